This is an optimization exercise on Yosys and OpenROAD, whose aim is small area, not a production implementation. At most, simulation tests tie the RTL to the original design; equivalence was not proved. Order is by start time. A run may have started before the one above it ended, and the first run may already hold edits. Some runs may be left out. An edit can pass the tests and still lose a function that they never use. Function not checked in run 5: the RTL went through the layout flow alone.

File: design/flow/run.sh
#!/bin/bash
# synth_recipe.tcl (not shown) runs the flow's synth.tcl, then flattens the netlist and writes it again
# the make line also repeats each setting of config.mk as NAME=value (left out here)
make -C /OpenROAD-flow-scripts/flow DESIGN_CONFIG=/design/flow/config.mk WORK_HOME=/design/flow/orfs CLKGATE_MAP_FILE= SYNTH_SCRIPT=/design/flow/synth_recipe.tcl finish
File: design/flow/config.mk
export PLATFORM = sky130hd
export DESIGN_NAME = aes_key_sched_ctrl
export DESIGN_NICKNAME = aes_key_sched_ctrl
export VERILOG_FILES = /design/flow/design.v
export SDC_FILE = /design/flow/constraint.sdc
export NUM_CORES = 8
export LEC_CHECK = 0
export CAP_MARGIN = 20
export CORE_MARGIN = 2
export CORE_UTILIZATION = 40
export PLACE_DENSITY = 0.6
export SLEW_MARGIN = 20
File: design/flow/constraint.sdc
create_clock -name core_clock -period 30.0 [get_ports {clk}]
set_input_delay 6.0000 -clock core_clock [delete_from_list [all_inputs] [get_ports {clk}]]
set_output_delay 6.0000 -clock core_clock [all_outputs]
set_load 0.01 [all_outputs]
File: design/flow/design.v
package aes_pkg;
    localparam int RK_W   = 128;
    localparam int NUM_RK = 15;
    typedef enum logic [1:0] {
        KL_128 = 2'b00,
        KL_192 = 2'b01,
        KL_256 = 2'b10,
        KL_BAD = 2'b11
    } key_len_t;
    typedef enum logic [1:0] {
        ST_IDLE,
        ST_LOAD,
        ST_EXPAND,
        ST_DONE
    } state_t;
    function automatic logic [3:0] nk_of(input logic [1:0] kl);
        case (kl)
            2'b00:   nk_of = 4'd4;
            2'b01:   nk_of = 4'd6;
            default: nk_of = 4'd8;
        endcase
    endfunction
    function automatic logic [3:0] nr_of(input logic [1:0] kl);
        case (kl)
            2'b00:   nr_of = 4'd10;
            2'b01:   nr_of = 4'd12;
            default: nr_of = 4'd14;
        endcase
    endfunction
    function automatic logic [5:0] nw_of(input logic [1:0] kl);
        case (kl)
            2'b00:   nw_of = 6'd44;
            2'b01:   nw_of = 6'd52;
            default: nw_of = 6'd60;
        endcase
    endfunction
    function automatic logic [7:0] xtime(input logic [7:0] b);
        xtime = {b[6:0], 1'b0} ^ (b[7] ? 8'h1b : 8'h00);
    endfunction
endpackage
module aes_sbox (
    input  logic [7:0] a,
    output logic [7:0] s
);
    function automatic logic [7:0] gmul(input logic [7:0] x, input logic [7:0] y);
        logic [7:0] p;
        logic [7:0] xa;
        logic [7:0] yb;
        p  = 8'h00;
        xa = x;
        yb = y;
        for (int k = 0; k < 8; k++) begin
            if (yb[0]) p = p ^ xa;
            xa = {xa[6:0], 1'b0} ^ (xa[7] ? 8'h1b : 8'h00);
            yb = {1'b0, yb[7:1]};
        end
        gmul = p;
    endfunction
    function automatic logic [7:0] ginv(input logic [7:0] x);
        logic [7:0] r;
        logic [7:0] sq;
        r  = 8'h01;
        sq = x;
        for (int k = 1; k < 8; k++) begin
            sq = gmul(sq, sq);
            r  = gmul(r, sq);
        end
        ginv = r;
    endfunction
    function automatic logic [7:0] affine(input logic [7:0] x);
        affine = x ^ {x[6:0], x[7]} ^ {x[5:0], x[7:6]} ^ {x[4:0], x[7:5]}
                 ^ {x[3:0], x[7:4]} ^ 8'h63;
    endfunction
    always_comb begin
        s = affine(ginv(a));
    end
endmodule
module aes_key_sched_ctrl
(
    input  logic         clk,
    input  logic         rst,
    input  logic         start,
    input  logic [1:0]   key_len,
    input  logic [255:0] key_in,
    output logic         busy,
    output logic         ready,
    output logic [3:0]   nr,
    output logic         err,
    input  logic         rk_req,
    input  logic [3:0]   rk_idx,
    output logic         rk_valid,
    output logic [127:0] rk_data
);
    aes_pkg::state_t state;
    aes_pkg::state_t state_nxt;
    logic [255:0] key_q;
    logic [3:0]   nk_q;
    logic [5:0]   w_last_q;
    logic [5:0]   i_q;
    logic [2:0]   j_q;
    logic [7:0]   rcon_q;
    logic [31:0]  win [0:7];
    logic [31:0]  kw  [0:7];
    logic [aes_pkg::RK_W-1:0] rk_mem [0:aes_pkg::NUM_RK-1];
    logic         idle_or_done;
    logic         start_ok;
    logic         start_bad;
    logic [2:0]   back_idx;
    logic [31:0]  w_prev;
    logic [31:0]  w_back;
    logic [31:0]  sub_in;
    logic [31:0]  sub_out;
    logic [31:0]  temp;
    logic [31:0]  w_new;
    assign idle_or_done = (state == aes_pkg::ST_IDLE) || (state == aes_pkg::ST_DONE);
    assign start_ok     = idle_or_done && start && (key_len != 2'b11);
    assign start_bad    = idle_or_done && start && (key_len == 2'b11);
    assign busy         = (state == aes_pkg::ST_LOAD) || (state == aes_pkg::ST_EXPAND);
    assign ready        = (state == aes_pkg::ST_DONE);
    assign back_idx = 3'(4'd8 - nk_q);
    assign w_prev   = win[7];
    assign w_back   = win[back_idx];
    assign sub_in   = (j_q == 3'd0) ? {w_prev[23:0], w_prev[31:24]} : w_prev;
    for (genvar b = 0; b < 4; b++) begin : g_subword
        aes_sbox u_sbox (
            .a (sub_in[8*b +: 8]),
            .s (sub_out[8*b +: 8])
        );
    end
    always_comb begin
        for (int k = 0; k < 8; k++) begin
            kw[k] = key_q[255 - 32*k -: 32];
        end
    end
    always_comb begin
        temp = w_prev;
        if (j_q == 3'd0) begin
            temp = sub_out ^ {rcon_q, 24'h0};
        end else if ((nk_q == 4'd8) && (j_q == 3'd4)) begin
            temp = sub_out;
        end
        w_new = w_back ^ temp;
    end
    always_ff @(posedge clk) begin
        if (rst) state <= aes_pkg::ST_IDLE;
        else     state <= state_nxt;
    end
    always_comb begin
        state_nxt = state;
        case (state)
            aes_pkg::ST_IDLE:   if (start_ok) state_nxt = aes_pkg::ST_LOAD;
            aes_pkg::ST_LOAD:   state_nxt = aes_pkg::ST_EXPAND;
            aes_pkg::ST_EXPAND: if (i_q == w_last_q) state_nxt = aes_pkg::ST_DONE;
            aes_pkg::ST_DONE:   if (start_ok) state_nxt = aes_pkg::ST_LOAD;
            default:   state_nxt = aes_pkg::ST_IDLE;
        endcase
    end
    always_ff @(posedge clk) begin
        if (start_ok) begin
            key_q    <= key_in;
            nk_q     <= aes_pkg::nk_of(key_len);
            w_last_q <= aes_pkg::nw_of(key_len) - 6'd1;
        end
        if (state == aes_pkg::ST_LOAD) begin
            for (int m = 0; m < 8; m++) begin
                win[m] <= kw[3'(4'(m) + nk_q)];
            end
            rk_mem[0] <= key_q[255:128];
            rk_mem[1] <= key_q[127:0];
            i_q       <= {2'b00, nk_q};
            j_q       <= 3'd0;
            rcon_q    <= 8'h01;
        end
        if (state == aes_pkg::ST_EXPAND) begin
            for (int m = 0; m < 7; m++) begin
                win[m] <= win[m+1];
            end
            win[7] <= w_new;
            rk_mem[i_q[5:2]][{~i_q[1:0], 5'd0} +: 32] <= w_new;
            i_q <= i_q + 6'd1;
            j_q <= ({1'b0, j_q} == nk_q - 4'd1) ? 3'd0 : j_q + 3'd1;
            if (j_q == 3'd0) rcon_q <= aes_pkg::xtime(rcon_q);
        end
    end
    always_ff @(posedge clk) begin
        if (rst) begin
            nr       <= 4'd0;
            err      <= 1'b0;
            rk_valid <= 1'b0;
            rk_data  <= '0;
        end else begin
            err      <= start_bad;
            rk_valid <= 1'b0;
            if (start_ok) nr <= aes_pkg::nr_of(key_len);
            if ((state == aes_pkg::ST_DONE) && rk_req) begin
                rk_valid <= 1'b1;
                if (rk_idx <= nr) begin
                    rk_data <= rk_mem[rk_idx];
                end else begin
                    rk_data <= '0;
                    err     <= 1'b1;
                end
            end
        end
    end
endmodule
==> metrics.yaml, run 1 <==
route:
  antenna_left: 0
  firstDrtPassIters: 14
  wl_per_cell_microns: 29.4
  routed_via_density: 6.16
  drc: 0
  vias: 129000
  drt_iter0_drc: 19200
  routed_wl_mm: 618
critical_path:
  cp_common_cell: "xnor2_1"
  critPathTopFamily: "XOR/XNOR gates"
  crit_path_max_fanout: 20
  endpoint_kind: "register"
  crit_arrival_ns: 24.57
  r2r_slack_ns: 6.10
  critPathLaunchType: "register"
  criticalPathCategory: "reg2reg"
  path_buf_inv: 5
  crit_required_ns: 30.67
  slowest_stage: "xnor3_1"
  max_stage_delay_ns: 0.85
clock_network:
  clock_sinks: 2717
  clock_latency_ns: 0.96
  clk_pin_slew_worst_paths_ns: 0.07
  root_buffer: "clkbuf_16"
  hold_buffers: 0
  numCtsBuffers: 300
  ctsResizeCount: 0
  cts.htree.levels: 5
  cts_tree: "built"
  cts.path.max_buffers: 4
  post_cts_buffers: 0
timing:
  slew_viol_final: 0
  worst_slew_pin_slew_ns: 1.27
  post-route-period-util: 0.797
  hold_viol_final: 0
  setup_viol: 0
  rsz0062_at_grt: "false"
  fin_worst_skew_ns: 0.0719
  maxSlewHeadroom: 0.151
  setup_tns_ns: 0
  fmax_mhz: 41.8
  period_needed_ns: 23.90
status:
  outcome: "no timing/DRC/antenna violations"
finish:
  layout_commonest_cell: "edfxtp_1"
  multiInputGateArea_sq_um: 91000
  nets: 15300
  mostFrequentLayoutCells: "2574 x edfxtp_1, 1646 x xnor2_1, 1617 x nor2_1"
  drive_gt1_frac: 0.146
  register_area_sq_um: 80200
  nFillCells: 39800
  area_growth_syn_to_layout_pct: 11.5
logic_synthesis:
  yosys.area.top_type: "edfxtp_1"
  synth_nets: 15200
  synth_seq_cells: 2717
  synthCells: 14900
  yosys_most_used_dff: "edfxtp_1"
  avgSynthCellArea_sq_um: 11.8
  synth_top_area_frac: 0.440
  synth_seq_area_share: 0.456
  synth_area_sq_um: 176000
  synthDistinctLibCells: 156
  yosys_warnings: 4
  synthTopCellsByArea: "edfxtp_1 44%, xnor2_1 8.5%, mux4_2 8.3%"
  async_flop_share: 0
  synth_edf_count: 2574
grt:
  track_usage: 0.268
  overflow: 0
  grt_pass1_vias: 119000
  grt_first_pass_wirelength_mm: 876
  antenna_found_initial: 60
  grt_max_degree: 192
placed_design:
  dp_hpwl_mm: 416
  io_buffers: 400
  gp_congestion: 0.921
min_path:
  hold_path_class: "reg2reg"
floorplan:
  placementRows: 243
  initial_utilization: 0.401
  ios: 402
  die_w_microns: 667
  core_sq_um: 438000
  fp.dieArea_sq_um: 445000
  die_h_microns: 667
flow_run:
  max-cap-violations: 0
layer usage:
metal	vias up	wire (microns)	GRT usage
met1	64600	240000	0.359
li1	56300	-	-
met2	7381	274000	0.406
met3	1177	64500	0.0551
met5	-	100	0
met4	16	39900	0.150
cell families (layout without fill, tap and decap cells):
group                      Yosys count  after routing  share of synthesized area
and+or+nand+nor                   4006           4006                      0.101
AOI/OAI and AO/OA                 3159           3159                      0.129
xor gates and xnor gates          2725           2725                      0.172
DFF                               2717           2717                      0.456
buffers and inverters             1256           1528                     0.0340
muxes                             1003           1003                      0.105
adders and majority gates           50             50                    0.00356
other                                1             65                  0.0000213
cell usage after synthesis (41+ instances only):
master and instances:
edfxtp_1 2574, xnor2_1 1706, nor2_1 1680, nand2_1 1121
clkbuf_1 650, mux4_2 644, a21oi_1 515, xor2_1 491
o21ai_0 411, a22oi_1 363, nand3_1 284, mux2i_1 268
nor3_1 254, xnor3_1 249, a222oi_1 171, buf_2 170
a22o_1 168, a21o_1 161, xnor2_2 157, o21ai_1 153
dfxtp_1 143, o22ai_1 142, o211a_1 130, buf_1 129
a31oi_1 123, and2_1 113, inv_1 108, a211oi_1 100
o211ai_1 94, and3_1 73, nand2b_1 71, a221oi_1 66
o21a_1 66, nor2b_1 59, buf_6 58, buf_4 55
mux2_2 55, nor4_1 51, ha_1 50, nand4_1 48
o31ai_1 44, or3_1 44, o221ai_1 41
layout make-up:
class,instances,share of cell area
repair buffers,872,0.0390
clock inverters,123,0.00568
inverters,145,0.00292
diodes,64,0.000817
flip-flops and latches,2717,0.409
multi-input cells,10900,0.464
well taps,5757,0.0368
clock buffers,388,0.0414
final timing paths:
kind / start / end / depth (start not counted)
hold / removal: rcon_q[1] / rcon_q[2] / 2
setup reg to reg: j_q[0] / rk_mem[15][73] / 67
setup / recovery: j_q[0] / rk_mem[15][73] / 67
hold reg to reg: rcon_q[1] / rcon_q[2] / 2
sequential cells by signal (all words and copies together) (netlist names):
name and cells:
rk_valid 1, rcon_q 8, rk_mem 2048, rk_data 128
i_q 6, j_q 3, err 1, key_q 256
nr 3, w_last_q 2, state 2, win 256
nk_q 3
stage by stage:
step / utilization / setup WS (ns) / area (sq um) / instances / hold slack, ns
4_1_cts: 0.447 / 6.43 / 196000 / 20900 / 0.496
2_1_floorplan: - / 11.60 / 176000 / 14900 / 0.470
3_3_place_gp: 0.426 / 6.57 / 186000 / 20400 / 0.477
3_5_place_dp: 0.426 / 6.54 / 186000 / 20400 / 0.482
5_1_grt: 0.447 / 4.29 / 196000 / 21000 / 0.512
6_report: 0.448 / 6.10 / 196000 / 21000 / 0.492
tightest hold or removal path, delay by kind of cell, from the launching register on:
family	cells	cell delay, ns
and+or+nand+nor	2	0.12
DFF	1	0.33
Power of run 1 is left out: the tool's default activity adds up to more than one toggle a clock period on the data nets, which glitch-free logic cannot reach.
==> run 2: changes to the inputs <==
==> design/flow/design.v (replaced) <==
package aes_pkg;
    localparam int RK_W   = 128;
    localparam int NUM_RK = 15;
    localparam int NPOS   = 15;
    typedef enum logic [1:0] {
        KL_128 = 2'b00,
        KL_192 = 2'b01,
        KL_256 = 2'b10,
        KL_BAD = 2'b11
    } key_len_t;
    function automatic logic [3:0] nr_of(input logic [1:0] kl);
        case (kl)
            2'b00:   nr_of = 4'd10;
            2'b01:   nr_of = 4'd12;
            default: nr_of = 4'd14;
        endcase
    endfunction
    function automatic logic [7:0] xtime(input logic [7:0] b);
        xtime = {b[6:0], 1'b0} ^ (b[7] ? 8'h1b : 8'h00);
    endfunction
endpackage
module aes_sbox (
    input  logic [7:0] a,
    output logic [7:0] s
);
    logic x0, x1, x2, x3, x4, x5, x6, x7;
    logic y1, y2, y3, y4, y5, y6, y7, y8, y9, y10, y11, y12, y13, y14, y15;
    logic y16, y17, y18, y19, y20, y21;
    logic t0, t1, t2, t3, t4, t5, t6, t7, t8, t9, t10, t11, t12, t13, t14, t15;
    logic t16, t17, t18, t19, t20, t21, t22, t23, t24, t25, t26, t27, t28, t29;
    logic t30, t31, t32, t33, t34, t35, t36, t37, t38, t39, t40, t41, t42, t43;
    logic t44, t45, t46, t47, t48, t49, t50, t51, t52, t53, t54, t55, t56, t57;
    logic t58, t59, t60, t61, t62, t63, t64, t65, t66, t67;
    logic z0, z1, z2, z3, z4, z5, z6, z7, z8, z9, z10, z11, z12, z13, z14, z15;
    logic z16, z17;
    logic s0, s1, s2, s3, s4, s5, s6, s7;
    assign {x0, x1, x2, x3, x4, x5, x6, x7} = a;
    assign y14 = x3 ^ x5;
    assign y13 = x0 ^ x6;
    assign y9  = x0 ^ x3;
    assign y8  = x0 ^ x5;
    assign t0  = x1 ^ x2;
    assign y1  = t0 ^ x7;
    assign y4  = y1 ^ x3;
    assign y12 = y13 ^ y14;
    assign y2  = y1 ^ x0;
    assign y5  = y1 ^ x6;
    assign y3  = y5 ^ y8;
    assign t1  = x4 ^ y12;
    assign y15 = t1 ^ x5;
    assign y20 = t1 ^ x1;
    assign y6  = y15 ^ x7;
    assign y10 = y15 ^ t0;
    assign y11 = y20 ^ y9;
    assign y7  = x7 ^ y11;
    assign y17 = y10 ^ y11;
    assign y19 = y10 ^ y8;
    assign y16 = t0 ^ y11;
    assign y21 = y13 ^ y16;
    assign y18 = x0 ^ y16;
    assign t2  = y12 & y15;
    assign t3  = y3 & y6;
    assign t4  = t3 ^ t2;
    assign t5  = y4 & x7;
    assign t6  = t5 ^ t2;
    assign t7  = y13 & y16;
    assign t8  = y5 & y1;
    assign t9  = t8 ^ t7;
    assign t10 = y2 & y7;
    assign t11 = t10 ^ t7;
    assign t12 = y9 & y11;
    assign t13 = y14 & y17;
    assign t14 = t13 ^ t12;
    assign t15 = y8 & y10;
    assign t16 = t15 ^ t12;
    assign t17 = t4 ^ t14;
    assign t18 = t6 ^ t16;
    assign t19 = t9 ^ t14;
    assign t20 = t11 ^ t16;
    assign t21 = t17 ^ y20;
    assign t22 = t18 ^ y19;
    assign t23 = t19 ^ y21;
    assign t24 = t20 ^ y18;
    assign t25 = t21 ^ t22;
    assign t26 = t21 & t23;
    assign t27 = t24 ^ t26;
    assign t28 = t25 & t27;
    assign t29 = t28 ^ t22;
    assign t30 = t23 ^ t24;
    assign t31 = t22 ^ t26;
    assign t32 = t31 & t30;
    assign t33 = t32 ^ t24;
    assign t34 = t23 ^ t33;
    assign t35 = t27 ^ t33;
    assign t36 = t24 & t35;
    assign t37 = t36 ^ t34;
    assign t38 = t27 ^ t36;
    assign t39 = t29 & t38;
    assign t40 = t25 ^ t39;
    assign t41 = t40 ^ t37;
    assign t42 = t29 ^ t33;
    assign t43 = t29 ^ t40;
    assign t44 = t33 ^ t37;
    assign t45 = t42 ^ t41;
    assign z0  = t44 & y15;
    assign z1  = t37 & y6;
    assign z2  = t33 & x7;
    assign z3  = t43 & y16;
    assign z4  = t40 & y1;
    assign z5  = t29 & y7;
    assign z6  = t42 & y11;
    assign z7  = t45 & y17;
    assign z8  = t41 & y10;
    assign z9  = t44 & y12;
    assign z10 = t37 & y3;
    assign z11 = t33 & y4;
    assign z12 = t43 & y13;
    assign z13 = t40 & y5;
    assign z14 = t29 & y2;
    assign z15 = t42 & y9;
    assign z16 = t45 & y14;
    assign z17 = t41 & y8;
    assign t46 = z15 ^ z16;
    assign t47 = z10 ^ z11;
    assign t48 = z5 ^ z13;
    assign t49 = z9 ^ z10;
    assign t50 = z2 ^ z12;
    assign t51 = z2 ^ z5;
    assign t52 = z7 ^ z8;
    assign t53 = z0 ^ z3;
    assign t54 = z6 ^ z7;
    assign t55 = z16 ^ z17;
    assign t56 = z12 ^ t48;
    assign t57 = t50 ^ t53;
    assign t58 = z4 ^ t46;
    assign t59 = z3 ^ t54;
    assign t60 = t46 ^ t57;
    assign t61 = z14 ^ t57;
    assign t62 = t52 ^ t58;
    assign t63 = t49 ^ t58;
    assign t64 = z4 ^ t59;
    assign t65 = t61 ^ t62;
    assign t66 = z1 ^ t63;
    assign s0  = t59 ^ t63;
    assign s6  = ~(t56 ^ t62);
    assign s7  = ~(t48 ^ t60);
    assign t67 = t64 ^ t65;
    assign s3  = t53 ^ t66;
    assign s4  = t51 ^ t66;
    assign s5  = t47 ^ t65;
    assign s1  = ~(t64 ^ s3);
    assign s2  = ~(t55 ^ t67);
    assign s = {s0, s1, s2, s3, s4, s5, s6, s7};
endmodule
module aes_key_sched_ctrl
(
    input  logic         clk,
    input  logic         rst,
    input  logic         start,
    input  logic [1:0]   key_len,
    input  logic [255:0] key_in,
    output logic         busy,
    output logic         ready,
    output logic [3:0]   nr,
    output logic         err,
    input  logic         rk_req,
    input  logic [3:0]   rk_idx,
    output logic         rk_valid,
    output logic [127:0] rk_data
);
    localparam int NP = aes_pkg::NPOS;
    logic [31:0]  ring [0:3][0:NP-1];
    logic [3:0]   ph;         
    logic [5:0]   cnt;        
    logic [2:0]   j_q;        
    logic [7:0]   rcon_q;
    logic [31:0]  w_prev;     
    logic         idle_or_done;
    logic         start_ok;
    logic         start_bad;
    logic         nk4, nk6, nk8;
    logic [5:0]   cnt_last;
    logic         wr;
    logic [1:0]   wr_lane;
    logic [1:0]   back_lane;
    logic [31:0]  w_back;
    logic [31:0]  sub_out;
    logic [31:0]  temp;
    logic [31:0]  w_new;
    logic         rd;
    logic         rd_ok;
    logic [3:0]   rd_pos;
    logic [NP-1:0] rd_hot;
    logic [31:0]  rd_word [0:3];
    assign idle_or_done = ~busy;
    assign start_ok     = idle_or_done && start && (key_len != 2'b11);
    assign start_bad    = idle_or_done && start && (key_len == 2'b11);
    assign nk4 = (nr[2:1] == 2'b01);
    assign nk6 = (nr[2:1] == 2'b10);
    assign nk8 = (nr[2:1] == 2'b11);
    assign cnt_last = nk4 ? 6'd40 : nk6 ? 6'd46 : 6'd52;
    assign wr        = busy && (cnt != cnt_last);
    assign back_lane = cnt[1:0];
    assign wr_lane   = nk6 ? (cnt[1:0] + 2'd2) : cnt[1:0];
    always_comb begin
        w_back = ring[0][3];
        for (int l = 0; l < 4; l++) begin
            if (back_lane == 2'(l)) w_back = ring[l][3];
        end
    end
    for (genvar b = 0; b < 4; b++) begin : g_subword
        aes_sbox u_sbox (
            .a (w_prev[8*b +: 8]),
            .s (sub_out[8*b +: 8])
        );
    end
    always_comb begin
        temp = w_prev;
        if (j_q == 3'd0) begin
            temp = {sub_out[23:0], sub_out[31:24]} ^ {rcon_q, 24'h0};
        end else if (nk8 && (j_q == 3'd4)) begin
            temp = sub_out;
        end
        w_new = w_back ^ temp;
    end
    always_ff @(posedge clk) begin
        if (rst) begin
            busy  <= 1'b0;
            ready <= 1'b0;
        end else if (start_ok) begin
            busy  <= 1'b1;
            ready <= 1'b0;
        end else if (busy && (cnt == cnt_last)) begin
            busy  <= 1'b0;
            ready <= 1'b1;
        end
    end
    always_ff @(posedge clk) begin
        if (start_ok) begin
            ph     <= 4'd0;
            cnt    <= 6'd0;
            j_q    <= 3'd0;
            rcon_q <= 8'h01;
        end else begin
            ph  <= (ph == 4'(NP-1)) ? 4'd0 : ph + 4'd1;
            cnt <= cnt + 6'd1;
            j_q <= ((nk4 && j_q == 3'd3) || (nk6 && j_q == 3'd5) || (j_q == 3'd7)) ? 3'd0 : j_q + 3'd1;
            if (j_q == 3'd0) rcon_q <= aes_pkg::xtime(rcon_q);
        end
    end
    always_ff @(posedge clk) begin
        if (start_ok) begin
            case (key_len)
                2'b00:   w_prev <= key_in[255-32*3 -: 32];
                2'b01:   w_prev <= key_in[255-32*5 -: 32];
                default: w_prev <= key_in[255-32*7 -: 32];
            endcase
        end else begin
            w_prev <= w_new;
        end
    end
    always_ff @(posedge clk) begin
        for (int l = 0; l < 4; l++) begin
            for (int p = 0; p < NP; p++) begin
                ring[l][p] <= ring[l][(p + NP - 1) % NP];
            end
        end
        if (start_ok) begin
            for (int k = 0; k < 8; k++) begin
                ring[k % 4][(3 - k + NP) % NP] <= key_in[255 - 32*k -: 32];
            end
        end
        if (wr) begin
            for (int l = 0; l < 4; l++) begin
                if (wr_lane == 2'(l)) begin
                    if (nk4) ring[l][0]  <= w_new;
                    if (nk6) ring[l][13] <= w_new;
                    if (nk8) ring[l][11] <= w_new;
                end
            end
        end
    end
    assign rd    = ready && rk_req;
    assign rd_ok = rd && (rk_idx <= nr);
    always_comb begin
        logic [6:0] t;
        t = 7'(ph) + 7'd63 - 7'(4 * rk_idx);
        rd_pos = 4'(t % 7'd15);
        for (int p = 0; p < NP; p++) begin
            rd_hot[p] = rd_ok && (rd_pos == 4'(p));
        end
    end
    always_comb begin
        for (int l = 0; l < 4; l++) begin
            rd_word[l] = '0;
            for (int p = 0; p < NP; p++) begin
                rd_word[l] = rd_word[l] | ({32{rd_hot[(p + l) % NP]}} & ring[l][p]);
            end
        end
    end
    always_ff @(posedge clk) begin
        if (rst) begin
            nr       <= 4'd0;
            err      <= 1'b0;
            rk_valid <= 1'b0;
            rk_data  <= '0;
        end else begin
            err      <= start_bad || (rd && !(rk_idx <= nr));
            rk_valid <= rd;
            if (start_ok) nr <= aes_pkg::nr_of(key_len);
            if (rd) rk_data <= {rd_word[0], rd_word[1], rd_word[2], rd_word[3]};
        end
    end
endmodule
==> run 2 against run 1 <==
Global-route usage up 6.5 points. Non-clock buffer count down 314. Clock skew down 0.045 ns. Clock-buffer cell count down 93. Wire length down 46%. Die area down 57%. Cell area down 55%. Core utilization up 2.8 points. Critical path depth down 38. Largest cell class is now flip-flops and latches.
==> metrics.yaml, run 2 <==
route:
  antenna_left: 0  # unchanged
  wl_per_cell_microns: 31.2  # was 29.4 microns
  drc: 0  # unchanged
  routed_via_density: 6.12  # was 6.16
  drt_iter0_drc: 9452  # was 19.2k
  vias: 65000  # was 129k
  firstDrtPassIters: 9  # was 14
  routed_wl_mm: 331  # was 618 mm
logic_synthesis:
  synth_nets: 8099  # was 15.2k
  synth_edf_count: 0  # was 2574
  synth_common_cells: "2108 x dfxtp_1, 1406 x nand2_1, 533 x a21oi_1"  # was 2574 x edfxtp_1, 1706 x xnor2_1, 1680 x nor2_1
  yosysMostFrequentCell: "dfxtp_1"  # was edfxtp_1
  avgSynthCellArea_sq_um: 9.63  # was 11.8 sq um
  synth_top_area_frac: 0.562  # was 0.440
  synthDistinctLibCells: 99  # was 156
  synth_area_sq_um: 75000  # was 176000 sq um
  yosys_warnings: 3  # was 4
  async_flop_share: 0  # unchanged
  synthCells: 7795  # was 14.9k
  yosys.area.top_type: "dfxtp_1"  # was edfxtp_1
  synth_seq_area_share: 0.562  # was 0.456
  yosys_most_used_dff: "dfxtp_1"  # was edfxtp_1
  synthTopCellsByArea: "dfxtp_1 56%, nand2_1 7.0%, a21oi_1 3.6%"  # was edfxtp_1 44%, xnor2_1 8.5%, mux4_2 8.3%
  synth_seq_cells: 2108  # was 2717
finish:
  mostFrequentLayoutCells: "2108 x dfxtp_1, 1397 x nand2_1, 532 x a21oi_1"  # was 2574 x edfxtp_1, 1646 x xnor2_1, 1617 x nor2_1
  largest_reg_flops: 1920  # was 2048
  layout_commonest_cell: "dfxtp_1"  # was edfxtp_1
  area_growth_syn_to_layout_pct: 17.6  # was 11.5%
  finalInstanceArea_sq_um: 88300  # was 196000 sq um
  nFillCells: 17300  # was 39.8k
  largestRegisters: "ring: 1920 flops, rk_data: 128 flops, w_prev: 32 flops"  # was rk_mem: 2048 flops, key_q: 256 flops, win: 256 flops
  stdcell_count: 10600  # was 21.0k
  nets: 8275  # was 15.3k
  drive_gt1_frac: 0.0769  # was 0.146
  regMostFlops: "ring"  # was rk_mem
timing:
  setup_viol: 0  # unchanged
  hold_viol_final: 0  # unchanged
  fin_worst_skew_ns: 0.0270  # was 0.0719 ns
  worst_slew_pin_slew_ns: 1.33  # was 1.27 ns
  maxSlewHeadroom: 0.113  # was 0.151
  setup_tns_ns: 0  # unchanged
  post-route-period-util: 0.492  # was 0.797
  slew_viol_final: 0  # unchanged
  worst_hold_slack_ns: 0.330  # was 0.492 ns
  rsz0062_at_grt: "false"  # unchanged
  fmax_mhz: 67.8  # was 41.8 MHz
  period_needed_ns: 14.75  # was 23.90 ns
grt:
  antenna_found_initial: 28  # was 60
  track_usage: 0.333  # was 0.268
  grt_pass1_vias: 62000  # was 119k
  overflow: 0  # unchanged
  grt_first_pass_wirelength_mm: 462  # was 876 mm
  grt_max_degree: 178  # was 192
critical_path:
  crit_arrival_ns: 15.50  # was 24.57 ns
  critPathLaunchType: "input pin"  # was register
  startpoint: "rk_idx[0]"  # was j_q[0]
  max_stage_delay_ns: 0.84  # was 0.85 ns
  slowest_stage: "nor3_1"  # was xnor3_1
  crit_path_max_fanout: 94  # was 20
  r2r-end: "rk_data[61]"  # was rk_mem[15][73]
  r2r_slack_ns: 20.32  # was 6.10 ns
  endpoint_kind: "register"  # unchanged
  crit_required_ns: 30.76  # was 30.67 ns
  criticalPathCategory: "in2reg"  # was reg2reg
  r2r_cells: 28  # was 67
  cp-endpoint: "rk_data[61]"  # was rk_mem[15][73]
  r2r_start: "ph[0]"  # was j_q[0]
floorplan:
  die_w_microns: 437  # was 667 microns
  ios: 402  # unchanged
  placementRows: 158  # was 243
  core_sq_um: 186000  # was 438000 sq um
  fp.dieArea_sq_um: 191000  # was 445000 sq um
  die_h_microns: 437  # was 667 microns
  initial_utilization: 0.404  # was 0.401
placed_design:
  gp_congestion: 0.937  # was 0.921
  dp_hpwl_mm: 213  # was 416 mm
  place_inst: 10300  # was 20.4k
  io_buffers: 400  # unchanged
  post_dp_cell_area_sq_um: 81700  # was 186000 sq um
clock_network:
  post_cts_buffers: 0  # unchanged
  clk_pin_slew_worst_paths_ns: 0.06  # was 0.07 ns
  cts_tree: "built"  # unchanged
  cts.path.max_buffers: 3  # was 4
  numCtsBuffers: 195  # was 300
  clock_sinks: 2108  # was 2717
  root_buffer: "clkbuf_16"  # unchanged
  hold_buffers: 0  # unchanged
  ctsResizeCount: 0  # unchanged
  cts.htree.levels: 4  # was 5
  clock_latency_ns: 0.85  # was 0.96 ns
min_path:
  hold_path_class: "reg2reg"  # unchanged
  hold_start: "ring[11][29]"  # was rcon_q[1]
status:
  outcome: "no timing/DRC/antenna violations"  # unchanged
flow_run:
  max-cap-violations: 0  # unchanged
==> run 2: changes by cell type in the layout (fill, tap and decap cells not counted), sizes merged, moves of 453 or more <==
cell    delta
dfxtp   +1965
edfxtp  -2574
mux4     -643
nor2    -1275
xnor2   -1722
xor2     -453
==> run 2: cells by family (layout without fill, tap and decap cells) <==
kind of cell,Yosys count,in the layout,synth area share
AND/OR/NAND/NOR,2321,2321,0.130
AO/OA/AOI/OAI,2182,2182,0.193
flip-flops,2108,2108,0.562
buffers and inverters,632,967,0.0331
XOR/XNOR,308,308,0.0468
multiplexers,205,205,0.0280
adder cells (fa/ha/maj),38,38,0.00634
other,1,9,0.0000500
==> run 2: cell type report <==
cell class                      count  area [sq um]  share of cell area
Antenna cell                        8          20.0            0.000227
Clock buffer                      295          5830              0.0661
Clock inverter                     61           747             0.00846
Inverter                           53           199             0.00225
Multi-Input combinational cell   5055         30900               0.350
Sequential cell                  2108         42200               0.478
Tap cell                         2480          3100              0.0352
Timing Repair Buffer              558          5300              0.0601
==> run 2: how the worst min path moves through the flow <==
| stage | slack (ns) | to | cells past startpoint |
|---|---|---|---|
| floorplan | 0.32 | ring[16][20] | 0 |
| global placement | 0.33 | ring[16][20] | 0 |
| detailed placement | 0.33 | ring[23][8] | 0 |
| CTS | 0.34 | ring[46][25] | 0 |
| global route | 0.34 | ring[39][2] | 0 |
| finish | 0.33 | ring[12][29] | 0 |
==> run 2: per-stage QoR <==
step | utilization | setup WS, ns
final | 0.475 | 15.25
after CTS | 0.475 | 15.61
after floorplan | - | 18.08
after global routing | 0.475 | 15.01
after detailed placement | 0.439 | 14.77
after global placement | 0.439 | 14.82
==> run 2: critical path: cells and delay by family <==
kind                     cells  cell delay (ns)
AO/OA/AOI/OAI               10             2.17
XOR/XNOR                     2             0.51
adder cells (fa/ha/maj)      2             0.65
buffers and inverters        8             3.18
AND/OR/NAND/NOR              7             2.76
==> run 2: routing by layer <==
| layer | vias up | share of wire | track usage |
|---|---|---|---|
| met2 | 4357 | 0.43 | 0.500 |
| met4 | 18 | 0.072 | 0.210 |
| met5 | - | 0.00038 | 0 |
| met1 | 31700 | 0.39 | 0.430 |
| met3 | 893 | 0.11 | 0.0789 |
| li1 | 28000 | - | - |
Power of run 2 is left out for the same reason.
==> run 3: changes to the inputs <==
==> design/flow/design.v (replaced) <==
package aes_pkg;
    localparam int RK_W   = 128;
    localparam int NUM_RK = 15;
    localparam int NPOS   = 15;
    typedef enum logic [1:0] {
        KL_128 = 2'b00,
        KL_192 = 2'b01,
        KL_256 = 2'b10,
        KL_BAD = 2'b11
    } key_len_t;
    function automatic logic [3:0] nr_of(input logic [1:0] kl);
        case (kl)
            2'b00:   nr_of = 4'd10;
            2'b01:   nr_of = 4'd12;
            default: nr_of = 4'd14;
        endcase
    endfunction
    function automatic logic [7:0] xtime(input logic [7:0] b);
        xtime = {b[6:0], 1'b0} ^ (b[7] ? 8'h1b : 8'h00);
    endfunction
endpackage
module aes_g_nand2 (input logic a, input logic b, output logic y);
    assign y = ~(a & b);
endmodule
module aes_g_xor2 (input logic a, input logic b, output logic y);
    assign y = a ^ b;
endmodule
module aes_g_xnor2 (input logic a, input logic b, output logic y);
    assign y = ~(a ^ b);
endmodule
module aes_g_ao22 (input logic a1, input logic b1, input logic a2, input logic b2, output logic y);
    assign y = (a1 & b1) | (a2 & b2);
endmodule
module aes_g_aoi222 (input logic a1, input logic b1, input logic a2, input logic b2,
                     input logic a3, input logic b3, output logic y);
    assign y = ~((a1 & b1) | (a2 & b2) | (a3 & b3));
endmodule
module aes_g_nand3 (input logic a, input logic b, input logic c, output logic y);
    assign y = ~(a & b & c);
endmodule
module aes_g_nand4b (input logic an, input logic b, input logic c, input logic d, output logic y);
    assign y = ~(~an & b & c & d);
endmodule
module aes_sbox (
    input  logic [7:0] a,
    output logic [7:0] s
);
    logic x0, x1, x2, x3, x4, x5, x6, x7;
    logic s0, s1, s2, s3, s4, s5, s6, s7, t0, t1, t2, t3;
    logic t4, t5, t6, t7, t8, t9, t10, t11, t12, t13, t14, t15;
    logic t16, t17, t18, t19, t20, t21, t22, t23, t24, t25, t26, t27;
    logic t28, t29, t30, t31, t32, t33, t34, t35, t36, t37, t38, t39;
    logic t40, t41, t42, t43, t44, t45, t46, t47, t48, t49, t50, t51;
    logic t52, t53, t54, t55, t56, t57, t58, t59, t60, t61, t62, t63;
    logic t64, t65, t66, t67, y1, y2, y3, y4, y5, y6, y7, y8;
    logic y9, y10, y11, y12, y13, y14, y15, y16, y17, y18, y19, y20;
    logic y21, z0, z1, z2, z3, z4, z5, z6, z7, z8, z9, z10;
    logic z11, z12, z13, z14, z15, z16, z17;
    assign {x0, x1, x2, x3, x4, x5, x6, x7} = a;
    aes_g_xor2 g0 (.a(x3), .b(x5), .y(y14));
    aes_g_xor2 g1 (.a(x0), .b(x6), .y(y13));
    aes_g_xor2 g2 (.a(x0), .b(x3), .y(y9));
    aes_g_xor2 g3 (.a(x0), .b(x5), .y(y8));
    aes_g_xor2 g4 (.a(x1), .b(x2), .y(t0));
    aes_g_xor2 g5 (.a(t0), .b(x7), .y(y1));
    aes_g_xor2 g6 (.a(y1), .b(x3), .y(y4));
    aes_g_xor2 g7 (.a(y13), .b(y14), .y(y12));
    aes_g_xor2 g8 (.a(y1), .b(x0), .y(y2));
    aes_g_xor2 g9 (.a(y1), .b(x6), .y(y5));
    aes_g_xor2 g10 (.a(y5), .b(y8), .y(y3));
    aes_g_xor2 g11 (.a(x4), .b(y12), .y(t1));
    aes_g_xor2 g12 (.a(t1), .b(x5), .y(y15));
    aes_g_xor2 g13 (.a(t1), .b(x1), .y(y20));
    aes_g_xor2 g14 (.a(y15), .b(x7), .y(y6));
    aes_g_xor2 g15 (.a(y15), .b(t0), .y(y10));
    aes_g_xor2 g16 (.a(y20), .b(y9), .y(y11));
    aes_g_xor2 g17 (.a(x7), .b(y11), .y(y7));
    aes_g_xor2 g18 (.a(y10), .b(y11), .y(y17));
    aes_g_xor2 g19 (.a(y10), .b(y8), .y(y19));
    aes_g_xor2 g20 (.a(t0), .b(y11), .y(y16));
    aes_g_xor2 g21 (.a(y13), .b(y16), .y(y21));
    aes_g_xor2 g22 (.a(x0), .b(y16), .y(y18));
    aes_g_nand2 g23 (.a(y12), .b(y15), .y(t2));
    aes_g_nand2 g24 (.a(y3), .b(y6), .y(t3));
    aes_g_xor2 g25 (.a(t3), .b(t2), .y(t4));
    aes_g_nand2 g26 (.a(y4), .b(x7), .y(t5));
    aes_g_xor2 g27 (.a(t5), .b(t2), .y(t6));
    aes_g_nand2 g28 (.a(y13), .b(y16), .y(t7));
    aes_g_nand2 g29 (.a(y5), .b(y1), .y(t8));
    aes_g_xor2 g30 (.a(t8), .b(t7), .y(t9));
    aes_g_nand2 g31 (.a(y2), .b(y7), .y(t10));
    aes_g_xor2 g32 (.a(t10), .b(t7), .y(t11));
    aes_g_nand2 g33 (.a(y9), .b(y11), .y(t12));
    aes_g_nand2 g34 (.a(y14), .b(y17), .y(t13));
    aes_g_xor2 g35 (.a(t13), .b(t12), .y(t14));
    aes_g_nand2 g36 (.a(y8), .b(y10), .y(t15));
    aes_g_xor2 g37 (.a(t15), .b(t12), .y(t16));
    aes_g_xor2 g38 (.a(t4), .b(t14), .y(t17));
    aes_g_xor2 g39 (.a(t6), .b(t16), .y(t18));
    aes_g_xor2 g40 (.a(t9), .b(t14), .y(t19));
    aes_g_xor2 g41 (.a(t11), .b(t16), .y(t20));
    aes_g_xor2 g42 (.a(t17), .b(y20), .y(t21));
    aes_g_xor2 g43 (.a(t18), .b(y19), .y(t22));
    aes_g_xor2 g44 (.a(t19), .b(y21), .y(t23));
    aes_g_xor2 g45 (.a(t20), .b(y18), .y(t24));
    aes_g_xor2 g46 (.a(t21), .b(t22), .y(t25));
    aes_g_nand2 g47 (.a(t21), .b(t23), .y(t26));
    aes_g_xnor2 g48 (.a(t24), .b(t26), .y(t27));
    aes_g_nand2 g49 (.a(t25), .b(t27), .y(t28));
    aes_g_xnor2 g50 (.a(t28), .b(t22), .y(t29));
    aes_g_xor2 g51 (.a(t23), .b(t24), .y(t30));
    aes_g_xnor2 g52 (.a(t22), .b(t26), .y(t31));
    aes_g_nand2 g53 (.a(t31), .b(t30), .y(t32));
    aes_g_xnor2 g54 (.a(t32), .b(t24), .y(t33));
    aes_g_xor2 g55 (.a(t23), .b(t33), .y(t34));
    aes_g_xor2 g56 (.a(t27), .b(t33), .y(t35));
    aes_g_nand2 g57 (.a(t24), .b(t35), .y(t36));
    aes_g_xnor2 g58 (.a(t36), .b(t34), .y(t37));
    aes_g_xnor2 g59 (.a(t27), .b(t36), .y(t38));
    aes_g_nand2 g60 (.a(t29), .b(t38), .y(t39));
    aes_g_xnor2 g61 (.a(t25), .b(t39), .y(t40));
    aes_g_xor2 g62 (.a(t40), .b(t37), .y(t41));
    aes_g_xor2 g63 (.a(t29), .b(t33), .y(t42));
    aes_g_xor2 g64 (.a(t29), .b(t40), .y(t43));
    aes_g_xor2 g65 (.a(t33), .b(t37), .y(t44));
    aes_g_xor2 g66 (.a(t42), .b(t41), .y(t45));
    aes_g_nand2 g67 (.a(t44), .b(y15), .y(z0));
    aes_g_nand2 g68 (.a(t37), .b(y6), .y(z1));
    aes_g_nand2 g69 (.a(t33), .b(x7), .y(z2));
    aes_g_nand2 g70 (.a(t43), .b(y16), .y(z3));
    aes_g_nand2 g71 (.a(t40), .b(y1), .y(z4));
    aes_g_nand2 g72 (.a(t29), .b(y7), .y(z5));
    aes_g_nand2 g73 (.a(t42), .b(y11), .y(z6));
    aes_g_nand2 g74 (.a(t45), .b(y17), .y(z7));
    aes_g_nand2 g75 (.a(t41), .b(y10), .y(z8));
    aes_g_nand2 g76 (.a(t44), .b(y12), .y(z9));
    aes_g_nand2 g77 (.a(t37), .b(y3), .y(z10));
    aes_g_nand2 g78 (.a(t33), .b(y4), .y(z11));
    aes_g_nand2 g79 (.a(t43), .b(y13), .y(z12));
    aes_g_nand2 g80 (.a(t40), .b(y5), .y(z13));
    aes_g_nand2 g81 (.a(t29), .b(y2), .y(z14));
    aes_g_nand2 g82 (.a(t42), .b(y9), .y(z15));
    aes_g_nand2 g83 (.a(t45), .b(y14), .y(z16));
    aes_g_nand2 g84 (.a(t41), .b(y8), .y(z17));
    aes_g_xor2 g85 (.a(z15), .b(z16), .y(t46));
    aes_g_xor2 g86 (.a(z10), .b(z11), .y(t47));
    aes_g_xor2 g87 (.a(z5), .b(z13), .y(t48));
    aes_g_xor2 g88 (.a(z9), .b(z10), .y(t49));
    aes_g_xor2 g89 (.a(z2), .b(z12), .y(t50));
    aes_g_xor2 g90 (.a(z2), .b(z5), .y(t51));
    aes_g_xor2 g91 (.a(z7), .b(z8), .y(t52));
    aes_g_xor2 g92 (.a(z0), .b(z3), .y(t53));
    aes_g_xor2 g93 (.a(z6), .b(z7), .y(t54));
    aes_g_xor2 g94 (.a(z16), .b(z17), .y(t55));
    aes_g_xnor2 g95 (.a(z12), .b(t48), .y(t56));
    aes_g_xor2 g96 (.a(t50), .b(t53), .y(t57));
    aes_g_xnor2 g97 (.a(z4), .b(t46), .y(t58));
    aes_g_xnor2 g98 (.a(z3), .b(t54), .y(t59));
    aes_g_xor2 g99 (.a(t46), .b(t57), .y(t60));
    aes_g_xnor2 g100 (.a(z14), .b(t57), .y(t61));
    aes_g_xor2 g101 (.a(t52), .b(t58), .y(t62));
    aes_g_xor2 g102 (.a(t49), .b(t58), .y(t63));
    aes_g_xnor2 g103 (.a(z4), .b(t59), .y(t64));
    aes_g_xor2 g104 (.a(t61), .b(t62), .y(t65));
    aes_g_xnor2 g105 (.a(z1), .b(t63), .y(t66));
    aes_g_xor2 g106 (.a(t59), .b(t63), .y(s0));
    aes_g_xnor2 g107 (.a(t56), .b(t62), .y(s6));
    aes_g_xnor2 g108 (.a(t48), .b(t60), .y(s7));
    aes_g_xor2 g109 (.a(t64), .b(t65), .y(t67));
    aes_g_xor2 g110 (.a(t53), .b(t66), .y(s3));
    aes_g_xor2 g111 (.a(t51), .b(t66), .y(s4));
    aes_g_xor2 g112 (.a(t47), .b(t65), .y(s5));
    aes_g_xnor2 g113 (.a(t64), .b(s3), .y(s1));
    aes_g_xnor2 g114 (.a(t55), .b(t67), .y(s2));
    assign s = {s0, s1, s2, s3, s4, s5, s6, s7};
endmodule
module aes_key_sched_ctrl
(
    input  logic         clk,
    input  logic         rst,
    input  logic         start,
    input  logic [1:0]   key_len,
    input  logic [255:0] key_in,
    output logic         busy,
    output logic         ready,
    output logic [3:0]   nr,
    output logic         err,
    input  logic         rk_req,
    input  logic [3:0]   rk_idx,
    output logic         rk_valid,
    output logic [127:0] rk_data
);
    localparam int NP = aes_pkg::NPOS;
    logic [31:0]  ring [0:3][0:NP-1];
    logic [3:0]   ph;         
    logic [5:0]   cnt;        
    logic [2:0]   j_q;        
    logic [7:0]   rcon_q;
    logic [31:0]  w_prev;     
    logic         start_ok;
    logic         busy_nxt, ready_nxt, err_nxt, valid_nxt;
    logic [3:0]   nr_nxt, ph_nxt;
    logic [5:0]   cnt_nxt;
    logic [2:0]   j_nxt;
    logic         rcon_step;
    logic [NP-1:0] rd_hot;
    logic         rd_hold;
    logic [3:0]   back_hot;
    logic [2:0]   temp_hot;
    logic [3:0]   prev_hot;
    logic [3:0][2:0] e_new;     
    logic [3:0][2:0] e_keep;   
    logic [3:0][2:0] e_keep_nc;  
    logic         start_keep;       
    logic [31:0]  w_back;
    logic [31:0]  sub_out;
    logic [31:0]  temp;
    logic [31:0]  w_new;
    logic [31:0]  kw [0:7];
    logic [31:0]  sub_rot;
    logic [31:0]  prev_d;
    logic [31:0]  ring_d [0:3][0:NP-1];
    logic [127:0] rd_d;
    aes_ks_dec u_dec (
        .rst       (rst),
        .start     (start),
        .key_len   (key_len),
        .rk_req    (rk_req),
        .rk_idx    (rk_idx),
        .busy      (busy),
        .ready     (ready),
        .nr        (nr),
        .ph        (ph),
        .cnt       (cnt),
        .j_q       (j_q),
        .start_ok  (start_ok),
        .busy_nxt  (busy_nxt),
        .ready_nxt (ready_nxt),
        .err_nxt   (err_nxt),
        .valid_nxt (valid_nxt),
        .nr_nxt    (nr_nxt),
        .ph_nxt    (ph_nxt),
        .cnt_nxt   (cnt_nxt),
        .j_nxt     (j_nxt),
        .rcon_step (rcon_step),
        .rd_hot    (rd_hot),
        .rd_hold   (rd_hold),
        .back_hot  (back_hot),
        .temp_hot  (temp_hot),
        .prev_hot  (prev_hot),
        .e_new     (e_new),
        .e_keep    (e_keep),
        .e_keep_nc (e_keep_nc),
        .start_keep(start_keep)
    );
    always_comb begin
        for (int k = 0; k < 8; k++) kw[k] = key_in[255 - 32*k -: 32];
    end
    for (genvar b = 0; b < 4; b++) begin : g_subword
        aes_sbox u_sbox (
            .a (w_prev[8*b +: 8]),
            .s (sub_out[8*b +: 8])
        );
    end
    assign sub_rot = {sub_out[23:0], sub_out[31:24]} ^ {rcon_q, 24'h0};
    for (genvar b = 0; b < 32; b++) begin : g_bit
        logic bk_lo, bk_hi, tmp_n, pv_lo, pv_hi;
        aes_g_aoi222 u_bk0 (.a1(back_hot[0]), .b1(ring[0][3][b]), .a2(back_hot[1]), .b2(ring[1][3][b]),
                            .a3(back_hot[2]), .b3(ring[2][3][b]), .y(bk_lo));
        aes_g_nand2  u_bk1 (.a(back_hot[3]), .b(ring[3][3][b]), .y(bk_hi));
        aes_g_nand2 u_bk2 (.a(bk_lo), .b(bk_hi), .y(w_back[b]));
        aes_g_aoi222 u_tmp (.a1(temp_hot[0]), .b1(sub_rot[b]), .a2(temp_hot[1]), .b2(sub_out[b]),
                            .a3(temp_hot[2]), .b3(w_prev[b]), .y(tmp_n));
        aes_g_xnor2 u_new (.a(w_back[b]), .b(tmp_n), .y(w_new[b]));
        aes_g_aoi222 u_pv0 (.a1(prev_hot[0]), .b1(kw[3][b]), .a2(prev_hot[1]), .b2(kw[5][b]),
                            .a3(prev_hot[2]), .b3(kw[7][b]), .y(pv_lo));
        aes_g_nand2  u_pv1 (.a(prev_hot[3]), .b(w_new[b]), .y(pv_hi));
        aes_g_nand2 u_pv2 (.a(pv_lo), .b(pv_hi), .y(prev_d[b]));
    end
    for (genvar l = 0; l < 4; l++) begin : g_lane
        for (genvar p = 0; p < NP; p++) begin : g_pos
            localparam int PP = (p + NP - 1) % NP;
            localparam int EX = (p == 0) ? 0 : (p == 13) ? 1 : (p == 11) ? 2 : 3;
            localparam int CK = ((3 - p + NP) % NP) % 4 == l ? ((3 - p + NP) % NP) :
                                ((3 - p + NP) % NP + NP) % 4 == l && ((3 - p + NP) % NP + NP) < 8 ? ((3 - p + NP) % NP + NP) : 8;
            if (EX < 3 && CK < 8) begin : g_ec
                for (genvar b = 0; b < 32; b++) begin : g_b
                    logic dn;
                    aes_g_aoi222 u_m (.a1(start_ok), .b1(kw[CK][b]), .a2(e_new[l][EX]), .b2(w_new[b]),
                                      .a3(e_keep_nc[l][EX]), .b3(ring[l][PP][b]), .y(dn));
                    assign ring_d[l][p][b] = ~dn;
                end
            end else if (EX < 3) begin : g_e
                for (genvar b = 0; b < 32; b++) begin : g_b
                    aes_g_ao22 u_m (.a1(e_new[l][EX]), .b1(w_new[b]), .a2(e_keep[l][EX]), .b2(ring[l][PP][b]),
                                    .y(ring_d[l][p][b]));
                end
            end else if (CK < 8) begin : g_c
                for (genvar b = 0; b < 32; b++) begin : g_b
                    aes_g_ao22 u_m (.a1(start_ok), .b1(kw[CK][b]), .a2(start_keep), .b2(ring[l][PP][b]),
                                    .y(ring_d[l][p][b]));
                end
            end else begin : g_s
                assign ring_d[l][p] = ring[l][PP];
            end
        end
    end
    always_ff @(posedge clk) begin
        busy     <= busy_nxt;
        ready    <= ready_nxt;
        err      <= err_nxt;
        rk_valid <= valid_nxt;
        nr       <= nr_nxt;
        ph       <= ph_nxt;
        cnt      <= cnt_nxt;
        j_q      <= j_nxt;
        if (start_ok)       rcon_q <= 8'h01;
        else if (rcon_step) rcon_q <= aes_pkg::xtime(rcon_q);
        w_prev   <= prev_d;
        for (int l = 0; l < 4; l++) begin
            for (int p = 0; p < NP; p++) begin
                ring[l][p] <= ring_d[l][p];
            end
        end
        rk_data  <= rd_d;
    end
    for (genvar l = 0; l < 4; l++) begin : g_rd
        for (genvar b = 0; b < 32; b++) begin : g_b
            logic [4:0] g;
            logic h, u;
            for (genvar q = 0; q < 5; q++) begin : g_grp
                aes_g_aoi222 u_a (
                    .a1(rd_hot[(3*q + 0 + l) % NP]), .b1(ring[l][3*q + 0][b]),
                    .a2(rd_hot[(3*q + 1 + l) % NP]), .b2(ring[l][3*q + 1][b]),
                    .a3(rd_hot[(3*q + 2 + l) % NP]), .b3(ring[l][3*q + 2][b]),
                    .y (g[q]));
            end
            aes_g_nand2  u_h (.a(rd_hold), .b(rk_data[127 - 32*l - (31 - b)]), .y(h));
            aes_g_nand3  u_c0 (.a(g[0]), .b(g[1]), .c(g[2]), .y(u));
            aes_g_nand4b u_c1 (.an(u), .b(g[3]), .c(g[4]), .d(h), .y(rd_d[127 - 32*l - (31 - b)]));
        end
    end
endmodule
module aes_ks_dec (
    input  logic        rst,
    input  logic        start,
    input  logic [1:0]  key_len,
    input  logic        rk_req,
    input  logic [3:0]  rk_idx,
    input  logic        busy,
    input  logic        ready,
    input  logic [3:0]  nr,
    input  logic [3:0]  ph,
    input  logic [5:0]  cnt,
    input  logic [2:0]  j_q,
    output logic        start_ok,
    output logic        busy_nxt,
    output logic        ready_nxt,
    output logic        err_nxt,
    output logic        valid_nxt,
    output logic [3:0]  nr_nxt,
    output logic [3:0]  ph_nxt,
    output logic [5:0]  cnt_nxt,
    output logic [2:0]  j_nxt,
    output logic        rcon_step,
    output logic [14:0] rd_hot,
    output logic        rd_hold,
    output logic [3:0]  back_hot,
    output logic [2:0]  temp_hot,
    output logic [3:0]  prev_hot,
    output logic [3:0][2:0] e_new,
    output logic [3:0][2:0] e_keep,
    output logic [3:0][2:0] e_keep_nc,
    output logic        start_keep
);
    logic       start_bad;
    logic       nk4, nk6, nk8;
    logic [5:0] cnt_last;
    logic       last;
    logic       rd, rd_ok;
    logic [3:0] rd_pos;
    logic [1:0] wr_lane;
    logic [3:0] wr_hot;
    assign start_ok  = ~busy && start && (key_len != 2'b11);
    assign start_bad = ~busy && start && (key_len == 2'b11);
    assign nk4 = (nr[2:1] == 2'b01);
    assign nk6 = (nr[2:1] == 2'b10);
    assign nk8 = (nr[2:1] == 2'b11);
    assign cnt_last = nk4 ? 6'd40 : nk6 ? 6'd46 : 6'd52;
    assign last = (cnt == cnt_last);
    always_comb begin
        busy_nxt  = busy;
        ready_nxt = ready;
        if (start_ok) begin
            busy_nxt  = 1'b1;
            ready_nxt = 1'b0;
        end else if (busy && last) begin
            busy_nxt  = 1'b0;
            ready_nxt = 1'b1;
        end
        if (rst) begin
            busy_nxt  = 1'b0;
            ready_nxt = 1'b0;
        end
    end
    assign rd    = ready && rk_req;
    assign rd_ok = rd && (rk_idx <= nr);
    assign err_nxt   = ~rst && (start_bad || (rd && !(rk_idx <= nr)));
    assign valid_nxt = ~rst && rd;
    assign rd_hold   = ~rst && ~rd;
    always_comb begin
        nr_nxt = nr;
        if (start_ok) nr_nxt = aes_pkg::nr_of(key_len);
        if (rst) nr_nxt = 4'd0;
    end
    assign ph_nxt    = start_ok ? 4'd0 : (ph == 4'd14) ? 4'd0 : ph + 4'd1;
    assign cnt_nxt   = start_ok ? 6'd0 : cnt + 6'd1;
    assign j_nxt     = start_ok ? 3'd0 :
                       ((nk4 && j_q == 3'd3) || (nk6 && j_q == 3'd5) || (j_q == 3'd7)) ? 3'd0 : j_q + 3'd1;
    assign rcon_step = (j_q == 3'd0);
    always_comb begin
        logic [6:0] t;
        t = 7'(ph) + 7'd63 - 7'(4 * rk_idx);
        rd_pos = 4'(t % 7'd15);
        for (int p = 0; p < 15; p++) begin
            rd_hot[p] = ~rst && rd_ok && (rd_pos == 4'(p));
        end
    end
    assign wr_lane = nk6 ? (cnt[1:0] + 2'd2) : cnt[1:0];
    always_comb begin
        for (int l = 0; l < 4; l++) begin
            back_hot[l] = (cnt[1:0] == 2'(l));
            wr_hot[l]   = busy && !last && (wr_lane == 2'(l));
            e_new[l]     = {3{wr_hot[l]}} & {nk8, nk6, nk4};
            e_keep[l]    = ~e_new[l];
            e_keep_nc[l] = ~e_new[l] & {3{~start_ok}};
        end
    end
    assign start_keep = ~start_ok;
    assign temp_hot[0] = (j_q == 3'd0);
    assign temp_hot[1] = nk8 && (j_q == 3'd4);
    assign temp_hot[2] = (j_q != 3'd0) && !(nk8 && (j_q == 3'd4));
    assign prev_hot[0] = start_ok && (key_len == 2'b00);
    assign prev_hot[1] = start_ok && (key_len == 2'b01);
    assign prev_hot[2] = start_ok && (key_len == 2'b10);
    assign prev_hot[3] = ~start_ok;
endmodule
--- a/design/flow/config.mk
+++ b/design/flow/config.mk
@@ -12 +12,2 @@
 export SLEW_MARGIN = 20
+export SYNTH_HIERARCHICAL = 1
==> run 3 against run 2 <==
Critical path depth down 8. Hold slack worse by 0.0062 ns. Setup slack better by 2.5 ns. Sequential share of layout area up 6.5 points. Final cell count down 27%. Wire length down 28%. Non-clock buffer count down 53. Core utilization up 1.7 points. Maximum frequency up 20%.
==> metrics.yaml, run 3 <==
logic_synthesis:
  synthCells: 4829  # was 7795
  avgSynthCellArea_sq_um: 13.1  # was 9.63 sq um
  synth_nets: 5119  # was 8099
  yosys_warnings: 14  # was 3
  synth_area_sq_um: 63400  # was 75000 sq um
timing:
  setup_viol: 0  # unchanged
  post-route-period-util: 0.409  # was 0.492
  maxSlewHeadroom: 0.192  # was 0.113
  worst_slew_pin_slew_ns: 1.21  # was 1.33 ns
  fmax_mhz: 81.5  # was 67.8 MHz
  slew_viol_final: 0  # unchanged
  setup_tns_ns: 0  # unchanged
  hold_viol_final: 0  # unchanged
  rsz0062_at_grt: "false"  # unchanged
  period_needed_ns: 12.28  # was 14.75 ns
  fin_worst_skew_ns: 0.0280  # was 0.0270 ns
  worst_hold_slack_ns: 0.324  # was 0.330 ns
  fin_ws_ns: 17.72  # was 15.25 ns
grt:
  overflow: 0  # unchanged
  grt_pass1_vias: 47700  # was 62.0k
  use_met2: 0.462  # was 0.500
  grt_max_degree: 129  # was 178
  track_usage: 0.284  # was 0.333
  antenna_found_initial: 2  # was 28
  met3_usage: 0.0588  # was 0.0789
  grt_first_pass_wirelength_mm: 338  # was 462 mm
  busiest_layer: "met2"  # unchanged
  gr-usage-met1: 0.364  # was 0.430
placed_design:
  dpl_worst_slack_ns: 16.99  # was 14.77 ns
  dp_hpwl_mm: 135  # was 213 mm
  gp_congestion: 0.913  # was 0.937
  io_buffers: 401  # was 400
clock_network:
  post_cts_buffers: 0  # unchanged
  cts.htree.levels: 4  # unchanged
  ctsResizeCount: 0  # unchanged
  cts.path.max_buffers: 3  # unchanged
  numCtsBuffers: 201  # was 195
  hold_buffers: 0  # unchanged
  root_buffer: "clkbuf_16"  # unchanged
  clock_sinks: 2109  # was 2108
  clk_pin_slew_worst_paths_ns: 0.06  # about the same
  clock_latency_ns: 0.84  # was 0.85 ns
  cts_tree: "built"  # unchanged
finish:
  nFillCells: 13700  # was 17.3k
  largest_reg_flops: 1920  # unchanged
  drive_gt1_frac: 0.0877  # was 0.0769
  register_area_sq_um: 42200  # about the same
  largestRegisters: "ring: 1920 flops, rk_data: 128 flops, w_prev: 32 flops"  # unchanged
  layout_commonest_cell: "dfxtp_1"  # unchanged
  area_growth_syn_to_layout_pct: 22.6  # was 17.6%
  regMostFlops: "ring"  # unchanged
  nets: 5777  # was 8275
  mostFrequentLayoutCells: "2109 x dfxtp_1, 832 x a222oi_1, 448 x a22o_1"  # was 2108 x dfxtp_1, 1397 x nand2_1, 532 x a21oi_1
  multiInputGateArea_sq_um: 20800  # was 30900 sq um
route:
  routed_via_density: 6.25  # was 6.12
  wl_per_cell_microns: 30.8  # was 31.2 microns
  vias: 48200  # was 65.0k
  firstDrtPassIters: 13  # was 9
  drt_iter0_drc: 8412  # was 9452
  drc: 0  # unchanged
  antenna_left: 0  # unchanged
  routed_wl_mm: 238  # was 331 mm
min_path:
  hold_path_class: "reg2reg"  # unchanged
  hold_start: "ring[22][15]"  # was ring[11][29]
  min_to: "ring[23][15]"  # was ring[12][29]
  hold_depth: 0  # unchanged
critical_path:
  r2r_slack_ns: 19.75  # was 20.32 ns
  r2r_cells: 33  # was 28
  r2r_start: "w_prev[7]"  # was ph[0]
  endpoint_kind: "register"  # unchanged
  critPathLaunchType: "input pin"  # unchanged
  r2r-end: "ring[28][14]"  # was rk_data[61]
  crit_arrival_ns: 13.03  # was 15.50 ns
  crit_path_max_fanout: 50  # was 94
  criticalPathCategory: "in2reg"  # unchanged
  startpoint: "rk_idx[1]"  # was rk_idx[0]
  crit_required_ns: 30.76  # about the same
flow_run:
  max-cap-violations: 0  # unchanged
floorplan:
  die_w_microns: 402  # was 437 microns
  core_sq_um: 158000  # was 186000 sq um
  ios: 402  # unchanged
  fp.dieArea_sq_um: 162000  # was 191000 sq um
  placementRows: 146  # was 158
  die_h_microns: 402  # was 437 microns
  initial_utilization: 0.401  # was 0.404
status:
  outcome: "no timing/DRC/antenna violations"  # unchanged
## run 3: per-stage QoR
step / area, sq um / instances / utilization
CTS: 77800 / 7715 / 0.492
floorplan: 63400 / 4829 / -
global placement: 70900 / 7352 / 0.449
finish: 77800 / 7716 / 0.492
global route: 77800 / 7715 / 0.492
detailed placement: 71000 / 7356 / 0.449
## run 3: area by class of cell
class / instances / area share
clock inverter: 74 / 0.0108
sequential: 2109 / 0.543
inverter: 129 / 0.00647
antenna: 1 / 0.0000322
clock buffer: 285 / 0.0759
multi-input combinational: 2541 / 0.268
timing repair buffer: 505 / 0.0628
tap: 2072 / 0.0333
## run 3: how the worst max path moves through the flow
stage,to,cells past startpoint
3_5_place_dp,rk_data[91],21
4_1_cts,rk_data[91],21
2_1_floorplan,rk_data[64],19
6_report,rk_data[91],21
3_3_place_gp,rk_data[72],21
5_1_grt,rk_data[95],21
## run 3: metal layers
metal / part of all wire / up-vias
met5: 0 / -
met3: 0.099 / 496
li1: - / 20800
met4: 0.044 / 0
met1: 0.39 / 24100
met2: 0.46 / 2807
## run 3: critical path, cell delays in order
cell	delay (ns)
clkdlybuf4s50_1	0.49
inv_1	0.05
ha_1	0.39
xnor2_1	0.17
or3_1	0.33
a211o_1	0.36
nand3_1	0.14
nand2_1	0.12
ha_1	0.36
nand3_1	0.07
or4_1	0.41
o22ai_1	0.14
o21ai_1	0.15
nand2b_1	0.12
nand3_1	0.57
a211oi_4	1.10
buf_4	0.56
buf_4	0.86
a222oi_1	0.28
nand3_1	0.12
nand4b_1	0.11
Power of run 3 is left out for the same reason.
==> run 4: changes to the inputs <==
--- a/design/flow/design.v
+++ b/design/flow/design.v
@@ -192,5 +192,5 @@
 );
-    localparam int NP = aes_pkg::NPOS;
-    logic [31:0]  ring [0:3][0:NP-1];
-    logic [3:0]   ph;         
+    logic [31:0]  ring [0:3][0:14];
+    logic [3:0]   ph0;        
+    logic [3:0]   ph1;        
     logic [5:0]   cnt;        
@@ -200,4 +200,5 @@
     logic         start_ok;
+    logic         start_keep;
     logic         busy_nxt, ready_nxt, err_nxt, valid_nxt;
-    logic [3:0]   nr_nxt, ph_nxt;
+    logic [3:0]   nr_nxt, ph0_nxt, ph1_nxt;
     logic [5:0]   cnt_nxt;
@@ -205,4 +206,6 @@
     logic         rcon_step;
-    logic [NP-1:0] rd_hot;
+    logic [14:0]  hot0;       
+    logic [12:0]  hot1;       
     logic         rd_hold;
+    logic         rb;         
     logic [3:0]   back_hot;
@@ -210,46 +213,49 @@
     logic [3:0]   prev_hot;
-    logic [3:0][2:0] e_new;     
-    logic [3:0][2:0] e_keep;   
-    logic [3:0][2:0] e_keep_nc;  
-    logic         start_keep;       
+    logic [3:0][2:0] e_new;       
+    logic [3:0][2:0] e_keep;      
+    logic [3:0][2:0] e_keep_nc;   
     logic [31:0]  w_back;
     logic [31:0]  sub_out;
-    logic [31:0]  temp;
-    logic [31:0]  w_new;
-    logic [31:0]  kw [0:7];
     logic [31:0]  sub_rot;
+    logic [31:0]  w_new;
     logic [31:0]  prev_d;
-    logic [31:0]  ring_d [0:3][0:NP-1];
-    logic [127:0] rd_d;
+    logic [31:0]  kw [0:7];
+    logic [31:0]  ring_d [0:3][0:14];
+    logic [31:0]  rd_or [0:3];
+    logic [31:0]  rd_w [0:3];
     aes_ks_dec u_dec (
-        .rst       (rst),
-        .start     (start),
-        .key_len   (key_len),
-        .rk_req    (rk_req),
-        .rk_idx    (rk_idx),
-        .busy      (busy),
-        .ready     (ready),
-        .nr        (nr),
-        .ph        (ph),
-        .cnt       (cnt),
-        .j_q       (j_q),
-        .start_ok  (start_ok),
-        .busy_nxt  (busy_nxt),
-        .ready_nxt (ready_nxt),
-        .err_nxt   (err_nxt),
-        .valid_nxt (valid_nxt),
-        .nr_nxt    (nr_nxt),
-        .ph_nxt    (ph_nxt),
-        .cnt_nxt   (cnt_nxt),
-        .j_nxt     (j_nxt),
-        .rcon_step (rcon_step),
-        .rd_hot    (rd_hot),
-        .rd_hold   (rd_hold),
-        .back_hot  (back_hot),
-        .temp_hot  (temp_hot),
-        .prev_hot  (prev_hot),
-        .e_new     (e_new),
-        .e_keep    (e_keep),
-        .e_keep_nc (e_keep_nc),
-        .start_keep(start_keep)
+        .rst        (rst),
+        .start      (start),
+        .key_len    (key_len),
+        .rk_req     (rk_req),
+        .rk_idx     (rk_idx),
+        .busy       (busy),
+        .ready      (ready),
+        .nr         (nr),
+        .ph0        (ph0),
+        .ph1        (ph1),
+        .cnt        (cnt),
+        .j_q        (j_q),
+        .start_ok   (start_ok),
+        .start_keep (start_keep),
+        .busy_nxt   (busy_nxt),
+        .ready_nxt  (ready_nxt),
+        .err_nxt    (err_nxt),
+        .valid_nxt  (valid_nxt),
+        .nr_nxt     (nr_nxt),
+        .ph0_nxt    (ph0_nxt),
+        .ph1_nxt    (ph1_nxt),
+        .cnt_nxt    (cnt_nxt),
+        .j_nxt      (j_nxt),
+        .rcon_step  (rcon_step),
+        .hot0       (hot0),
+        .hot1       (hot1),
+        .rd_hold    (rd_hold),
+        .rb         (rb),
+        .back_hot   (back_hot),
+        .temp_hot   (temp_hot),
+        .prev_hot   (prev_hot),
+        .e_new      (e_new),
+        .e_keep     (e_keep),
+        .e_keep_nc  (e_keep_nc)
     );
@@ -270,6 +276,6 @@
         aes_g_nand2  u_bk1 (.a(back_hot[3]), .b(ring[3][3][b]), .y(bk_hi));
-        aes_g_nand2 u_bk2 (.a(bk_lo), .b(bk_hi), .y(w_back[b]));
+        aes_g_nand2  u_bk2 (.a(bk_lo), .b(bk_hi), .y(w_back[b]));
         aes_g_aoi222 u_tmp (.a1(temp_hot[0]), .b1(sub_rot[b]), .a2(temp_hot[1]), .b2(sub_out[b]),
                             .a3(temp_hot[2]), .b3(w_prev[b]), .y(tmp_n));
-        aes_g_xnor2 u_new (.a(w_back[b]), .b(tmp_n), .y(w_new[b]));
+        aes_g_xnor2  u_new (.a(w_back[b]), .b(tmp_n), .y(w_new[b]));
         aes_g_aoi222 u_pv0 (.a1(prev_hot[0]), .b1(kw[3][b]), .a2(prev_hot[1]), .b2(kw[5][b]),
@@ -277,10 +283,11 @@
         aes_g_nand2  u_pv1 (.a(prev_hot[3]), .b(w_new[b]), .y(pv_hi));
-        aes_g_nand2 u_pv2 (.a(pv_lo), .b(pv_hi), .y(prev_d[b]));
+        aes_g_nand2  u_pv2 (.a(pv_lo), .b(pv_hi), .y(prev_d[b]));
     end
     for (genvar l = 0; l < 4; l++) begin : g_lane
-        for (genvar p = 0; p < NP; p++) begin : g_pos
-            localparam int PP = (p + NP - 1) % NP;
-            localparam int EX = (p == 0) ? 0 : (p == 13) ? 1 : (p == 11) ? 2 : 3;
-            localparam int CK = ((3 - p + NP) % NP) % 4 == l ? ((3 - p + NP) % NP) :
-                                ((3 - p + NP) % NP + NP) % 4 == l && ((3 - p + NP) % NP + NP) < 8 ? ((3 - p + NP) % NP + NP) : 8;
+        localparam int L = (l == 0) ? 15 : 13;
+        for (genvar p = 0; p < L; p++) begin : g_pos
+            localparam int PP = (p + L - 1) % L;
+            localparam int EX = (p == 0) ? 0 : (p == (L - 2)) ? 1 : (p == (L - 4)) ? 2 : 3;
+            localparam int J0 = (3 - p + L) % L;
+            localparam int CK = (J0 < 8 && J0 % 4 == l) ? J0 : 8;
             if (EX < 3 && CK < 8) begin : g_ec
@@ -313,3 +320,4 @@
         nr       <= nr_nxt;
-        ph       <= ph_nxt;
+        ph0      <= ph0_nxt;
+        ph1      <= ph1_nxt;
         cnt      <= cnt_nxt;
@@ -319,19 +327,33 @@
         w_prev   <= prev_d;
-        for (int l = 0; l < 4; l++) begin
-            for (int p = 0; p < NP; p++) begin
-                ring[l][p] <= ring_d[l][p];
-            end
+        for (int p = 0; p < 15; p++) ring[0][p] <= ring_d[0][p];
+        for (int l = 1; l < 4; l++) begin
+            for (int p = 0; p < 13; p++) ring[l][p] <= ring_d[l][p];
         end
-        rk_data  <= rd_d;
+        for (int l = 0; l < 4; l++) rk_data[127 - 32*l -: 32] <= rd_w[l];
     end
     for (genvar l = 0; l < 4; l++) begin : g_rd
+        localparam int L = (l == 0) ? 15 : 13;
+        localparam int NG = (L + 2) / 3;
         for (genvar b = 0; b < 32; b++) begin : g_b
-            logic [4:0] g;
+            logic [NG-1:0] g;
             logic h, u;
-            for (genvar q = 0; q < 5; q++) begin : g_grp
-                aes_g_aoi222 u_a (
-                    .a1(rd_hot[(3*q + 0 + l) % NP]), .b1(ring[l][3*q + 0][b]),
-                    .a2(rd_hot[(3*q + 1 + l) % NP]), .b2(ring[l][3*q + 1][b]),
-                    .a3(rd_hot[(3*q + 2 + l) % NP]), .b3(ring[l][3*q + 2][b]),
-                    .y (g[q]));
+            for (genvar q = 0; q < NG; q++) begin : g_grp
+                logic s0, s1, s2, d0, d1, d2;
+                if (l == 0) begin : g_l0
+                    assign s0 = hot0[3*q];
+                    assign s1 = hot0[3*q + 1];
+                    assign s2 = hot0[3*q + 2];
+                end else begin : g_lx
+                    assign s0 = hot1[(3*q + l) % 13];
+                    assign s1 = (3*q + 1 < L) ? hot1[(3*q + 1 + l) % 13] : 1'b0;
+                    assign s2 = (3*q + 2 < L) ? hot1[(3*q + 2 + l) % 13] : 1'b0;
+                end
+                assign d0 = ring[l][3*q][b];
+                assign d1 = (3*q + 1 < L) ? ring[l][(3*q + 1) % 15][b] : 1'b0;
+                assign d2 = (3*q + 2 < L) ? ring[l][(3*q + 2) % 15][b] : 1'b0;
+                if (3*q + 1 >= L) begin : g_one
+                    aes_g_nand2 u_a (.a(s0), .b(d0), .y(g[q]));
+                end else begin : g_three
+                    aes_g_aoi222 u_a (.a1(s0), .b1(d0), .a2(s1), .b2(d1), .a3(s2), .b3(d2), .y(g[q]));
+                end
             end
@@ -339,3 +361,11 @@
             aes_g_nand3  u_c0 (.a(g[0]), .b(g[1]), .c(g[2]), .y(u));
-            aes_g_nand4b u_c1 (.an(u), .b(g[3]), .c(g[4]), .d(h), .y(rd_d[127 - 32*l - (31 - b)]));
+            aes_g_nand4b u_c1 (.an(u), .b(g[3]), .c(g[4]), .d(h), .y(rd_or[l][b]));
+        end
+    end
+    assign rd_w[0] = rd_or[0];
+    for (genvar l = 1; l < 4; l++) begin : g_rb
+        for (genvar b = 0; b < 32; b++) begin : g_b
+            logic x;
+            aes_g_nand2 u_x (.a(rb), .b(rd_w[l-1][b]), .y(x));
+            aes_g_xnor2 u_y (.a(rd_or[l][b]), .b(x), .y(rd_w[l][b]));
         end
@@ -352,3 +382,4 @@
     input  logic [3:0]  nr,
-    input  logic [3:0]  ph,
+    input  logic [3:0]  ph0,
+    input  logic [3:0]  ph1,
     input  logic [5:0]  cnt,
@@ -356,2 +387,3 @@
     output logic        start_ok,
+    output logic        start_keep,
     output logic        busy_nxt,
@@ -361,3 +393,4 @@
     output logic [3:0]  nr_nxt,
-    output logic [3:0]  ph_nxt,
+    output logic [3:0]  ph0_nxt,
+    output logic [3:0]  ph1_nxt,
     output logic [5:0]  cnt_nxt,
@@ -365,4 +398,6 @@
     output logic        rcon_step,
-    output logic [14:0] rd_hot,
+    output logic [14:0] hot0,
+    output logic [12:0] hot1,
     output logic        rd_hold,
+    output logic        rb,
     output logic [3:0]  back_hot,
@@ -372,4 +407,3 @@
     output logic [3:0][2:0] e_keep,
-    output logic [3:0][2:0] e_keep_nc,
-    output logic        start_keep
+    output logic [3:0][2:0] e_keep_nc
 );
@@ -380,7 +414,9 @@
     logic       rd, rd_ok;
-    logic [3:0] rd_pos;
+    logic [3:0] r1;
+    logic [3:0] pos0, pos1;
     logic [1:0] wr_lane;
     logic [3:0] wr_hot;
-    assign start_ok  = ~busy && start && (key_len != 2'b11);
-    assign start_bad = ~busy && start && (key_len == 2'b11);
+    assign start_ok   = ~busy && start && (key_len != 2'b11);
+    assign start_bad  = ~busy && start && (key_len == 2'b11);
+    assign start_keep = ~start_ok;
     assign nk4 = (nr[2:1] == 2'b01);
@@ -406,3 +442,3 @@
     assign rd    = ready && rk_req;
-    assign rd_ok = rd && (rk_idx <= nr);
+    assign rd_ok = ~rst && rd && (rk_idx <= nr);
     assign err_nxt   = ~rst && (start_bad || (rd && !(rk_idx <= nr)));
@@ -415,3 +451,4 @@
     end
-    assign ph_nxt    = start_ok ? 4'd0 : (ph == 4'd14) ? 4'd0 : ph + 4'd1;
+    assign ph0_nxt   = start_ok ? 4'd3 : (ph0 == 4'd14) ? 4'd0 : ph0 + 4'd1;
+    assign ph1_nxt   = start_ok ? 4'd3 : (ph1 == 4'd12) ? 4'd0 : ph1 + 4'd1;
     assign cnt_nxt   = start_ok ? 6'd0 : cnt + 6'd1;
@@ -420,9 +457,25 @@
     assign rcon_step = (j_q == 3'd0);
+    assign rb = rd_ok && nk8 && (rk_idx >= 4'd13);
+    assign r1 = rb ? rk_idx - 4'd2 : rk_idx;
     always_comb begin
-        logic [6:0] t;
-        t = 7'(ph) + 7'd63 - 7'(4 * rk_idx);
-        rd_pos = 4'(t % 7'd15);
-        for (int p = 0; p < 15; p++) begin
-            rd_hot[p] = ~rst && rd_ok && (rd_pos == 4'(p));
-        end
+        logic [3:0] m0, m1;
+        logic [4:0] d0, d1;
+        case (rk_idx)
+            4'd0: m0 = 4'd0;   4'd1: m0 = 4'd4;   4'd2: m0 = 4'd8;   4'd3: m0 = 4'd12;
+            4'd4: m0 = 4'd1;   4'd5: m0 = 4'd5;   4'd6: m0 = 4'd9;   4'd7: m0 = 4'd13;
+            4'd8: m0 = 4'd2;   4'd9: m0 = 4'd6;   4'd10: m0 = 4'd10; 4'd11: m0 = 4'd14;
+            4'd12: m0 = 4'd3;  4'd13: m0 = 4'd7;  default: m0 = 4'd11;
+        endcase
+        case (r1)
+            4'd0: m1 = 4'd0;   4'd1: m1 = 4'd4;   4'd2: m1 = 4'd8;   4'd3: m1 = 4'd12;
+            4'd4: m1 = 4'd3;   4'd5: m1 = 4'd7;   4'd6: m1 = 4'd11;  4'd7: m1 = 4'd2;
+            4'd8: m1 = 4'd6;   4'd9: m1 = 4'd10;  4'd10: m1 = 4'd1;  4'd11: m1 = 4'd5;
+            default: m1 = 4'd9;
+        endcase
+        d0 = {1'b0, ph0} - {1'b0, m0};
+        d1 = {1'b0, ph1} - {1'b0, m1};
+        pos0 = d0[4] ? d0[3:0] + 4'd15 : d0[3:0];
+        pos1 = d1[4] ? d1[3:0] + 4'd13 : d1[3:0];
+        for (int p = 0; p < 15; p++) hot0[p] = rd_ok && (pos0 == 4'(p));
+        for (int p = 0; p < 13; p++) hot1[p] = rd_ok && (pos1 == 4'(p));
     end
@@ -431,4 +484,4 @@
         for (int l = 0; l < 4; l++) begin
-            back_hot[l] = (cnt[1:0] == 2'(l));
-            wr_hot[l]   = busy && !last && (wr_lane == 2'(l));
+            back_hot[l]  = (cnt[1:0] == 2'(l));
+            wr_hot[l]    = busy && !last && (wr_lane == 2'(l)) && (l == 0 || !(nk8 && cnt >= 6'd44));
             e_new[l]     = {3{wr_hot[l]}} & {nk8, nk6, nk4};
@@ -438,3 +491,2 @@
     end
-    assign start_keep = ~start_ok;
     assign temp_hot[0] = (j_q == 3'd0);
--- a/design/flow/config.mk
+++ b/design/flow/config.mk
@@ -10,2 +10,4 @@
 export CORE_UTILIZATION = 40
+export CTS_CLUSTER_DIAMETER = 150
+export CTS_CLUSTER_SIZE = 25
 export PLACE_DENSITY = 0.6
==> run 4 against run 3 <==
Register-to-register slack improved by 0.19 ns. Via count decreased by 1.7%. Final cell count decreased by 3.3%. Highest routed layer is now met5.
==> metrics.yaml, run 4 <==
min_path:
  min_to: "ring[50][14]"  # was ring[23][15]
  hold_start: "ring[49][14]"  # was ring[22][15]
  hold_depth: 0  # unchanged
  hold_path_class: "reg2reg"  # unchanged
finish:
  area_growth_syn_to_layout_pct: 16.3  # was 22.6%
  mostFrequentLayoutCells: "1921 x dfxtp_1, 736 x a222oi_1, 595 x nand2_1"  # was 2109 x dfxtp_1, 832 x a222oi_1, 448 x a22o_1
  largestRegisters: "ring: 1728 flops, rk_data: 128 flops, w_prev: 32 flops"  # was ring: 1920 flops, rk_data: 128 flops, w_prev: 32 flops
  largest_reg_flops: 1728  # was 1920
  drive_gt1_frac: 0.0524  # was 0.0877
  layout_commonest_cell: "dfxtp_1"  # unchanged
  nFillCells: 13700  # about the same
  nets: 5736  # was 5777
  regMostFlops: "ring"  # unchanged
critical_path:
  r2r_cells: 33  # unchanged
  r2r-end: "ring[45][14]"  # was ring[28][14]
  endpoint_kind: "register"  # unchanged
  critPathLaunchType: "input pin"  # unchanged
  r2r_start: "w_prev[7]"  # unchanged
  crit_required_ns: 30.66  # was 30.76 ns
  criticalPathCategory: "in2reg"  # unchanged
  crit_arrival_ns: 13.93  # was 13.03 ns
  r2r_slack_ns: 19.94  # was 19.75 ns
  crit_path_max_fanout: 98  # was 50
grt:
  grt_max_degree: 99  # was 129
  grt_pass1_vias: 46300  # was 47.7k
  antenna_found_initial: 6  # was 2
  track_usage: 0.300  # was 0.284
  grt_first_pass_wirelength_mm: 341  # was 338 mm
  overflow: 0  # unchanged
clock_network:
  clock_sinks: 1921  # was 2109
  cts.htree.levels: 3  # was 4
  clock_latency_ns: 0.77  # was 0.84 ns
  numCtsBuffers: 86  # was 201
  cts.path.max_buffers: 3  # unchanged
  ctsResizeCount: 0  # unchanged
  clk_pin_slew_worst_paths_ns: 0.10  # was 0.06 ns
  root_buffer: "clkbuf_16"  # unchanged
  cts_tree: "built"  # unchanged
  hold_buffers: 0  # unchanged
  post_cts_buffers: 0  # unchanged
logic_synthesis:
  synth_nets: 5185  # was 5119
  synthCells: 4884  # was 4829
  avgSynthCellArea_sq_um: 12.4  # was 13.1 sq um
  yosys_warnings: 17  # was 14
  synth_area_sq_um: 60600  # was 63400 sq um
placed_design:
  io_buffers: 401  # unchanged
  dp_hpwl_mm: 146  # was 135 mm
  gp_congestion: 0.924  # was 0.913
  dpl_worst_slack_ns: 16.23  # was 16.99 ns
timing:
  slew_viol_final: 0  # unchanged
  fmax_mhz: 75.3  # was 81.5 MHz
  rsz0062_at_grt: "false"  # unchanged
  fin_worst_skew_ns: 0.0399  # was 0.0280 ns
  worst_slew_pin_slew_ns: 1.17  # was 1.21 ns
  maxSlewHeadroom: 0.216  # was 0.192
  fin_ws_ns: 16.72  # was 17.72 ns
  post-route-period-util: 0.443  # was 0.409
  period_needed_ns: 13.28  # was 12.28 ns
  setup_tns_ns: 0  # unchanged
  setup_viol: 0  # unchanged
  hold_viol_final: 0  # unchanged
route:
  drc: 0  # unchanged
  antenna_left: 0  # unchanged
  routed_wl_mm: 243  # was 238 mm
  wl_per_cell_microns: 32.5  # was 30.8 microns
  firstDrtPassIters: 13  # unchanged
  routed_via_density: 6.35  # was 6.25
  vias: 47400  # was 48.2k
  drt_iter0_drc: 8262  # was 8412
floorplan:
  fp.dieArea_sq_um: 155000  # was 162000 sq um
  die_h_microns: 393  # was 402 microns
  placementRows: 142  # was 146
  die_w_microns: 393  # was 402 microns
  initial_utilization: 0.404  # was 0.401
  ios: 402  # unchanged
  core_sq_um: 150000  # was 158000 sq um
status:
  outcome: "no timing/DRC/antenna violations"  # unchanged
flow_run:
  max-cap-violations: 0  # unchanged
==> run 4: per-stage QoR <==
step	std cells	hold slack (ns)	util	instance area, sq um
after global routing	7458	0.345	0.470	70500
after CTS	7456	0.336	0.469	70500
after global placement	7362	0.332	0.454	68100
after floorplan	4884	0.330	-	60600
after detailed placement	7362	0.335	0.454	68200
final	7460	0.342	0.470	70500
==> run 4: worst max path at each step <==
stage,slack [ns],depth (start not counted),endpoint,startpoint
after CTS,16.98,27,rk_data[0],rk_idx[1]
after floorplan,11.47,23,rk_data[0],rk_idx[1]
after global placement,16.46,26,rk_data[11],rk_idx[1]
after detailed placement,16.23,27,rk_data[12],rk_idx[1]
after global routing,16.35,27,rk_data[0],rk_idx[1]
final,16.72,26,rk_data[0],rk_idx[1]
==> run 4: area by class of cell <==
type | count | area (sq um) | share of cell area
repair buffers | 509 | 4910 | 0.0697
diodes | 3 | 7.51 | 0.000106
flip-flops and latches | 1921 | 38500 | 0.545
inverters | 133 | 507 | 0.00719
clock buffers | 87 | 2180 | 0.0309
multi-input cells | 2784 | 21800 | 0.309
well taps | 2016 | 2520 | 0.0358
clock inverters | 7 | 123 | 0.00174
==> run 4: per-layer routing <==
metal | GRT usage | routed length, microns | vias to the layer above
li1 | - | - | 20200
met2 | 0.485 | 110000 | 2979
met3 | 0.0566 | 25400 | 535
met1 | 0.390 | 94700 | 23700
met5 | 0 | 23 | -
met4 | 0.137 | 12400 | 4
==> run 4: critical path, stage by stage <==
cell	delay [ns]
clkdlybuf4s50_1	0.50
ha_1	0.35
nor2b_1	0.13
o211ai_1	0.23
a31oi_1	0.22
nor4_4	0.23
buf_12	0.52
xnor2_1	0.23
ha_1	0.24
o32ai_1	0.37
ha_1	0.26
fa_1	0.49
inv_1	0.15
ha_1	0.19
inv_1	0.08
nor4_1	0.34
o21ai_0	0.38
nor2_4	0.91
buf_4	0.75
a222oi_1	0.27
nand4b_1	0.16
xnor2_1	0.14
nand2_1	0.09
xnor2_1	0.23
nand2_1	0.09
xnor2_1	0.21
Power of run 4 is left out for the same reason.
==> run 5: changes to the inputs <==
--- a/design/flow/design.v
+++ b/design/flow/design.v
@@ -199,2 +199,3 @@
     logic [31:0]  w_prev;     
+    logic [15:0]  sb_hi;      
     logic         start_ok;
@@ -212,2 +213,3 @@
     logic [2:0]   temp_hot;
+    logic [1:0]   sbi_hot;    
     logic [3:0]   prev_hot;
@@ -218,2 +220,4 @@
     logic [31:0]  sub_out;
+    logic [15:0]  sb_in;
+    logic [15:0]  sb_out;
     logic [31:0]  sub_rot;
@@ -256,2 +260,3 @@
         .temp_hot   (temp_hot),
+        .sbi_hot    (sbi_hot),
         .prev_hot   (prev_hot),
@@ -264,8 +269,12 @@
     end
-    for (genvar b = 0; b < 4; b++) begin : g_subword
+    for (genvar b = 0; b < 16; b++) begin : g_sbi
+        aes_g_ao22 u_m (.a1(sbi_hot[0]), .b1(w_new[16 + b]), .a2(sbi_hot[1]), .b2(w_prev[b]), .y(sb_in[b]));
+    end
+    for (genvar b = 0; b < 2; b++) begin : g_subword
         aes_sbox u_sbox (
-            .a (w_prev[8*b +: 8]),
-            .s (sub_out[8*b +: 8])
+            .a (sb_in[8*b +: 8]),
+            .s (sb_out[8*b +: 8])
         );
     end
+    assign sub_out = {sb_hi, sb_out};
     assign sub_rot = {sub_out[23:0], sub_out[31:24]} ^ {rcon_q, 24'h0};
@@ -273,5 +282,5 @@
         logic bk_lo, bk_hi, tmp_n, pv_lo, pv_hi;
-        aes_g_aoi222 u_bk0 (.a1(back_hot[0]), .b1(ring[0][3][b]), .a2(back_hot[1]), .b2(ring[1][3][b]),
-                            .a3(back_hot[2]), .b3(ring[2][3][b]), .y(bk_lo));
-        aes_g_nand2  u_bk1 (.a(back_hot[3]), .b(ring[3][3][b]), .y(bk_hi));
+        aes_g_aoi222 u_bk0 (.a1(back_hot[0]), .b1(ring[0][4][b]), .a2(back_hot[1]), .b2(ring[1][4][b]),
+                            .a3(back_hot[2]), .b3(ring[2][4][b]), .y(bk_lo));
+        aes_g_nand2  u_bk1 (.a(back_hot[3]), .b(ring[3][4][b]), .y(bk_hi));
         aes_g_nand2  u_bk2 (.a(bk_lo), .b(bk_hi), .y(w_back[b]));
@@ -289,3 +298,3 @@
             localparam int PP = (p + L - 1) % L;
-            localparam int EX = (p == 0) ? 0 : (p == (L - 2)) ? 1 : (p == (L - 4)) ? 2 : 3;
+            localparam int EX = (p == 1) ? 0 : (p == (L - 1)) ? 1 : (p == (L - 3)) ? 2 : 3;
             localparam int J0 = (3 - p + L) % L;
@@ -327,2 +336,3 @@
         w_prev   <= prev_d;
+        sb_hi    <= sb_out;
         for (int p = 0; p < 15; p++) ring[0][p] <= ring_d[0][p];
@@ -404,2 +414,3 @@
     output logic [2:0]  temp_hot,
+    output logic [1:0]  sbi_hot,
     output logic [3:0]  prev_hot,
@@ -418,2 +429,4 @@
     logic [3:0] wr_hot;
+    logic       ld;           
+    logic       sub_now;      
     assign start_ok   = ~busy && start && (key_len != 2'b11);
@@ -424,3 +437,3 @@
     assign nk8 = (nr[2:1] == 2'b11);
-    assign cnt_last = nk4 ? 6'd40 : nk6 ? 6'd46 : 6'd52;
+    assign cnt_last = nk4 ? 6'd39 : nk6 ? 6'd45 : 6'd51;
     assign last = (cnt == cnt_last);
@@ -453,6 +466,7 @@
     assign ph1_nxt   = start_ok ? 4'd3 : (ph1 == 4'd12) ? 4'd0 : ph1 + 4'd1;
-    assign cnt_nxt   = start_ok ? 6'd0 : cnt + 6'd1;
-    assign j_nxt     = start_ok ? 3'd0 :
+    assign cnt_nxt   = start_ok ? 6'd63 : cnt + 6'd1;
+    assign j_nxt     = start_ok ? ((key_len == 2'b00) ? 3'd3 : (key_len == 2'b01) ? 3'd5 : 3'd7) :
                        ((nk4 && j_q == 3'd3) || (nk6 && j_q == 3'd5) || (j_q == 3'd7)) ? 3'd0 : j_q + 3'd1;
     assign rcon_step = (j_q == 3'd0);
+    assign ld        = busy && (cnt == 6'd63);
     assign rb = rd_ok && nk8 && (rk_idx >= 4'd13);
@@ -484,4 +498,4 @@
         for (int l = 0; l < 4; l++) begin
-            back_hot[l]  = (cnt[1:0] == 2'(l));
-            wr_hot[l]    = busy && !last && (wr_lane == 2'(l)) && (l == 0 || !(nk8 && cnt >= 6'd44));
+            back_hot[l]  = !ld && (cnt[1:0] == 2'(l));
+            wr_hot[l]    = busy && !ld && (wr_lane == 2'(l)) && (l == 0 || !(nk8 && cnt >= 6'd44));
             e_new[l]     = {3{wr_hot[l]}} & {nk8, nk6, nk4};
@@ -491,5 +505,8 @@
     end
-    assign temp_hot[0] = (j_q == 3'd0);
-    assign temp_hot[1] = nk8 && (j_q == 3'd4);
-    assign temp_hot[2] = (j_q != 3'd0) && !(nk8 && (j_q == 3'd4));
+    assign sub_now     = !ld && ((j_q == 3'd0) || (nk8 && (j_q == 3'd4)));
+    assign temp_hot[0] = !ld && (j_q == 3'd0);
+    assign temp_hot[1] = !ld && nk8 && (j_q == 3'd4);
+    assign temp_hot[2] = !sub_now;
+    assign sbi_hot[0]  = !sub_now;
+    assign sbi_hot[1]  = sub_now;
     assign prev_hot[0] = start_ok && (key_len == 2'b00);
==> design/flow/flow/run.sh (new file) <==
#!/bin/bash
# Standard layout, with the port buffers made from the smallest buffer cell.
set -euo pipefail
cp standard.sh standard_sh_copy.txt
cp config.mk config_mk_orig.txt
echo 'export BUFFER_PORTS_ARGS = -buffer_cell sky130_fd_sc_hd__buf_1' >> config.mk
bash standard.sh > standard.log 2>&1
==> design/flow/standard.sh (new file) <==
#!/bin/bash
# synth_recipe.tcl (not shown) runs the flow's synth.tcl, then flattens the netlist and writes it again
# the make line also repeats each setting of config.mk as NAME=value (left out here)
make -C /OpenROAD-flow-scripts/flow DESIGN_CONFIG=/design/flow/config.mk WORK_HOME=/design/flow/orfs CLKGATE_MAP_FILE= SYNTH_SCRIPT=/design/flow/synth_recipe.tcl "${@:-finish}"
--- a/design/flow/config.mk
+++ b/design/flow/config.mk
@@ -15 +15,2 @@
 export SYNTH_HIERARCHICAL = 1
+export BUFFER_PORTS_ARGS = -buffer_cell sky130_fd_sc_hd__buf_1
removed: design/flow/run.sh
==> run 5 against run 4 <==
Clock skew is 0.0032 ns higher. Flip-flop and latch count increased by 16. Setup slack got worse by 7.8 ns. Core utilization decreased by 1.8 points. Cell area fell by 5.5%. Global-route usage increased by 0.74 points. Non-clock buffer count fell by 4. Critical path depth increased by 44. Critical path type is now reg2reg. Critical endpoint is now ring[14][14]. Highest routed layer unchanged.
==> metrics.yaml, run 5 <==
critical_path:
  crit_arrival_ns: 21.75  # was 13.93 ns
  criticalPathCategory: "reg2reg"  # was in2reg
  startpoint: "cnt[1]"  # was rk_idx[1]
  endpoint_kind: "register"  # unchanged
  cp_common_cell: "xor2_1"
  r2r_start: "cnt[1]"  # was w_prev[7]
  r2r-end: "ring[14][14]"  # was ring[45][14]
  crit_required_ns: 30.64  # was 30.66 ns
  crit_path_max_fanout: 49  # was 98
  max_stage_delay_ns: 0.81  # was 0.91 ns
  r2r_cells: 70  # was 33
  r2r_slack_ns: 8.89  # was 19.94 ns
  critPathLaunchType: "register"  # was input pin
  slowest_stage: "a222oi_1"  # was nor2_4
clock_network:
  post_cts_buffers: 0  # unchanged
  hold_buffers: 0  # unchanged
  numCtsBuffers: 87  # was 86
  clock_sinks: 1937  # was 1921
  clock_latency_ns: 0.76  # was 0.77 ns
  ctsResizeCount: 0  # unchanged
  clk_pin_slew_worst_paths_ns: 0.10  # about the same
  cts.htree.levels: 3  # unchanged
  root_buffer: "clkbuf_16"  # unchanged
  cts_tree: "built"  # unchanged
  cts.path.max_buffers: 3  # unchanged
finish:
  area_growth_syn_to_layout_pct: 12.5  # was 16.3%
  mostFrequentLayoutCells: "1937 x dfxtp_1, 736 x a222oi_1, 542 x nand2_1"  # was 1921 x dfxtp_1, 736 x a222oi_1, 595 x nand2_1
  drive_gt1_frac: 0.0545  # was 0.0524
  nets: 5545  # was 5736
  layout_commonest_cell: "dfxtp_1"  # unchanged
  regMostFlops: "ring"  # unchanged
  largestRegisters: "ring: 1728 flops, rk_data: 128 flops, w_prev: 32 flops"  # unchanged
  largest_reg_flops: 1728  # unchanged
placed_design:
  gp_congestion: 0.919  # was 0.924
  dpl_worst_slack_ns: 9.09  # was 16.23 ns
  io_buffers: 401  # unchanged
  dp_hpwl_mm: 141  # was 146 mm
timing:
  slew_viol_final: 0  # unchanged
  rsz0062_at_grt: "false"  # unchanged
  fin_ws_ns: 8.89  # was 16.72 ns
  fmax_mhz: 47.4  # was 75.3 MHz
  worst_slew_pin_slew_ns: 1.18  # was 1.17 ns
  maxSlewHeadroom: 0.213  # was 0.216
  period_needed_ns: 21.11  # was 13.28 ns
  setup_tns_ns: 0  # unchanged
  setup_viol: 0  # unchanged
  fin_worst_skew_ns: 0.0430  # was 0.0399 ns
  hold_viol_final: 0  # unchanged
  post-route-period-util: 0.704  # was 0.443
flow_run:
  max-cap-violations: 0  # unchanged
min_path:
  hold_start: "ring[20][17]"  # was ring[49][14]
  hold_path_class: "reg2reg"  # unchanged
  hold_depth: 0  # unchanged
  min_to: "ring[21][17]"  # was ring[50][14]
floorplan:
  placementRows: 141  # was 142
  fp.dieArea_sq_um: 151000  # was 155000 sq um
  die_h_microns: 389  # was 393 microns
  die_w_microns: 389  # was 393 microns
  initial_utilization: 0.402  # was 0.404
  ios: 402  # unchanged
  core_sq_um: 147000  # was 150000 sq um
route:
  antenna_left: 0  # unchanged
  drt_iter0_drc: 8653  # was 8262
  wl_per_cell_microns: 33.8  # was 32.5 microns
  firstDrtPassIters: 13  # unchanged
  drc: 0  # unchanged
  routed_via_density: 6.50  # was 6.35
  routed_wl_mm: 243  # about the same
  vias: 46700  # was 47.4k
logic_synthesis:
  synth_nets: 4981  # was 5185
  synth_area_sq_um: 59300  # was 60600 sq um
  avgSynthCellArea_sq_um: 12.7  # was 12.4 sq um
  yosys_warnings: 17  # unchanged
  synthCells: 4680  # was 4884
grt:
  overflow: 0  # unchanged
  grt_first_pass_wirelength_mm: 337  # was 341 mm
  track_usage: 0.308  # was 0.300
  grt_max_degree: 98  # was 99
  antenna_found_initial: 7  # was 6
  grt_pass1_vias: 45100  # was 46.3k
status:
  outcome: "no timing/DRC/antenna violations"  # unchanged
-- run 5: layout make-up --
type	instances	area (sq um)
Fill cell	13800	80800
Sequential cell	1937	38800
Multi-Input combinational cell	2573	20200
Tap cell	1930	2410
Timing Repair Buffer	505	2370
Clock buffer	88	2200
Inverter	140	533
Clock inverter	7	103
Antenna cell	5	12.5
-- run 5: worst max-delay path, delay by kind of cell, from the launching register on --
kind / cells / cell delay (ns)
adder cells (fa/ha/maj): 1 / 0.29
XOR/XNOR: 46 / 14.83
buffers and inverters: 2 / 0.53
AND/OR/NAND/NOR: 13 / 1.63
AO/OA/AOI/OAI: 8 / 3.04
flip-flops: 1 / 0.61
-- run 5: routing by layer --
metal  up-vias  wire (microns)  track usage
li1      19600               -            -
met1     23400           93200        0.395
met2      3127          109000        0.491
met3       590           26500       0.0670
met4         4           13600        0.153
met5         -              27            0
-- run 5: stage by stage --
step	area, sq um	hold slack [ns]	util	instances
global route	66700	0.339	0.452	7183
finish	66700	0.334	0.452	7185
CTS	66600	0.330	0.452	7179
detailed placement	64300	0.335	0.436	7084
global placement	64300	0.330	0.436	7084
floorplan	59300	0.330	-	4680
-- run 5: how the worst max path moves through the flow --
stage / end / slack (ns) / cells past startpoint
after floorplan: rk_data[0] / 11.17 / 26
after global placement: ring[14][13] / 9.27 / 70
after detailed placement: ring[40][13] / 9.09 / 70
after CTS: ring[40][13] / 8.92 / 70
after global routing: ring[31][14] / 7.61 / 70
final: ring[14][14] / 8.89 / 70
Power of run 5 is left out for the same reason.
==> run 6: changes to the inputs <==
--- a/design/flow/design.v
+++ b/design/flow/design.v
@@ -43,2 +43,26 @@
 endmodule
+module aes_g_nor2 (input logic a, input logic b, output logic y);
+    assign y = ~(a | b);
+endmodule
+module aes_g_inv (input logic a, output logic y);
+    assign y = ~a;
+endmodule
+module aes_g_dec4 #(parameter int N = 16) (
+    input  logic [3:0]   x,
+    input  logic         en,
+    output logic [N-1:0] y
+);
+    logic [3:0] xn;
+    logic [3:0] lo_n, hi_n;
+    for (genvar i = 0; i < 4; i++) begin : g_inv
+        aes_g_inv u_i (.a(x[i]), .y(xn[i]));
+    end
+    for (genvar v = 0; v < 4; v++) begin : g_pre
+        aes_g_nand2 u_lo (.a(v[0] ? x[0] : xn[0]), .b(v[1] ? x[1] : xn[1]), .y(lo_n[v]));
+        aes_g_nand3 u_hi (.a(en), .b(v[0] ? x[2] : xn[2]), .c(v[1] ? x[3] : xn[3]), .y(hi_n[v]));
+    end
+    for (genvar v = 0; v < N; v++) begin : g_out
+        aes_g_nor2 u_o (.a(lo_n[v % 4]), .b(hi_n[v / 4]), .y(y[v]));
+    end
+endmodule
 module aes_sbox (
@@ -426,3 +450,2 @@
     logic [3:0] r1;
-    logic [3:0] pos0, pos1;
     logic [1:0] wr_lane;
@@ -464,4 +487,4 @@
     end
-    assign ph0_nxt   = start_ok ? 4'd3 : (ph0 == 4'd14) ? 4'd0 : ph0 + 4'd1;
-    assign ph1_nxt   = start_ok ? 4'd3 : (ph1 == 4'd12) ? 4'd0 : ph1 + 4'd1;
+    assign ph0_nxt   = start_ok ? 4'd12 : (ph0 >= 4'd11) ? ph0 - 4'd11 : ph0 + 4'd4;
+    assign ph1_nxt   = start_ok ? 4'd4  : (ph1 >= 4'd3)  ? ph1 - 4'd3  : ph1 + 4'd10;
     assign cnt_nxt   = start_ok ? 6'd63 : cnt + 6'd1;
@@ -473,23 +496,17 @@
     assign r1 = rb ? rk_idx - 4'd2 : rk_idx;
+    logic [3:0]  x0, x1;
+    logic [14:0] xh0;
+    logic [12:0] xh1;
     always_comb begin
-        logic [3:0] m0, m1;
         logic [4:0] d0, d1;
-        case (rk_idx)
-            4'd0: m0 = 4'd0;   4'd1: m0 = 4'd4;   4'd2: m0 = 4'd8;   4'd3: m0 = 4'd12;
-            4'd4: m0 = 4'd1;   4'd5: m0 = 4'd5;   4'd6: m0 = 4'd9;   4'd7: m0 = 4'd13;
-            4'd8: m0 = 4'd2;   4'd9: m0 = 4'd6;   4'd10: m0 = 4'd10; 4'd11: m0 = 4'd14;
-            4'd12: m0 = 4'd3;  4'd13: m0 = 4'd7;  default: m0 = 4'd11;
-        endcase
-        case (r1)
-            4'd0: m1 = 4'd0;   4'd1: m1 = 4'd4;   4'd2: m1 = 4'd8;   4'd3: m1 = 4'd12;
-            4'd4: m1 = 4'd3;   4'd5: m1 = 4'd7;   4'd6: m1 = 4'd11;  4'd7: m1 = 4'd2;
-            4'd8: m1 = 4'd6;   4'd9: m1 = 4'd10;  4'd10: m1 = 4'd1;  4'd11: m1 = 4'd5;
-            default: m1 = 4'd9;
-        endcase
-        d0 = {1'b0, ph0} - {1'b0, m0};
-        d1 = {1'b0, ph1} - {1'b0, m1};
-        pos0 = d0[4] ? d0[3:0] + 4'd15 : d0[3:0];
-        pos1 = d1[4] ? d1[3:0] + 4'd13 : d1[3:0];
-        for (int p = 0; p < 15; p++) hot0[p] = rd_ok && (pos0 == 4'(p));
-        for (int p = 0; p < 13; p++) hot1[p] = rd_ok && (pos1 == 4'(p));
+        d0 = {1'b0, ph0} - {1'b0, rk_idx};
+        d1 = {1'b0, ph1} - {1'b0, r1};
+        x0 = d0[4] ? d0[3:0] + 4'd15 : d0[3:0];
+        x1 = d1[4] ? d1[3:0] + 4'd13 : d1[3:0];
+    end
+    aes_g_dec4 #(.N(15)) u_dec0 (.x(x0), .en(rd_ok), .y(xh0));
+    aes_g_dec4 #(.N(13)) u_dec1 (.x(x1), .en(rd_ok), .y(xh1));
+    always_comb begin
+        for (int x = 0; x < 15; x++) hot0[(4 * x) % 15] = xh0[x];
+        for (int x = 0; x < 13; x++) hot1[(4 * x) % 13] = xh1[x];
     end
==> design/flow/flow/run.sh (replaced) <==
#!/bin/bash
# Standard layout (standard.sh, unchanged synthesis and steps), with
# the port buffers made from the smallest buffer cell instead of the cell
# buffer_ports picks by default. Every port still gets its own buffer.
set -euo pipefail
echo 'export BUFFER_PORTS_ARGS = -buffer_cell sky130_fd_sc_hd__buf_1' >> config.mk
bash standard.sh > standard.log 2>&1
==> run 6 against run 5 <==
Non-clock buffer count rose by 8. Still clean. Final cell count fell by 0.75%. Maximum frequency rose by 4.3%. Hold slack lost 0.0061 ns. Synthesized area shrank 0.46%. Critical endpoint is now ring[31][6].
==> metrics.yaml, run 6 <==
status:
  outcome: "no timing/DRC/antenna violations"  # unchanged
clock_network:
  cts.path.max_buffers: 3  # unchanged
  numCtsBuffers: 87  # unchanged
  ctsResizeCount: 0  # unchanged
  cts.htree.levels: 3  # unchanged
  clk_pin_slew_worst_paths_ns: 0.11  # was 0.10 ns
  post_cts_buffers: 0  # unchanged
  root_buffer: "clkbuf_16"  # unchanged
  cts_tree: "built"  # unchanged
  clock_sinks: 1937  # unchanged
  clock_latency_ns: 0.78  # was 0.76 ns
  hold_buffers: 0  # unchanged
floorplan:
  die_h_microns: 388  # was 389 microns
  fp.dieArea_sq_um: 151000  # about the same
  placementRows: 140  # was 141
  ios: 402  # unchanged
  core_sq_um: 146000  # was 147000 sq um
  initial_utilization: 0.404  # was 0.402
  die_w_microns: 388  # was 389 microns
critical_path:
  crit_path_max_fanout: 32  # was 49
  r2r_slack_ns: 9.76  # was 8.89 ns
  slowest_stage: "xnor2_2"  # was a222oi_1
  cp_common_cell: "xor2_1"  # unchanged
  endpoint_kind: "register"  # unchanged
  crit_required_ns: 30.64  # about the same
  r2r_start: "cnt[0]"  # was cnt[1]
  crit_arrival_ns: 20.88  # was 21.75 ns
  max_stage_delay_ns: 0.77  # was 0.81 ns
  r2r-end: "ring[31][6]"  # was ring[14][14]
  r2r_cells: 69  # was 70
  timing.critical_path.depth: 69  # was 70
  criticalPathCategory: "reg2reg"  # unchanged
  critPathLaunchType: "register"  # unchanged
  path_buf_inv: 1  # was 2
  critPathTopFamily: "XOR/XNOR gates"  # unchanged
timing:
  setup_viol: 0  # unchanged
  setup_tns_ns: 0  # unchanged
  period_needed_ns: 20.24  # was 21.11 ns
  maxSlewHeadroom: 0.213  # about the same
  fmax_mhz: 49.4  # was 47.4 MHz
  fin_worst_skew_ns: 0.0553  # was 0.0430 ns
  hold_viol_final: 0  # unchanged
  post-route-period-util: 0.675  # was 0.704
  fin_ws_ns: 9.76  # was 8.89 ns
  slew_viol_final: 0  # unchanged
  worst_slew_pin_slew_ns: 1.18  # about the same
  rsz0062_at_grt: "false"  # unchanged
placed_design:
  io_buffers: 401  # unchanged
  gp_congestion: 0.917  # was 0.919
  dp_hpwl_mm: 145  # was 141 mm
  dpl_worst_slack_ns: 10.07  # was 9.09 ns
finish:
  multiInputGateArea_sq_um: 19900  # was 20200 sq um
  nets: 5507  # was 5545
  mostFrequentLayoutCells: "1937 x dfxtp_1, 736 x a222oi_1, 544 x nand2_1"  # was 1937 x dfxtp_1, 736 x a222oi_1, 542 x nand2_1
  nFillCells: 13500  # was 13.8k
  drive_gt1_frac: 0.0555  # was 0.0545
  largestRegisters: "ring: 1728 flops, rk_data: 128 flops, w_prev: 32 flops"  # unchanged
  layout_commonest_cell: "dfxtp_1"  # unchanged
  regMostFlops: "ring"  # unchanged
  area_growth_syn_to_layout_pct: 12.4  # was 12.5%
  register_area_sq_um: 38800  # unchanged
  largest_reg_flops: 1728  # unchanged
min_path:
  min_to: "ring[47][25]"  # was ring[21][17]
  hold_start: "ring[46][25]"  # was ring[20][17]
  hold_path_class: "reg2reg"  # unchanged
  hold_depth: 0  # unchanged
logic_synthesis:
  synthCells: 4633  # was 4680
  yosys_warnings: 17  # unchanged
  synth_nets: 4934  # was 4981
  avgSynthCellArea_sq_um: 12.7  # about the same
  synth_area_sq_um: 59000  # was 59300 sq um
route:
  firstDrtPassIters: 10  # was 13
  routed_via_density: 6.42  # was 6.50
  drt_iter0_drc: 8966  # was 8653
  routed_wl_mm: 237  # was 243 mm
  vias: 45800  # was 46.7k
  antenna_left: 0  # unchanged
  drc: 0  # unchanged
  wl_per_cell_microns: 33.3  # was 33.8 microns
flow_run:
  max-cap-violations: 0  # unchanged
grt:
  grt_pass1_vias: 44400  # was 45.1k
  grt_first_pass_wirelength_mm: 329  # was 337 mm
  track_usage: 0.301  # was 0.308
  antenna_found_initial: 17  # was 7
  overflow: 0  # unchanged
  grt_max_degree: 61  # was 98
==> run 6: cell count changes in the layout (fill, tap and decap cells not counted), sizes merged, moves of 4 or more <==
cell,previous run,this run
a21o,7,3
a21oi,24,19
a31oi,4,0
and3,5,1
buf,505,513
clkinv,4,8
nand3,148,143
nor3,14,2
o21ai,22,11
xnor2,169,179
==> run 6: layout make-up <==
class                      count  area share
timing repair buffer         513      0.0357
clock inverter                 7     0.00164
clock buffer                  87      0.0328
inverter                     143     0.00826
antenna                        3    0.000113
tap                         1917      0.0362
sequential                  1937       0.585
multi-input combinational   2524       0.301
==> run 6: worst max path at each step <==
stage	endpoint	startpoint
global route	ring[14][6]	cnt[0]
finish	ring[31][6]	cnt[0]
global placement	ring[31][6]	cnt[0]
CTS	ring[14][6]	cnt[0]
floorplan	ring[40][13]	cnt[3]
detailed placement	ring[14][6]	cnt[0]
==> run 6: routing by layer <==
| layer | up-vias | global-route usage | part of all wire |
|---|---|---|---|
| met5 | - | 0 | 0.00022 |
| met4 | 8 | 0.140 | 0.051 |
| met3 | 555 | 0.0669 | 0.12 |
| met2 | 3030 | 0.471 | 0.44 |
| met1 | 22800 | 0.396 | 0.39 |
| li1 | 19400 | - | - |
==> run 6: per-stage QoR <==
stage               instance area [sq um]  hold WS [ns]  std cells  utilization
floorplan                           59000         0.330       4633            -
global placement                    64000         0.332       7033        0.438
detailed placement                  64000         0.335       7034        0.438
CTS                                 66300         0.316       7128        0.454
global route                        66300         0.332       7130        0.454
finish                              66300         0.328       7131        0.454
Power of run 6 is left out for the same reason.
==> run 7: changes to the inputs <==
--- a/design/flow/design.v
+++ b/design/flow/design.v
@@ -220,4 +220,2 @@
     logic [5:0]   cnt;        
-    logic [2:0]   j_q;        
-    logic [7:0]   rcon_q;
     logic [31:0]  w_prev;     
@@ -229,4 +227,3 @@
     logic [5:0]   cnt_nxt;
-    logic [2:0]   j_nxt;
-    logic         rcon_step;
+    logic [7:0]   rcon;       
     logic [14:0]  hot0;       
@@ -265,3 +262,2 @@
         .cnt        (cnt),
-        .j_q        (j_q),
         .start_ok   (start_ok),
@@ -276,4 +272,3 @@
         .cnt_nxt    (cnt_nxt),
-        .j_nxt      (j_nxt),
-        .rcon_step  (rcon_step),
+        .rcon       (rcon),
         .hot0       (hot0),
@@ -303,3 +298,3 @@
     assign sub_out = {sb_hi, sb_out};
-    assign sub_rot = {sub_out[23:0], sub_out[31:24]} ^ {rcon_q, 24'h0};
+    assign sub_rot = {sub_out[23:0], sub_out[31:24]} ^ {rcon, 24'h0};
     for (genvar b = 0; b < 32; b++) begin : g_bit
@@ -356,5 +351,2 @@
         cnt      <= cnt_nxt;
-        j_q      <= j_nxt;
-        if (start_ok)       rcon_q <= 8'h01;
-        else if (rcon_step) rcon_q <= aes_pkg::xtime(rcon_q);
         w_prev   <= prev_d;
@@ -419,3 +411,2 @@
     input  logic [5:0]  cnt,
-    input  logic [2:0]  j_q,
     output logic        start_ok,
@@ -430,4 +421,3 @@
     output logic [5:0]  cnt_nxt,
-    output logic [2:0]  j_nxt,
-    output logic        rcon_step,
+    output logic [7:0]  rcon,
     output logic [14:0] hot0,
@@ -490,5 +480,2 @@
     assign cnt_nxt   = start_ok ? 6'd63 : cnt + 6'd1;
-    assign j_nxt     = start_ok ? ((key_len == 2'b00) ? 3'd3 : (key_len == 2'b01) ? 3'd5 : 3'd7) :
-                       ((nk4 && j_q == 3'd3) || (nk6 && j_q == 3'd5) || (j_q == 3'd7)) ? 3'd0 : j_q + 3'd1;
-    assign rcon_step = (j_q == 3'd0);
     assign ld        = busy && (cnt == 6'd63);
@@ -522,5 +509,26 @@
     end
-    assign sub_now     = !ld && ((j_q == 3'd0) || (nk8 && (j_q == 3'd4)));
-    assign temp_hot[0] = !ld && (j_q == 3'd0);
-    assign temp_hot[1] = !ld && nk8 && (j_q == 3'd4);
+    logic       rot_now;
+    logic [3:0] rnd;
+    logic [3:0] c6q;    
+    logic       c6z;    
+    always_comb begin
+        c6q = 4'd0;
+        c6z = 1'b0;
+        for (int m = 0; m < 11; m++) begin
+            if (cnt >= 6'(6 * m)) c6q = 4'(m);
+            if (cnt == 6'(6 * m)) c6z = 1'b1;
+        end
+    end
+    assign rot_now = !ld && (nk4 ? (cnt[1:0] == 2'd0) : nk6 ? c6z : (cnt[2:0] == 3'd0));
+    assign rnd     = nk4 ? cnt[5:2] : nk6 ? c6q : {1'b0, cnt[5:3]};
+    always_comb begin
+        case (rnd)
+            4'd0: rcon = 8'h01;  4'd1: rcon = 8'h02;  4'd2: rcon = 8'h04;  4'd3: rcon = 8'h08;
+            4'd4: rcon = 8'h10;  4'd5: rcon = 8'h20;  4'd6: rcon = 8'h40;  4'd7: rcon = 8'h80;
+            4'd8: rcon = 8'h1b;  default: rcon = 8'h36;
+        endcase
+    end
+    assign sub_now     = rot_now || (!ld && nk8 && (cnt[2:0] == 3'd4));
+    assign temp_hot[0] = rot_now;
+    assign temp_hot[1] = !ld && nk8 && (cnt[2:0] == 3'd4);
     assign temp_hot[2] = !sub_now;
==> run 7 against run 6 <==
Still clean on timing, DRC and antenna. Sequential share of layout area down 0.23 points. First-iteration DRC count decreased by 7.3%. Final cell count about the same. Register-to-register slack got worse by 0.73 ns. Synthesized area decreased by 0.15%. Via count increased by 0.89%. Hold slack got worse by 0.0019 ns. Setup slack got worse by 0.73 ns. Maximum frequency fell by 3.5%. Flip-flop and latch count is 11 lower. Critical path depth up 4. Critical path type unchanged.
==> metrics.yaml, run 7 <==
logic_synthesis:
  synth_area_sq_um: 58900  # was 59000 sq um
  yosys_warnings: 17  # unchanged
  avgSynthCellArea_sq_um: 12.7  # about the same
  synthCells: 4649  # was 4633
  synth_nets: 4945  # was 4934
critical_path:
  crit_path_max_fanout: 14  # was 32
  max_stage_delay_ns: 0.81  # was 0.77 ns
  r2r_start: "nr[1]"  # was cnt[0]
  path_buf_inv: 2  # was 1
  slowest_stage: "xnor2_2"  # unchanged
  criticalPathCategory: "reg2reg"  # unchanged
  cp_common_cell: "xor2_1"  # unchanged
  crit_required_ns: 30.62  # was 30.64 ns
  critPathLaunchType: "register"  # unchanged
  critPathTopFamily: "XOR/XNOR gates"  # unchanged
  r2r-end: "ring[14][6]"  # was ring[31][6]
  r2r_cells: 73  # was 69
  endpoint_kind: "register"  # unchanged
  crit_arrival_ns: 21.60  # was 20.88 ns
  r2r_slack_ns: 9.02  # was 9.76 ns
finish:
  largest_reg_flops: 1728  # unchanged
  regMostFlops: "ring"  # unchanged
  nets: 5512  # was 5507
  nFillCells: 13400  # was 13.5k
  largestRegisters: "ring: 1728 flops, rk_data: 128 flops, w_prev: 32 flops"  # unchanged
  area_growth_syn_to_layout_pct: 12.4  # about the same
  mostFrequentLayoutCells: "1926 x dfxtp_1, 736 x a222oi_1, 544 x nand2_1"  # was 1937 x dfxtp_1, 736 x a222oi_1, 544 x nand2_1
  drive_gt1_frac: 0.0546  # was 0.0555
  layout_commonest_cell: "dfxtp_1"  # unchanged
status:
  outcome: "no timing/DRC/antenna violations"  # unchanged
timing:
  fin_worst_skew_ns: 0.0462  # was 0.0553 ns
  hold_viol_final: 0  # unchanged
  maxSlewHeadroom: 0.178  # was 0.213
  setup_viol: 0  # unchanged
  period_needed_ns: 20.98  # was 20.24 ns
  slew_viol_final: 0  # unchanged
  setup_tns_ns: 0  # unchanged
  fmax_mhz: 47.7  # was 49.4 MHz
  worst_slew_pin_slew_ns: 1.23  # was 1.18 ns
  post-route-period-util: 0.699  # was 0.675
  rsz0062_at_grt: "false"  # unchanged
route:
  drt_iter0_drc: 8308  # was 8966
  wl_per_cell_microns: 33.2  # was 33.3 microns
  firstDrtPassIters: 12  # was 10
  antenna_left: 0  # unchanged
  vias: 46200  # was 45.8k
  routed_wl_mm: 237  # about the same
  drc: 0  # unchanged
  routed_via_density: 6.47  # was 6.42
clock_network:
  root_buffer: "clkbuf_16"  # unchanged
  clk_pin_slew_worst_paths_ns: 0.10  # was 0.11 ns
  numCtsBuffers: 87  # unchanged
  hold_buffers: 0  # unchanged
  clock_latency_ns: 0.75  # was 0.78 ns
  cts.path.max_buffers: 3  # unchanged
  cts.htree.levels: 3  # unchanged
  cts_tree: "built"  # unchanged
  post_cts_buffers: 0  # unchanged
  ctsResizeCount: 0  # unchanged
  clock_sinks: 1926  # was 1937
floorplan:
  fp.dieArea_sq_um: 150000  # was 151000 sq um
  die_w_microns: 388  # about the same
  core_sq_um: 146000  # about the same
  ios: 402  # unchanged
  die_h_microns: 388  # about the same
  initial_utilization: 0.404  # about the same
  placementRows: 140  # unchanged
placed_design:
  dp_hpwl_mm: 139  # was 145 mm
  io_buffers: 401  # unchanged
  gp_congestion: 0.897  # was 0.917
grt:
  grt_first_pass_wirelength_mm: 331  # was 329 mm
  grt_max_degree: 97  # was 61
  overflow: 0  # unchanged
  grt_pass1_vias: 44100  # was 44.4k
  antenna_found_initial: 5  # was 17
  track_usage: 0.302  # was 0.301
min_path:
  hold_start: "ring[35][12]"  # was ring[46][25]
  min_to: "ring[36][12]"  # was ring[47][25]
  hold_path_class: "reg2reg"  # unchanged
  hold_depth: 0  # unchanged
flow_run:
  max-cap-violations: 0  # unchanged
[run 7: cell count changes in the layout (fill, tap and decap cells not counted), sizes merged, moves of 4 or more]
cell,previous run,this run
clkinv,8,0
a21oi,19,23
and2,1,6
ha,33,28
mux2i,6,2
dfxtp,1937,1926
[run 7: how the worst max path moves through the flow]
stage / from / to / slack [ns] / cells after the start
floorplan: cnt[1] / ring[14][13] / 11.97 / 75
global placement: nr[1] / ring[31][6] / 9.70 / 73
detailed placement: nr[1] / ring[14][6] / 9.36 / 73
CTS: nr[1] / ring[14][6] / 9.19 / 73
global route: nr[1] / ring[14][14] / 7.13 / 74
finish: nr[1] / ring[14][6] / 9.02 / 73
[run 7: per-stage QoR]
step	std cells	setup slack [ns]	area [sq um]	hold slack [ns]	utilization
after CTS	7135	9.19	66200	0.329	0.454
after detailed placement	7044	9.36	63900	0.335	0.438
after floorplan	4649	11.97	58900	0.330	-
after global placement	7044	9.70	63900	0.332	0.438
final	7138	9.02	66200	0.326	0.454
after global routing	7137	7.13	66200	0.336	0.454
[run 7: area by class of cell]
class / instances / area (sq um) / share of cell area
sequential: 1926 / 38600 / 0.582
multi-input combinational: 2547 / 20000 / 0.302
tap: 1917 / 2400 / 0.0362
timing repair buffer: 513 / 2400 / 0.0362
clock buffer: 89 / 2230 / 0.0336
inverter: 141 / 537 / 0.00811
clock inverter: 2 / 50.0 / 0.000756
antenna: 3 / 7.51 / 0.000113
[run 7: routing by layer]
layer,up-vias,track usage,wire [microns]
li1,19500,-,-
met4,2,0.128,10600
met3,492,0.0658,27700
met5,-,0,12
met2,3084,0.465,104000
met1,23100,0.409,94900
[run 7: worst register-to-register path: cells and delay by family (launching register included)]
| kind | cells | cell delay (ns) |
|---|---|---|
| xor gates and xnor gates | 47 | 14.98 |
| AOI/OAI and AO/OA | 8 | 2.48 |
| and+or+nand+nor | 15 | 2.40 |
| adders and majority gates | 1 | 0.48 |
| DFF | 1 | 0.37 |
| buffers and inverters | 2 | 0.19 |
Power of run 7 is left out for the same reason.
==> run 8: changes to the inputs <==
--- a/design/flow/config.mk
+++ b/design/flow/config.mk
@@ -11,3 +11,3 @@
 export CTS_CLUSTER_DIAMETER = 150
-export CTS_CLUSTER_SIZE = 25
+export CTS_CLUSTER_SIZE = 27
 export PLACE_DENSITY = 0.6
==> run 8 against run 7 <==
Synthesized area stayed put. Via count about the same. Critical path depth stayed put. Flip-flop and latch count unchanged. Sequential share of layout area increased by 0.20 points. Wire length down 0.24%. Final cell count shrank 0.11%. Non-clock buffer count is the same. Synthesized cell count is the same. Cell area is 0.34% lower. Setup slack improved by 0.14 ns.
==> metrics.yaml, run 8 <==
status:
  outcome: "no timing/DRC/antenna violations"  # unchanged
floorplan:
  initial_utilization: 0.404  # unchanged
  placementRows: 140  # unchanged
  die_h_microns: 388  # unchanged
  die_w_microns: 388  # unchanged
  ios: 402  # unchanged
  core_sq_um: 146000  # unchanged
  fp.dieArea_sq_um: 150000  # unchanged
finish:
  nets: 5506  # was 5512
  mostFrequentLayoutCells: "1926 x dfxtp_1, 736 x a222oi_1, 544 x nand2_1"  # unchanged
  layout_commonest_cell: "dfxtp_1"  # unchanged
  largest_reg_flops: 1728  # unchanged
  regMostFlops: "ring"  # unchanged
  area_growth_syn_to_layout_pct: 12.0  # was 12.4%
  largestRegisters: "ring: 1728 flops, rk_data: 128 flops, w_prev: 32 flops"  # unchanged
  fin_util: 0.452  # was 0.454
  drive_gt1_frac: 0.0530  # was 0.0546
grt:
  antenna_found_initial: 4  # was 5
  gr-usage-met1: 0.408  # was 0.409
  grt_first_pass_wirelength_mm: 329  # was 331 mm
  grt_pass1_vias: 44000  # was 44.1k
  grt_max_degree: 97  # unchanged
  met3_usage: 0.0671  # was 0.0658
  track_usage: 0.301  # was 0.302
  use_met2: 0.466  # was 0.465
  busiest_layer: "met2"  # unchanged
  overflow: 0  # unchanged
logic_synthesis:
  synth_area_sq_um: 58900  # unchanged
  avgSynthCellArea_sq_um: 12.7  # unchanged
  yosys_warnings: 17  # unchanged
  synth_nets: 4945  # unchanged
  synthCells: 4649  # unchanged
clock_network:
  root_buffer: "clkbuf_16"  # unchanged
  cts.path.max_buffers: 3  # unchanged
  ctsResizeCount: 0  # unchanged
  clock_latency_ns: 0.75  # about the same
  cts_tree: "built"  # unchanged
  clock_sinks: 1926  # unchanged
  numCtsBuffers: 81  # was 87
  hold_buffers: 0  # unchanged
  post_cts_buffers: 0  # unchanged
  clk_pin_slew_worst_paths_ns: 0.11  # was 0.10 ns
  cts.htree.levels: 3  # unchanged
timing:
  slew_viol_final: 0  # unchanged
  fmax_mhz: 48.0  # was 47.7 MHz
  setup_viol: 0  # unchanged
  post-route-period-util: 0.695  # was 0.699
  fin_worst_skew_ns: 0.0513  # was 0.0462 ns
  maxSlewHeadroom: 0.201  # was 0.178
  setup_tns_ns: 0  # unchanged
  period_needed_ns: 20.84  # was 20.98 ns
  worst_slew_pin_slew_ns: 1.20  # was 1.23 ns
  rsz0062_at_grt: "false"  # unchanged
  hold_viol_final: 0  # unchanged
critical_path:
  cp_common_cell: "xor2_1"  # unchanged
  r2r_cells: 73  # unchanged
  path_buf_inv: 2  # unchanged
  endpoint_kind: "register"  # unchanged
  crit_required_ns: 30.62  # about the same
  max_stage_delay_ns: 0.81  # about the same
  crit_arrival_ns: 21.46  # was 21.60 ns
  timing.critical_path.depth: 73  # unchanged
  crit_path_max_fanout: 14  # unchanged
  criticalPathCategory: "reg2reg"  # unchanged
  r2r_slack_ns: 9.16  # was 9.02 ns
  critPathLaunchType: "register"  # unchanged
  slowest_stage: "xnor2_2"  # unchanged
  r2r-end: "ring[14][6]"  # unchanged
  r2r_start: "nr[1]"  # unchanged
  critPathTopFamily: "XOR/XNOR gates"  # unchanged
min_path:
  hold_depth: 0  # unchanged
  hold_start: "ring[20][19]"  # was ring[35][12]
  hold_path_class: "reg2reg"  # unchanged
  min_to: "ring[21][19]"  # was ring[36][12]
route:
  wl_per_cell_microns: 33.2  # about the same
  vias: 46200  # about the same
  routed_via_density: 6.49  # was 6.47
  drt_iter0_drc: 8720  # was 8308
  firstDrtPassIters: 12  # unchanged
  drc: 0  # unchanged
  antenna_left: 0  # unchanged
  routed_wl_mm: 237  # about the same
flow_run:
  max-cap-violations: 0  # unchanged
placed_design:
  dp_hpwl_mm: 139  # unchanged
  gp_congestion: 0.897  # unchanged
  io_buffers: 401  # unchanged
## run 8: cell count changes in the layout (fill, tap and decap cells not counted)
cell	delta
clkbuf_16	-8
diode_2	+1
bufinv_16	-1
## run 8: final cells by class
cell class	instances	area (sq um)
clock inverter	1	20.0
antenna	4	10.0
fill	13500	79900
multi-input combinational	2547	20000
sequential	1926	38600
timing repair buffer	513	2400
inverter	141	537
clock buffer	81	2030
tap	1917	2400
## run 8: per-layer routing
| layer | wire length [microns] | vias to the layer above |
|---|---|---|
| met3 | 28000 | 441 |
| met5 | 0 | - |
| met2 | 104000 | 3137 |
| li1 | - | 19500 |
| met1 | 94800 | 23200 |
| met4 | 9530 | 0 |
## run 8: per-stage QoR
| stage | hold slack, ns | std cells | worst slack (ns) | cell area [sq um] |
|---|---|---|---|---|
| after floorplan | 0.330 | 4649 | 11.97 | 58900 |
| after global placement | 0.332 | 7044 | 9.70 | 63900 |
| after detailed placement | 0.335 | 7044 | 9.36 | 63900 |
| after CTS | 0.339 | 7126 | 9.17 | 65900 |
| after global routing | 0.346 | 7128 | 7.10 | 66000 |
| final | 0.334 | 7130 | 9.16 | 66000 |
## run 8: worst register-to-register path: cells and delay by family, from the launching register on
kind,cells,cell delay [ns]
fa+ha+maj,1,0.48
xor+xnor,47,14.87
simple gates,15,2.38
compound gates,8,2.44
buf+inv,2,0.19
flops,1,0.37
## run 8: worst max path at each step
| stage | endpoint | slack, ns | start |
|---|---|---|---|
| after floorplan | ring[14][13] | 11.97 | cnt[1] |
| after global placement | ring[31][6] | 9.70 | nr[1] |
| after detailed placement | ring[14][6] | 9.36 | nr[1] |
| after CTS | ring[14][6] | 9.17 | nr[1] |
| after global routing | ring[14][14] | 7.10 | nr[1] |
| final | ring[14][6] | 9.16 | nr[1] |
Power of run 8 is left out for the same reason.
==> run 9: changes to the inputs <==
--- a/design/flow/config.mk
+++ b/design/flow/config.mk
@@ -10,4 +10,5 @@
 export CORE_UTILIZATION = 40
+export CTS_BUF_LIST = sky130_fd_sc_hd__clkbuf_8
 export CTS_CLUSTER_DIAMETER = 150
-export CTS_CLUSTER_SIZE = 27
+export CTS_CLUSTER_SIZE = 16
 export PLACE_DENSITY = 0.6
==> run 9 against run 8 <==
Cell area about the same. Hold slack worse by 0.016 ns. Non-clock buffer count unchanged. Highest routed layer is now met5. Synthesized area unchanged. Largest cell class unchanged.
==> metrics.yaml, run 9 <==
route:
  vias: 46500  # was 46.2k
  routed_via_density: 6.45  # was 6.49
  routed.top_layer: "met5"  # was met4
  drt_iter0_drc: 8905  # was 8720
  routed_wl_mm: 238  # was 237 mm
  drc: 0  # unchanged
  wl_per_cell_microns: 33.0  # was 33.2 microns
  wirelength_met1_mm: 95.2  # was 94.8 mm
  routed-wl-met2_mm: 105  # was 104 mm
  wl_met3_mm: 28.0  # about the same
  firstDrtPassIters: 11  # was 12
  antenna_left: 0  # unchanged
clock_network:
  clk_pin_slew_worst_paths_ns: 0.10  # was 0.11 ns
  post_cts_buffers: 0  # unchanged
  cts_tree: "built"  # unchanged
  root_buffer: "clkbuf_8"  # was clkbuf_16
  ctsResizeCount: 0  # unchanged
  numCtsBuffers: 138  # was 81
  hold_buffers: 0  # unchanged
  cts.htree.levels: 4  # was 3
  clock_latency_ns: 0.97  # was 0.75 ns
  clock_sinks: 1926  # unchanged
  cts.path.max_buffers: 3  # unchanged
timing:
  maxSlewHeadroom: 0.195  # was 0.201
  fmax_mhz: 47.5  # was 48.0 MHz
  rsz0062_at_grt: "false"  # unchanged
  setup_tns_ns: 0  # unchanged
  post-route-period-util: 0.702  # was 0.695
  hold_viol_final: 0  # unchanged
  period_needed_ns: 21.06  # was 20.84 ns
  fin_worst_skew_ns: 0.0672  # was 0.0513 ns
  setup_viol: 0  # unchanged
  slew_viol_final: 0  # unchanged
  worst_slew_pin_slew_ns: 1.21  # was 1.20 ns
placed_design:
  io_buffers: 401  # unchanged
  gp_congestion: 0.897  # unchanged
  dp_hpwl_mm: 139  # unchanged
critical_path:
  criticalPathCategory: "reg2reg"  # unchanged
  critPathLaunchType: "register"  # unchanged
  cp_common_cell: "xor2_1"  # unchanged
  max_stage_delay_ns: 0.80  # was 0.81 ns
  crit_required_ns: 30.79  # was 30.62 ns
  crit_path_max_fanout: 14  # unchanged
  endpoint_kind: "register"  # unchanged
  r2r_slack_ns: 8.94  # was 9.16 ns
  crit_arrival_ns: 21.85  # was 21.46 ns
  slowest_stage: "xnor2_2"  # unchanged
finish:
  largest_reg_flops: 1728  # unchanged
  multiInputGateArea_sq_um: 20000  # unchanged
  nFillCells: 13500  # about the same
  nets: 5563  # was 5506
  largestRegisters: "ring: 1728 flops, rk_data: 128 flops, w_prev: 32 flops"  # unchanged
  layout_commonest_cell: "dfxtp_1"  # unchanged
  register_area_sq_um: 38600  # unchanged
  regMostFlops: "ring"  # unchanged
  drive_gt1_frac: 0.0657  # was 0.0530
  mostFrequentLayoutCells: "1926 x dfxtp_1, 736 x a222oi_1, 544 x nand2_1"  # unchanged
  area_growth_syn_to_layout_pct: 12.0  # about the same
floorplan:
  placementRows: 140  # unchanged
  initial_utilization: 0.404  # unchanged
  die_h_microns: 388  # unchanged
  die_w_microns: 388  # unchanged
  fp.dieArea_sq_um: 150000  # unchanged
  core_sq_um: 146000  # unchanged
  ios: 402  # unchanged
grt:
  track_usage: 0.304  # was 0.301
  grt_max_degree: 97  # unchanged
  overflow: 0  # unchanged
  grt_pass1_vias: 44500  # was 44.0k
  grt_first_pass_wirelength_mm: 332  # was 329 mm
  antenna_found_initial: 7  # was 4
flow_run:
  max-cap-violations: 0  # unchanged
logic_synthesis:
  synth_area_sq_um: 58900  # unchanged
  synthCells: 4649  # unchanged
  yosys_warnings: 17  # unchanged
  avgSynthCellArea_sq_um: 12.7  # unchanged
  synth_nets: 4945  # unchanged
min_path:
  hold_path_class: "reg2reg"  # unchanged
status:
  outcome: "no timing/DRC/antenna violations"  # unchanged
## run 9: cell count changes in the layout (fill, tap and decap cells not counted)
cell        delta
clkinvlp_4     +5
inv_8          +3
inv_6          +5
diode_2        +5
clkbuf_16     -81
clkbuf_8     +139
inv_16         -1
clkinv_8       +1
## run 9: through the flow
step / util / setup WS [ns] / std cells / hold slack (ns) / instance area [sq um]
after floorplan: - / 11.97 / 4649 / 0.330 / 58900
after global placement: 0.438 / 9.70 / 7044 / 0.332 / 63900
after detailed placement: 0.438 / 9.36 / 7044 / 0.335 / 63900
after CTS: 0.452 / 9.13 / 7197 / 0.316 / 65900
after global routing: 0.452 / 7.11 / 7200 / 0.325 / 66000
final: 0.452 / 8.94 / 7206 / 0.318 / 66000
## run 9: worst paths after layout
check               start      endpoint  cells past startpoint
max                 nr[1]   ring[14][6]                     73
min          ring[20][27]  ring[21][27]                      0
max reg2reg         nr[1]   ring[14][6]                     73
min reg2reg  ring[20][27]  ring[21][27]                      0
## run 9: area by class of cell
| type | count | share of cell area |
|---|---|---|
| diodes | 9 | 0.000341 |
| clock buffers | 139 | 0.0290 |
| repair buffers | 513 | 0.0363 |
| clock inverters | 14 | 0.00199 |
| flip-flops and latches | 1926 | 0.584 |
| well taps | 1917 | 0.0364 |
| inverters | 141 | 0.00814 |
| multi-input cells | 2547 | 0.303 |
## run 9: critical path: cells and delay by family (launching register included)
| kind | cells | cell delay [ns] |
|---|---|---|
| adders and majority gates | 1 | 0.48 |
| DFF | 1 | 0.36 |
| xor gates and xnor gates | 47 | 14.92 |
| buffers and inverters | 2 | 0.20 |
| and+or+nand+nor | 15 | 2.39 |
| AOI/OAI and AO/OA | 8 | 2.49 |
## run 9: metal layers
metal / vias up / track usage
met1: 23200 / 0.408
met5: - / 0
met2: 3148 / 0.465
li1: 19600 / -
met4: 8 / 0.127
met3: 486 / 0.0753
Power of run 9 is left out for the same reason.

-- separate check: timing with driven ports --
In the flow no input, the clock included, has a driving cell. The finished layouts below were timed again as built, in two steps.
Step 1 assumes that a clkbuf_16 drives the clock port and a buf_2 every other input.
Step 2 times the ports against the registers' clock, not the clock port: input delays grow and output delays shrink by t, the midpoint of the rising clock arrivals with the driver on.
Slacks: ideal ports / drivers / drivers and shift; pairs: ideal ports / drivers.
| run | shift t [ns] | setup WS [ns] | worst setup path at the end |
|---|---|---|---|
| run 1 | 1.020 | 6.102 / 6.102 / 6.102 | register to register |
| run 2 | 0.926 | 15.253 / 15.312 / 14.386 | input to register |
| run 3 | 0.909 | 17.724 / 17.784 / 16.875 | input to register |
| run 4 | 0.828 | 16.724 / 16.762 / 15.935 | input to register |
| run 5 | 0.819 | 8.892 / 8.892 / 8.892 | register to register |
| run 6 | 0.827 | 9.756 / 9.756 / 9.756 | register to register |
| run 7 | 0.797 | 9.023 / 9.023 / 9.023 | register to register |
| run 8 | 0.802 | 9.158 / 9.158 / 9.158 | register to register |
| run 9 | 1.008 | 8.940 / 8.940 / 8.940 | register to register |
After both steps every run listed still meets setup and hold. For run 2, which loses most, drivers alone change the setup slack by +0.059 ns; drivers and shift together by -0.867 ns.
